What follows belongs to an exercise in optimizing a design on an open flow for small area; a production flow would make more cautious choices.
Only simulation tests tie the RTL to the original design; equivalence was not proved.
Runs are listed by start time; runs that overlapped did not see each other's results, and the first one shown may already differ from the original design.
The series may have gaps, and a smaller design here may also do less where the tests do not look.
Power and IR drop assume default switching activity.

--- design/flow/config.mk ---
export PLATFORM = sky130hd
export DESIGN_NAME = regfile_wb_demux
export DESIGN_NICKNAME = regfile_wb_demux
export VERILOG_FILES = /design/flow/design.v
export SDC_FILE = /design/flow/constraint.sdc
export NUM_CORES = 4
export LEC_CHECK = 0
export CAP_MARGIN = 20
export CORE_MARGIN = 2
export CORE_UTILIZATION = 40
export SLEW_MARGIN = 20
--- design/flow/constraint.sdc ---
create_clock -name core_clock -period 6.5 [get_ports {clk}]
set_input_delay 1.3000 -clock core_clock [delete_from_list [all_inputs] [get_ports {clk}]]
set_output_delay 1.3000 -clock core_clock [all_outputs]
set_load 0.01 [all_outputs]
--- design/flow/design.v ---
module regfile_wb_demux #(
  parameter int DATA_W   = 32,
  parameter int ADDR_W   = 5,
  parameter int ZERO_REG = 0
) (
  input  logic                   clk,
  input  logic                   rst_n,
  input  logic                   reg_write,
  input  logic [ADDR_W-1:0]      wr_addr,
  input  logic [DATA_W-1:0]      wr_data,
  input  logic [ADDR_W-1:0]      rd_addr1,
  input  logic [ADDR_W-1:0]      rd_addr2,
  output logic [DATA_W-1:0]      rd_data1,
  output logic [DATA_W-1:0]      rd_data2,
  output logic [(2**ADDR_W)-1:0] wr_onehot
);
  localparam int DEPTH = 2**ADDR_W;
  localparam logic [ADDR_W-1:0] ZERO_ADDR = ADDR_W'(ZERO_REG);
  logic [DATA_W-1:0] regs [DEPTH];
  logic [DEPTH-1:0]  dec;
  always_comb begin
    dec = '0;
    for (int i = 0; i < DEPTH; i++) begin
      dec[i] = reg_write && (wr_addr == ADDR_W'(i));
    end
    dec[ZERO_REG] = 1'b0;
  end
  always_ff @(posedge clk or negedge rst_n) begin
    if (!rst_n) begin
      for (int i = 0; i < DEPTH; i++) begin
        regs[i] <= '0;
      end
    end else begin
      for (int i = 0; i < DEPTH; i++) begin
        if (dec[i]) begin
          regs[i] <= wr_data;
        end
      end
    end
  end
  always_ff @(posedge clk or negedge rst_n) begin
    if (!rst_n) begin
      wr_onehot <= '0;
    end else begin
      wr_onehot <= dec;
    end
  end
  always_comb begin
    rd_data1 = (rd_addr1 == ZERO_ADDR) ? '0 : regs[rd_addr1];
    rd_data2 = (rd_addr2 == ZERO_ADDR) ? '0 : regs[rd_addr2];
  end
endmodule
--- design/flow/run.sh ---
#!/bin/bash
# synth_recipe.tcl (not shown) runs the flow's synth.tcl, then flattens the netlist and writes it again
# the make line also repeats each setting of config.mk as NAME=value (left out here)
make -C /OpenROAD-flow-scripts/flow DESIGN_CONFIG=/design/flow/config.mk WORK_HOME=/design/flow/orfs CLKGATE_MAP_FILE= SYNTH_SCRIPT=/design/flow/synth_recipe.tcl finish
==> summary.md, run 1 <==
| Metric | Value |
|---|---|
| Crit path cell chain | clkdlybuf4s50_1, buf_4, nor2b_4, buf_4, and2_1, buf_4, a22oi_1, and4_1, a31oi_1, clkdlybuf4s50_1 |
| Syn Inst Count | just under 5000 |
| Pwr/cell area | between 300 and 400 mW/mm^2 |
| RSZ-0062 raised after global routing | false |
| Starting Density | around two fifths |
| DRC violations left | 0 |
| Reg-to-reg startpoint | regs[20][24] |
| CP Max Fanout | 22 |
| Hold path depth | 2 |
| FILL cells | around 12000 |
| Total gr overflow | 0 |
| Count leader, synth | dfrtp_1 |
| Post-CTS Setup Bufs | 0 |
| Largest cells by area after synthesis | dfrtp_1, mux2_2, nand3_1 |
| Num Clock Sinks | 1023 |
| Worst skew pair latency | roughly 790 ps |
| YS warnings | 2 |
| Setup Skew | 0 ps |
| Critical R2R Capture | regs[20][24] |
| Rows | 133 |
| Setup TNS | 0 ps |
| Vias per Instance | about 7.5 |
| Worst Max-Slew Pin Slew | ~1300 ps |
| Final ANT Viol Nets | 0 |
| Synth Register Bits | roughly 1000 |
| Status | no timing/DRC/antenna violations |
| Root Buffer | clkbuf_16 |
| Critical path's slowest cell | clkdlybuf4s50_1 |
| GRT Total Usage | 41.1% |
| Async S/R FF share, synth | 100% |
| Initial antenna violation count | 27 |
| Post-synthesis sequential area ratio | about half |
| Syn nets | roughly 5000 |
| Syn avg cell area | 10.7 sq um |
| Synth Flop Type | dfrtp_1 |
| Largest net degree at the start of global routing | between 150 and 200 |
| CP Launch Type | primary input |
| Vias | ~50000 |
| Cell family with most CP delay | buffers and inverters |
| First-pass GRT wire length | ~390 mm |
| Core Area | around 0.13 sq mm |
| R2r setup slk | 5590 ps |
| Boundary pin count | around 150 |
| Reg clk slew, reported paths | 70 ps |
| Pre-antenna DRT Iters | 10 |
| Final Max Slew Viols | 0 |
| Max-cap violation count | 0 |
| Leak Pwr | roughly 27 nW |
| Critical Path End Type | output port |
| Worst path bufs/invs | 5 |
| Die X | 368 um |
| Slew HR | between 10% and 20% |
| Most used cell, CP | buf_4 |
| Initial DRC Count | between 10000 and 15000 |
| Worst hold path type | reg -> reg |
| Dpl cell area | around 0.057 sq mm |
| VDD IR max | roughly 0.25 mV |
| CTS tree | done |
| Ratio of cells with drive above 1 in the final layout | 30.1% |
| Post-synthesis cell type count | 73 |
| Arrival time worst endpoint | around 4900 ps |
| Max Buffers Root-to-Sink | 3 |
| Hold buffer count at cts | 0 |
| Final period util | between 90% and 100% |
| Top cell type by total area after synthesis | dfrtp_1 |
| Min Tclk post-route | 6190 ps |
| CTS buffer count | between 100 and 150 |
| Worst EP required | approximately 5200 ps |
| # port buffers | 144 |
| Final WL | 287 mm |
| Die height | 368 um |
| CP max stage delay | 660 ps |
| Mapped cell area | approximately 0.053 sq mm |
| Hold_sp | regs[24][2] |
| Synth-to-layout area growth | 15.8% |
| Post-synth top area share | 48.3% |
| Crit path kind | in -> out |
| H-tree levels | 3 |
| Vias in the first global route | approximately 47000 |
| FF-to-FF path depth | 2 |
| Fin nets | slightly above 5000 |
| Design area | around 0.061 sq mm |
| FMAX | between 0.15 and 0.2 GHz |
| DP Wirelength | 177 mm |
| Number of flops mapped to enable cells by yosys | 0 |
| CTS resizes | 0 |
| Final GP Congestion | approximately 1.0 |
| Synth cell count leaders | dfrtp_1, mux2_2, nand3_1 |
| Final hold viol count | 0 |
| WL per Instance | 41.9 um |
| Final setup fails | 0 |
| Hold endpoint | regs[24][2] |
| Die Footprint | approximately 0.14 sq mm |
[cells in the final DEF (no fill, tap or decap), types with 24 or more instances in the layout]
master / Yosys / final
dfrtp_1: 1023 / 1023
mux2_2: 904 / 904
nand3_1: 714 / 713
nand2_1: 348 / 336
a22oi_1: 316 / 316
buf_4: 9 / 272
nand4_1: 212 / 212
and3_1: 182 / 180
clkdlybuf4s50_1: 0 / 128
clkbuf_16: 0 / 116
a21oi_1: 82 / 82
a31oi_1: 59 / 59
a22o_1: 53 / 53
nor4_1: 49 / 49
a2111oi_0: 49 / 49
and4_1: 45 / 45
and2_1: 38 / 40
a222oi_1: 35 / 35
buf_12: 0 / 33
clkinv_2: 0 / 27
diode_2: 0 / 25
a221o_1: 24 / 24
[per-layer routing]
| layer | up-vias | global-route usage [%] | routed length [um] |
|---|---|---|---|
| li1 | 18700 | - | - |
| met1 | 25200 | 51.0 | 101000 |
| met2 | 5323 | 55.4 | 111000 |
| met3 | 1815 | 18.6 | 46300 |
| met4 | 16 | 30.7 | 28700 |
| met5 | - | 0 | 106 |
[cells by family (layout without fill, tap and decap cells)]
logic type	count (synthesis)	after routing	share of synthesized area, %
simple gates	1753	1753	17.6
buf+inv	568	676	4.56
compound gates	700	700	10.0
mux	915	915	19.4
other cells	1	26	0.00708
flops	1023	1023	48.3
[registers in the layout, indices dropped and copies added (netlist names)]
register,count
wr_onehot,31
regs,992
[tightest hold or removal path, cell delays in order (launching register included)]
cell and delay (ps):
dfrtp_1 360, nand2_1 50, nand2_1 60
[area by class of cell]
type / instances / area, sq um / area share (%)
diodes: 25 / 62.6 / 0.102
flip-flops and latches: 1023 / 25600 / 41.7
repair buffers: 449 / 4110 / 6.70
inverters: 20 / 78.8 / 0.129
clock buffers: 154 / 3280 / 5.34
multi-input cells: 3369 / 25300 / 41.3
well taps: 1755 / 2200 / 3.58
clock inverters: 53 / 687 / 1.12
[report_power, final]
group / internal (mW) / leakage, nW / switching (mW)
Sequential: 7.58 / 13.1 / 1.30
Clock: 4.08 / 1.96 / 2.93
Combinational: 1.33 / 11.6 / 1.49
[metrics by stage]
stage	setup slack, ps	hold WS (ps)	cells	total power, mW	utilization [%]
6_report	306	503	6848	18.7	46.7
5_1_grt	298	516	6824	19.1	46.6
3_3_place_gp	533	478	6612	11.5	43.6
2_1_floorplan	2320	459	4960	10.0	-
3_5_place_dp	551	484	6615	11.6	43.6
4_1_cts	531	503	6822	18.5	46.6
[worst max-delay path by stage]
stage | startpoint | depth (start not counted) | end
CTS | rd_addr2[4] | 10 | rd_data2[8]
global route | rd_addr2[4] | 10 | rd_data2[8]
finish | rd_addr2[4] | 10 | rd_data2[8]
detailed placement | rd_addr2[4] | 10 | rd_data2[8]
global placement | rd_addr2[4] | 9 | rd_data2[11]
floorplan | rd_addr2[4] | 8 | rd_data2[29]
==> run 2, diff against run 1 <==
==> design/flow/design.v (replaced) <==
module regfile_wb_demux #(
  parameter int DATA_W   = 32,
  parameter int ADDR_W   = 5,
  parameter int ZERO_REG = 0
) (
  input  logic                   clk,
  input  logic                   rst_n,
  input  logic                   reg_write,
  input  logic [ADDR_W-1:0]      wr_addr,
  input  logic [DATA_W-1:0]      wr_data,
  input  logic [ADDR_W-1:0]      rd_addr1,
  input  logic [ADDR_W-1:0]      rd_addr2,
  output logic [DATA_W-1:0]      rd_data1,
  output logic [DATA_W-1:0]      rd_data2,
  output logic [(2**ADDR_W)-1:0] wr_onehot
);
  localparam int DEPTH = 2**ADDR_W;
  logic [DEPTH*DATA_W-1:0] regs;
  logic [DEPTH*DATA_W-1:0] nxt;
  logic [DEPTH-1:0]  valid;
  logic [DEPTH-1:0]  dec, dec_n;
  logic [ADDR_W-1:0] last_addr;
  always_comb begin
    for (int i = 0; i < DEPTH; i++) begin
      dec[i]   = reg_write && (wr_addr == ADDR_W'(i)) && (i != ZERO_REG);
      dec_n[i] = !dec[i];
    end
  end
  for (genvar i = 0; i < DEPTH; i++) begin : g_reg
    if (i == ZERO_REG) begin : g_zero
      assign nxt[i*DATA_W +: DATA_W]  = '0;
      assign regs[i*DATA_W +: DATA_W] = '0;
    end else begin : g_data
      for (genvar b = 0; b < DATA_W; b++) begin : g_bit
        rf_hold u_hold (.en(dec[i]), .en_n(dec_n[i]), .d(wr_data[b]), .q(regs[i*DATA_W+b]), .o(nxt[i*DATA_W+b]));
      end
      always_ff @(posedge clk) regs[i*DATA_W +: DATA_W] <= nxt[i*DATA_W +: DATA_W];
    end
  end
  always_ff @(posedge clk or negedge rst_n) begin
    if (!rst_n) valid <= '0;
    else        valid <= valid | dec;
  end
  always_ff @(posedge clk or negedge rst_n) begin
    if (!rst_n)                                         last_addr <= ADDR_W'(ZERO_REG);
    else if (reg_write && wr_addr != ADDR_W'(ZERO_REG)) last_addr <= wr_addr;
    else                                                last_addr <= ADDR_W'(ZERO_REG);
  end
  always_comb begin
    for (int i = 0; i < DEPTH; i++)
      wr_onehot[i] = (last_addr == ADDR_W'(i)) && (i != ZERO_REG);
  end
  logic [DEPTH-1:0] sel1, sel2;
  always_comb begin
    for (int i = 0; i < DEPTH; i++) begin
      sel1[i] = (rd_addr1 == ADDR_W'(i)) && valid[i] && (i != ZERO_REG);
      sel2[i] = (rd_addr2 == ADDR_W'(i)) && valid[i] && (i != ZERO_REG);
    end
  end
  for (genvar b = 0; b < DATA_W; b++) begin : g_rd
    logic [DEPTH-1:0] col;
    for (genvar i = 0; i < DEPTH; i++) begin : g_col
      assign col[i] = regs[i*DATA_W+b];
    end
    rf_mux32 u_rd1 (.sel(sel1), .d(col), .y(rd_data1[b]));
    rf_mux32 u_rd2 (.sel(sel2), .d(col), .y(rd_data2[b]));
  end
endmodule
module rf_hold (
  input  logic en, en_n, d, q,
  output logic o
);
  assign o = (en & d) | (en_n & q);
endmodule
module rf_aoi222 (
  input  logic a1, b1, a2, b2, a3, b3,
  output logic y
);
  assign y = !((a1 & b1) | (a2 & b2) | (a3 & b3));
endmodule
module rf_nand2 (
  input  logic a, b,
  output logic y
);
  assign y = !(a & b);
endmodule
module rf_nand11 (
  input  logic [10:0] a,
  output logic        y
);
  assign y = !(&a);
endmodule
module rf_mux32 (
  input  logic [31:0] sel,
  input  logic [31:0] d,
  output logic        y
);
  logic [10:0] t;
  for (genvar g = 0; g < 10; g++) begin : g_aoi
    rf_aoi222 u (.a1(sel[3*g+1]), .b1(d[3*g+1]), .a2(sel[3*g+2]), .b2(d[3*g+2]),
                 .a3(sel[3*g+3]), .b3(d[3*g+3]), .y(t[g]));
  end
  rf_nand2 u_last (.a(sel[31]), .b(d[31]), .y(t[10]));
  rf_nand11 u_or (.a(t), .y(y));
endmodule
--- a/design/flow/config.mk
+++ b/design/flow/config.mk
@@ -9,3 +9,5 @@
 export CORE_MARGIN = 2
 export CORE_UTILIZATION = 40
 export SLEW_MARGIN = 20
+export SYNTH_HIERARCHICAL = 1
+export SYNTH_MINIMUM_KEEP_SIZE = 0
==> summary.md, run 2 <==
| Metric | Value |
|---|---|
| Status | no timing/DRC/antenna violations (unchanged) |
| Vias per Instance | 7.75 (was 7.46) |
| Flop pwr share | 50.8% (was 47.5%) |
| Design area | 0.0478 sq mm (was 0.0613 sq mm) |
| CTS resizes | 0 (unchanged) |
| Crit path cell chain | clkdlybuf4s50_1, nor3b_1, and3_2, buf_4, a222oi_1, nand4_1, or3_1, clkdlybuf4s50_1 (was clkdlybuf4s50_1, buf_4, nor2b_4, buf_4, and2_1, buf_4, a22oi_1, and4_1, a31oi_1, clkdlybuf4s50_1) |
| Synth-to-layout area growth | 21.7% (was 15.8%) |
| Ratio of cells with drive above 1 in the final layout | 11.9% (was 30.1%) |
| Largest cells by area after synthesis | dfxtp_1, a22o_1, a222oi_1 (was dfrtp_1, mux2_2, nand3_1) |
| Sw frac | 27.1% (was 30.6%) |
| Final WL | 180 mm (was 287 mm) |
| CTS tree | done (unchanged) |
| Pint | 12.3 mW (was 13.0 mW) |
| Syn avg cell area | 12.0 sq um (was 10.7 sq um) |
| Core Area | 0.0970 sq mm (was 0.131 sq mm) |
| Final Max Slew Viols | 0 (unchanged) |
| Synth Flop Type | dfxtp_1 (was dfrtp_1) |
| Largest net degree at the start of global routing | 37 (was 161) |
| WL per Instance | 35.8 um (was 41.9 um) |
| Post-synthesis sequential area ratio | 52.8% (was 48.3%) |
| Syn Inst Count | 3267 (was 4960) |
| Hold buffer count at cts | 0 (unchanged) |
| Sw power | 4.58 mW (was 5.72 mW) |
| Die X | 317 um (was 368 um) |
| GRT Total Usage | 33.6% (was 41.1%) |
| Pre-antenna DRT Iters | 14 (was 10) |
| Final GP Congestion | 0.973 (was 1.05) |
| Post-CTS Setup Bufs | 0 (unchanged) |
| Total power | 16.9 mW (was 18.7 mW) |
| Worst skew pair latency | 690 ps (was 790 ps) |
| Synth Register Bits | 1028 (was 1023) |
| # port buffers | 144 (unchanged) |
| Worst hold path type | reg -> reg (unchanged) |
| Clk network pwr share | 37.3% (was 37.5%) |
| Final setup fails | 0 (unchanged) |
| Initial DRC Count | 9673 (was 11000) |
| CP Max Fanout | 22 (unchanged) |
| Multi-input logic area | 0.0188 sq mm (was 0.0253 sq mm) |
| Boundary pin count | 146 (unchanged) |
| Register area | 0.0208 sq mm (was 0.0256 sq mm) |
| Leak Pwr | 19.3 nW (was 26.7 nW) |
| Top cell type by total area after synthesis | dfxtp_1 (was dfrtp_1) |
| FMAX | 0.159 GHz (was 0.161 GHz) |
| DRC violations left | 0 (unchanged) |
| Synth cell count leaders | a22o_1, dfxtp_1, a222oi_1 (was dfrtp_1, mux2_2, nand3_1) |
| Biggest regs | regs: 992 flops, valid: 31 flops, last_addr: 5 flops (was regs: 992 flops, wr_onehot: 31 flops) |
| Rows | 114 (was 133) |
| CP Launch Point | rd_addr1[1] (was rd_addr2[4]) |
| RSZ-0062 raised after global routing | false (unchanged) |
| FF-to-FF path depth | 1 (was 2) |
| Syn nets | 3317 (was 5010) |
| FILL cells | 8640 (was 12300) |
| Initial antenna violation count | 2 (was 27) |
| Dpl cell area | 0.0440 sq mm (was 0.0573 sq mm) |
| Root Buffer | clkbuf_16 (unchanged) |
| Pwr/cell area | 353 mW/mm^2 (was 305 mW/mm^2) |
| Die Footprint | 0.101 sq mm (was 0.135 sq mm) |
| Max reg flops | 992 (unchanged) |
| First-pass GRT wire length | 256 mm (was 390 mm) |
| Reg-to-reg startpoint | valid[19] (was regs[20][24]) |
| Final ANT Viol Nets | 0 (unchanged) |
| Max-cap violation count | 0 (unchanged) |
| Worst Max-Slew Pin Slew | 1230 ps (was 1280 ps) |
| Total gr overflow | 0 (unchanged) |
| Crit path kind | in -> out (unchanged) |
| Most used cell, CP | clkdlybuf4s50_1 (was buf_4) |
| VDD IR max | 0.215 mV (was 0.247 mV) |
| Starting Density | 40.5% (was 40.3%) |
| Num Clock Sinks | 1028 (was 1023) |
| CTS buffer count | 105 (was 114) |
| Async S/R FF share, synth | 3.50% (was 100%) |
| DP Wirelength | 106 mm (was 177 mm) |
| Mapped cell area | 0.0393 sq mm (was 0.0530 sq mm) |
| Critical R2R Capture | valid[19] (was regs[20][24]) |
| Final hold viol count | 0 (unchanged) |
| Max Buffers Root-to-Sink | 3 (unchanged) |
| Vias in the first global route | 36500 (was 47400) |
| Critical Path End Type | output port (unchanged) |
| Vias | 38800 (was 51100) |
| Slew HR | 18.0% (was 14.5%) |
| Die height | 317 um (was 368 um) |
| Post-synth top area share | 50.5% (was 48.3%) |
| YS warnings | 7 (was 2) |
| Setup slack after placement | 451 ps (was 551 ps) |
| Setup Skew | 0 ps (unchanged) |
| Arrival time worst endpoint | 4970 ps (was 4890 ps) |
| Critical path's slowest cell | and3_2 (was clkdlybuf4s50_1) |
| Final period util | 96.5% (was 95.3%) |
| Worst EP required | 5200 ps (about the same) |
| Fin nets | 3703 (was 5027) |
| Combinational Power Share | 11.9% (was 15.1%) |
| Setup TNS | 0 ps (unchanged) |
| H-tree levels | 3 (unchanged) |
| Biggest register | regs (unchanged) |
| R2r setup slk | 5800 ps (was 5590 ps) |
| CP max stage delay | 760 ps (was 660 ps) |
| CP Launch Type | primary input (unchanged) |
| Min Tclk post-route | 6270 ps (was 6190 ps) |
| Post-synthesis cell type count | 35 (was 73) |
| Number of flops mapped to enable cells by yosys | 0 (unchanged) |
| Reg clk slew, reported paths | 60 ps (was 70 ps) |
| Setup crit end | rd_data1[28] (was rd_data2[8]) |
| Final WS setup | 226 ps (was 306 ps) |
| Commonest cells after routing, fill and taps aside | a22o_1, dfxtp_1, a222oi_1, clkdlybuf4s50_1, buf_4 (was dfrtp_1, mux2_2, nand3_1, nand2_1, a22oi_1) |
run 2: changes by cell type in the layout (fill, tap and decap cells not counted), sizes merged, moves of 63 or more:
cell    before  now
dfxtp        0  992
dfrtp     1023   36
a22o        53  992
mux2       904    0
nand3      714   65
a222oi      35  640
a22oi      316    0
nand2      348   98
buf        321  163
and3       182   60
nand4      212  129
a21oi       82    0
or3          3   66
run 2: logic make-up (layout without fill, tap and decap cells):
group,Yosys count,count (layout),synth area share [%]
other,1,2,0.00954
AOI/OAI and AO/OA,1663,1663,39.0
and+or+nand+nor,548,548,7.82
buffers and inverters,27,496,0.344
DFF,1028,1028,52.8
run 2: final cells by class:
cell class                 count  area share, %
sequential                  1028           43.4
multi-input combinational   2212           39.2
timing repair buffer         306           6.56
clock buffer                 153           6.42
tap                         1276           3.34
clock inverter                37           1.04
antenna                        1        0.00523
run 2: how the worst min path moves through the flow:
stage / from / endpoint / slack (ps) / cells after the start
after global routing: valid[15] / valid[15] / 490 / 1
final: valid[15] / valid[15] / 480 / 1
after CTS: valid[25] / valid[25] / 470 / 1
after detailed placement: valid[25] / valid[25] / 450 / 1
after global placement: valid[25] / valid[25] / 450 / 1
after floorplan: valid[10] / valid[10] / 430 / 1
run 2: worst max-delay path, delay by kind of cell:
family | cells | cell delay (ps)
buffers and inverters | 3 | 1590
AO/OA/AOI/OAI | 1 | 130
AND/OR/NAND/NOR | 4 | 1920
run 2: Yosys stat by module (local to each module, per instance), excerpt:
module / cells / flip-flops and latches / times used / cell area (sq um)
regfile_wb_demux: 1315 / 1028 / 1 / 22400
rf_nand11: 4 / 0 / 64 / 23.8
rf_aoi222: 1 / 0 / 640 / 10.0
rf_hold: 1 / 0 / 992 / 8.76
rf_nand2: 1 / 0 / 64 / 3.75
run 2: per-stage QoR:
step           hold WS [ps]  utilization (%)  instances
2_1_floorplan           433                -       3267
3_3_place_gp            448             45.2       4806
3_5_place_dp            455             45.3       4811
4_1_cts                 468             49.0       5001
5_1_grt                 486             49.3       5012
6_report                480             49.3       5013
run 2: per-layer routing:
| metal | track usage (%) | vias up | part of all wire (%) |
|---|---|---|---|
| met5 | 0.142 | - | 0 |
| met4 | 17.7 | 0 | 5.7 |
| met3 | 9.93 | 597 | 15 |
| met2 | 45.8 | 3567 | 40 |
| met1 | 47.3 | 18900 | 39 |
| li1 | - | 15800 | - |
run 2: power groups by stage:
stage	clock [mW]	combinational, mW	sequential, mW
6_report	6.30	2.01	8.58
5_1_grt	6.56	2.13	8.71
3_3_place_gp	0	1.89	8.62
4_1_cts	6.30	1.96	8.52
2_1_floorplan	0	1.25	8.37
3_5_place_dp	0	1.96	8.62
==> run 3, diff against run 2 <==
==> design/flow/flow/run.sh (new file) <==
#!/bin/bash
set -euo pipefail
export BUFFER_PORTS_ARGS="-buffer_cell sky130_fd_sc_hd__buf_1"
export CTS_ARGS="-sink_clustering_enable -repair_clock_nets -dont_use_dummy_load -buf_list sky130_fd_sc_hd__clkbuf_16 -sink_clustering_size 25 -sink_clustering_max_diameter 70"
bash standard.sh > standard_make.log 2>&1
==> design/flow/standard.sh (new file) <==
#!/bin/bash
# synth_recipe.tcl (not shown) runs the flow's synth.tcl, then flattens the netlist and writes it again
# the make line also repeats each setting of config.mk as NAME=value (left out here)
make -C /OpenROAD-flow-scripts/flow DESIGN_CONFIG=/design/flow/config.mk WORK_HOME=/design/flow/orfs CLKGATE_MAP_FILE= SYNTH_SCRIPT=/design/flow/synth_recipe.tcl "${@:-finish}"
--- a/design/flow/config.mk
+++ b/design/flow/config.mk
@@ -7,7 +7,7 @@
 export LEC_CHECK = 0
 export CAP_MARGIN = 20
 export CORE_MARGIN = 2
-export CORE_UTILIZATION = 40
+export CORE_UTILIZATION = 55
 export SLEW_MARGIN = 20
 export SYNTH_HIERARCHICAL = 1
 export SYNTH_MINIMUM_KEEP_SIZE = 0
removed: design/flow/run.sh
==> summary.md, run 3 <==
| Metric | Value |
|---|---|
| Final WL | 181 mm (was 180 mm) |
| Number of flops mapped to enable cells by yosys | 0 (unchanged) |
| Sw frac | 28.7% (was 27.1%) |
| Commonest cells after routing, fill and taps aside | a22o_1, dfxtp_1, a222oi_1, buf_4, buf_1 (was a22o_1, dfxtp_1, a222oi_1, clkdlybuf4s50_1, buf_4) |
| Max layer used | met5 (was met4) |
| Status | no timing/DRC/antenna violations (unchanged) |
| Met2 wire length | 72.8 mm (was 71.1 mm) |
| DP Wirelength | 101 mm (was 106 mm) |
| Met3 WL | 31.5 mm (was 27.5 mm) |
| M1 WL | 63.0 mm (was 70.7 mm) |
| Boundary pin count | 146 (unchanged) |
| FILL cells | 5834 (was 8640) |
| Max-cap violation count | 0 (unchanged) |
| Biggest register | regs (unchanged) |
| Setup slack after placement | 822 ps (was 451 ps) |
| Worst Max-Slew Pin Slew | 1270 ps (was 1230 ps) |
| # port buffers | 144 (unchanged) |
| Setup Skew | 0 ps (unchanged) |
| Reg-to-reg startpoint | valid[11] (was valid[19]) |
| CP max stage delay | 1030 ps (was 760 ps) |
| Critical Path End Type | output port (unchanged) |
| Worst hold path type | reg -> reg (unchanged) |
| Most used cell, CP | buf_1 (was clkdlybuf4s50_1) |
| Biggest regs | regs: 992 flops, valid: 31 flops, last_addr: 5 flops (unchanged) |
| Core Area | 0.0711 sq mm (was 0.0970 sq mm) |
| Hold_sp | valid[31] (was valid[15]) |
| Worst path bufs/invs | 3 (unchanged) |
| Multi-input logic area | 0.0186 sq mm (was 0.0188 sq mm) |
| Num Clock Sinks | 1028 (unchanged) |
| H-tree levels | 2 (was 3) |
| Hold buffer count at cts | 0 (unchanged) |
| First-pass GRT wire length | 259 mm (was 256 mm) |
| Post-synthesis sequential area ratio | 52.8% (unchanged) |
| VDD IR max | 0.252 mV (was 0.215 mV) |
| Reg clk slew, reported paths | 60 ps (about the same) |
| CTS tree | done (unchanged) |
| Syn nets | 3317 (unchanged) |
| Async S/R FF share, synth | 3.50% (unchanged) |
| CP Max Fanout | 18 (was 22) |
| Final hold viol count | 0 (unchanged) |
| Mapped cell area | 0.0393 sq mm (unchanged) |
| Final period util | 92.1% (was 96.5%) |
| GRT Total Usage | 46.7% (was 33.6%) |
| Register area | 0.0208 sq mm (unchanged) |
| Die Footprint | 0.0736 sq mm (was 0.101 sq mm) |
| Rows | 98 (was 114) |
| FMAX | 0.167 GHz (was 0.159 GHz) |
| Largest net degree at the start of global routing | 37 (unchanged) |
| Initial antenna violation count | 1 (was 2) |
| Final ANT Viol Nets | 0 (unchanged) |
| Max Buffers Root-to-Sink | 3 (unchanged) |
| Pint | 9.97 mW (was 12.3 mW) |
| Largest cells by area after synthesis | dfxtp_1, a22o_1, a222oi_1 (unchanged) |
| Die height | 271 um (was 317 um) |
| Critical path's slowest cell | and3_1 (was and3_2) |
| Die X | 271 um (was 317 um) |
| Clk network pwr share | 25.0% (was 37.3%) |
| Synth Flop Type | dfxtp_1 (unchanged) |
| Post-synthesis cell type count | 35 (unchanged) |
| RSZ-0062 raised after global routing | false (unchanged) |
| Final Max Slew Viols | 0 (unchanged) |
| Total gr overflow | 0 (unchanged) |
| Sw power | 4.01 mW (was 4.58 mW) |
| Vias | 40000 (was 38800) |
| Setup TNS | 0 ps (unchanged) |
| Pre-antenna DRT Iters | 11 (was 14) |
| Root Buffer | clkbuf_16 (unchanged) |
| Vias in the first global route | 38600 (was 36500) |
| Cell family with most CP delay | simple AND/OR/NAND/NOR gates (unchanged) |
| Flop pwr share | 61.4% (was 50.8%) |
| Post-synth top area share | 50.5% (unchanged) |
| Combinational Power Share | 13.6% (was 11.9%) |
| Max reg flops | 992 (unchanged) |
| WL per Instance | 39.9 um (was 35.8 um) |
| Synth cell count leaders | a22o_1, dfxtp_1, a222oi_1 (unchanged) |
| Fin nets | 3648 (was 3703) |
| Min Tclk post-route | 5980 ps (was 6270 ps) |
| Syn avg cell area | 12.0 sq um (unchanged) |
| Crit path kind | in -> out (unchanged) |
| Worst EP required | 5200 ps (about the same) |
| Worst skew pair latency | 650 ps (was 690 ps) |
| CP Launch Point | rd_addr1[1] (unchanged) |
| Pwr/cell area | 319 mW/mm^2 (was 353 mW/mm^2) |
| DRC violations left | 0 (unchanged) |
| Starting Density | 55.3% (was 40.5%) |
| Synth Register Bits | 1028 (unchanged) |
| CTS buffer count | 52 (was 105) |
| Final Util | 61.6% (was 49.3%) |
| Ratio of cells with drive above 1 in the final layout | 7.29% (was 11.9%) |
| CP Launch Type | primary input (unchanged) |
| YS warnings | 7 (unchanged) |
| Vias per Instance | 8.79 (was 7.75) |
| Final GP Congestion | 1.10 (was 0.973) |
| Initial DRC Count | 10100 (was 9673) |
| Crit path cell chain | buf_1, nor3b_1, and3_1, buf_4, a222oi_1, nand4_1, or3_1, buf_1 (was clkdlybuf4s50_1, nor3b_1, and3_2, buf_4, a222oi_1, nand4_1, or3_1, clkdlybuf4s50_1) |
| Arrival time worst endpoint | 4680 ps (was 4970 ps) |
| Final WS setup | 515 ps (was 226 ps) |
| CTS resizes | 0 (unchanged) |
| Final setup fails | 0 (unchanged) |
| Syn Inst Count | 3267 (unchanged) |
| Top cell type by total area after synthesis | dfxtp_1 (unchanged) |
| Post-CTS Setup Bufs | 0 (unchanged) |
| Synth-to-layout area growth | 11.5% (was 21.7%) |
| Leak Pwr | 17.7 nW (was 19.3 nW) |
| Slew HR | 15.2% (was 18.0%) |
-- run 3: changes by cell type in the layout (fill, tap and decap cells not counted), sizes merged --
cell	change
bufinv	-9
clkdlybuf4s50	-143
inv	-4
clkinv	-24
buf	+140
clkbuf	-100
diode	+4
-- run 3: logic make-up after synthesis --
group	count (synthesis)	share of synthesized area (%)
other	1	0.00954
DFF	1028	52.8
buffers and inverters	27	0.344
AOI/OAI and AO/OA	1663	39.0
and+or+nand+nor	548	7.82
-- run 3: worst paths after layout --
check                      slack [ps]           end  cells past startpoint
setup / recovery                  520  rd_data1[17]                      8
hold reg to reg                   470     valid[31]                      1
setup reg to reg                 5800     valid[11]                      1
min in group asynchronous         770     valid[15]                      1
hold / removal                    470     valid[31]                      1
max in group asynchronous        5070      valid[6]                      1
-- run 3: power by group through the flow --
stage | Clock (mW) | Combinational, mW | Sequential (mW)
final | 3.50 | 1.91 | 8.58
after CTS | 3.47 | 1.84 | 8.52
after global routing | 3.68 | 2.01 | 8.71
after global placement | 0 | 1.76 | 8.56
after detailed placement | 0 | 1.83 | 8.64
after floorplan | 0 | 1.25 | 8.37
-- run 3: stage by stage --
stage / hold slack [ps] / power (mW) / std cells / cell area (sq um)
floorplan: 433 / 9.61 / 3267 / 39300
global placement: 448 / 10.3 / 4482 / 42200
detailed placement: 452 / 10.5 / 4486 / 42300
CTS: 468 / 13.8 / 4538 / 43600
global route: 485 / 14.4 / 4546 / 43800
finish: 468 / 14.0 / 4551 / 43800
-- run 3: final cells by class --
class                      instances  share of cell area (%)
multi-input combinational       2212                    42.5
clock buffer                      52                    2.97
sequential                      1028                    47.4
timing repair buffer             304                    4.47
antenna                            5                  0.0285
tap                              950                    2.71
-- run 3: modules after synthesis (local to each module, per instance), a selection --
module            cells inside  flops+latches  times used
rf_nand2                     1              0          64
regfile_wb_demux          1315           1028           1
rf_nand11                    4              0          64
rf_aoi222                    1              0         640
rf_hold                      1              0         992
-- run 3: metal layers --
metal  global-route usage, %  up-vias
met1                    61.2    19300
li1                        -    15600
met3                    16.1      827
met4                    30.6        2
met2                    65.1     4214
met5                    1.09        -
==> run 4, diff against run 3 <==
--- a/design/flow/config.mk
+++ b/design/flow/config.mk
@@ -5,9 +5,9 @@
 export SDC_FILE = /design/flow/constraint.sdc
 export NUM_CORES = 4
 export LEC_CHECK = 0
-export CAP_MARGIN = 20
+export CAP_MARGIN = 0
 export CORE_MARGIN = 2
 export CORE_UTILIZATION = 55
-export SLEW_MARGIN = 20
+export SLEW_MARGIN = 0
 export SYNTH_HIERARCHICAL = 1
 export SYNTH_MINIMUM_KEEP_SIZE = 0
==> summary.md, run 4 <==
| Metric | Value |
|---|---|
| Largest net degree at the start of global routing | 37 (unchanged) |
| Die height | 271 um (unchanged) |
| Max reg flops | 992 (unchanged) |
| YS warnings | 7 (unchanged) |
| FMAX | 0.170 GHz (was 0.167 GHz) |
| XOR/XNOR share of the synthesized area | 0% (unchanged) |
| Largest cells by area after synthesis | dfxtp_1, a22o_1, a222oi_1 (unchanged) |
| Total gr overflow | 0 (unchanged) |
| First-pass GRT wire length | 258 mm (was 259 mm) |
| Pwr/cell area | 321 mW/mm^2 (was 319 mW/mm^2) |
| CP Launch Type | primary input (unchanged) |
| DP Wirelength | 101 mm (about the same) |
| Core Area | 0.0711 sq mm (unchanged) |
| WL per Instance | 39.9 um (about the same) |
| Status | no timing/DRC/antenna violations (unchanged) |
| Min Tclk post-route | 5870 ps (was 5980 ps) |
| Hold buffer count at cts | 0 (unchanged) |
| Final GP Congestion | 1.10 (unchanged) |
| CTS buffer count | 52 (unchanged) |
| Num Clock Sinks | 1028 (unchanged) |
| Worst Max-Slew Pin Slew | 1400 ps (was 1270 ps) |
| Dpl cell area | 0.0422 sq mm (was 0.0423 sq mm) |
| Vias in the first global route | 38300 (was 38600) |
| DRC violations left | 0 (unchanged) |
| Syn nets | 3317 (unchanged) |
| Max-cap violation count | 0 (unchanged) |
| GRT Total Usage | 46.6% (was 46.7%) |
| Adder-cell share of the synthesized area | 0% (unchanged) |
| CP Max Fanout | 18 (unchanged) |
| Vias | 39900 (was 40000) |
| Simple-gate area share of the yosys netlist | 7.82% (unchanged) |
| Synth-to-layout area growth | 10.8% (was 11.5%) |
| RSZ-0062 raised after global routing | false (unchanged) |
| Slew HR | 6.57% (was 15.2%) |
| # port buffers | 144 (unchanged) |
| Biggest register | regs (unchanged) |
| Final WL | 181 mm (about the same) |
| Arrival time worst endpoint | 4570 ps (was 4680 ps) |
| Crit path cell chain | buf_1, nor3b_1, and3_1, buf_4, a222oi_1, nand4_1, or3_1, buf_1 (unchanged) |
| Synth Register Bits | 1028 (unchanged) |
| Initial DRC Count | 10700 (was 10100) |
| Ratio of cells with drive above 1 in the final layout | 6.95% (was 7.29%) |
| Die X | 271 um (unchanged) |
| CTS tree | done (unchanged) |
| Async S/R FF share, synth | 3.50% (unchanged) |
| Reg clk slew, reported paths | 70 ps (was 60 ps) |
| Design area | 0.0435 sq mm (was 0.0438 sq mm) |
| Critical Path End Type | output port (unchanged) |
| Worst hold path type | reg -> reg (unchanged) |
| Mapped cell area | 0.0393 sq mm (unchanged) |
| Synth cell count leaders | a22o_1, dfxtp_1, a222oi_1 (unchanged) |
| Fin nets | 3636 (was 3648) |
| VDD IR max | 0.278 mV (was 0.252 mV) |
| Pre-antenna DRT Iters | 13 (was 11) |
| Post-synthesis sequential area ratio | 52.8% (unchanged) |
| Root Buffer | clkbuf_16 (unchanged) |
| Final setup fails | 0 (unchanged) |
| Final hold viol count | 0 (unchanged) |
| Die Footprint | 0.0736 sq mm (unchanged) |
| Final ANT Viol Nets | 0 (unchanged) |
| Commonest cells after routing, fill and taps aside | a22o_1, dfxtp_1, a222oi_1, buf_4, buf_1 (unchanged) |
| Final Max Slew Viols | 0 (unchanged) |
| Compound-cell area share of the yosys netlist | 39.0% (unchanged) |
| CTS resizes | 0 (unchanged) |
| Post-CTS Setup Bufs | 0 (unchanged) |
| Critical path's slowest cell | and3_1 (unchanged) |
| Post-synthesis cell type count | 35 (unchanged) |
| Crit path kind | in -> out (unchanged) |
| Mux contribution to synthesized area | 0% (unchanged) |
| Worst EP required | 5200 ps (about the same) |
| Leak Pwr | 17.6 nW (was 17.7 nW) |
| Final Util | 61.2% (was 61.6%) |
| R2r setup slk | 5810 ps (was 5800 ps) |
| Boundary pin count | 146 (unchanged) |
| Final period util | 90.3% (was 92.1%) |
| Worst skew pair latency | 640 ps (was 650 ps) |
| Setup Skew | 0 ps (unchanged) |
| Worst path bufs/invs | 3 (unchanged) |
| Biggest regs | regs: 992 flops, valid: 31 flops, last_addr: 5 flops (unchanged) |
| Rows | 98 (unchanged) |
| H-tree levels | 2 (unchanged) |
| Top cell type by total area after synthesis | dfxtp_1 (unchanged) |
| Initial antenna violation count | 1 (unchanged) |
| Post-synth top area share | 50.5% (unchanged) |
| Setup TNS | 0 ps (unchanged) |
| Syn Inst Count | 3267 (unchanged) |
| Cell family with most CP delay | simple AND/OR/NAND/NOR gates (unchanged) |
| CP max stage delay | 1000 ps (was 1030 ps) |
| Max Buffers Root-to-Sink | 3 (unchanged) |
| Syn avg cell area | 12.0 sq um (unchanged) |
| Total power | 14.0 mW (about the same) |
| Number of flops mapped to enable cells by yosys | 0 (unchanged) |
| Largest family of logic cells by synthesized area | compound AO/OA/AOI/OAI gates (unchanged) |
| Vias per Instance | 8.79 (about the same) |
| Most used cell, CP | buf_1 (unchanged) |
| Synth Flop Type | dfxtp_1 (unchanged) |
| Starting Density | 55.3% (unchanged) |
[run 4: path summary, 6_finish.rpt]
kind,start,endpoint,cells after the start
min reg2reg,valid[22],valid[22],1
max in group asynchronous,rst_n,valid[26],1
max,rd_addr1[1],rd_data1[17],8
max reg2reg,valid[11],valid[11],1
min in group asynchronous,rst_n,valid[3],1
min,valid[22],valid[22],1
[run 4: Yosys stat by module, one instance, submodules excluded, a selection]
module	flip-flops and latches	cells	times used
rf_nand11	0	4	64
regfile_wb_demux	1028	1315	1
rf_nand2	0	1	64
rf_aoi222	0	1	640
rf_hold	0	1	992
[run 4: final cells by class]
type	instances	area (sq um)
diodes	2	5.00
well taps	950	1190
clock buffers	52	1300
repair buffers	292	1670
multi-input cells	2212	18600
flip-flops and latches	1028	20800
fillers	5797	27600
[run 4: where the power goes]
group / leakage [nW] / internal [mW] / switching, mW / total [mW]
Clock: 0.641 / 1.42 / 2.07 / 3.49
Combinational: 8.30 / 0.988 / 0.917 / 1.91
Sequential: 8.67 / 7.56 / 1.03 / 8.58
[run 4: stage by stage]
| stage | hold WS (ps) | instances | worst slack [ps] |
|---|---|---|---|
| floorplan | 433 | 3267 | 2240 |
| global placement | 448 | 4482 | 884 |
| detailed placement | 451 | 4482 | 882 |
| CTS | 468 | 4534 | 882 |
| global route | 491 | 4534 | 651 |
| finish | 470 | 4536 | 631 |
[run 4: cell families (layout without fill, tap and decap cells)]
group,Yosys count,after routing
other,1,3
AND/OR/NAND/NOR,548,548
buffers and inverters,27,344
flip-flops,1028,1028
AO/OA/AOI/OAI,1663,1663
[run 4: metal layers]
| metal | GRT usage, % | vias to the layer above | part of all wire [%] |
|---|---|---|---|
| li1 | - | 15600 | - |
| met1 | 61.2 | 19200 | 35 |
| met2 | 66.0 | 4236 | 40 |
| met3 | 16.0 | 852 | 17 |
| met4 | 28.1 | 0 | 7.5 |
| met5 | 0.834 | - | 0 |
==> run 5, diff against run 4 <==
--- a/design/flow/config.mk
+++ b/design/flow/config.mk
@@ -5,9 +5,9 @@
 export SDC_FILE = /design/flow/constraint.sdc
 export NUM_CORES = 4
 export LEC_CHECK = 0
-export CAP_MARGIN = 0
+export CAP_MARGIN = 8
 export CORE_MARGIN = 2
 export CORE_UTILIZATION = 55
-export SLEW_MARGIN = 0
+export SLEW_MARGIN = 8
 export SYNTH_HIERARCHICAL = 1
 export SYNTH_MINIMUM_KEEP_SIZE = 0
==> summary.md, run 5 <==
| Metric | Value |
|---|---|
| Status | no timing/DRC/antenna violations (unchanged) |
| Final setup fails | 0 (unchanged) |
| Final ANT Viol Nets | 0 (unchanged) |
| H-tree levels | 2 (unchanged) |
| Crit path cell chain | buf_1, nor3b_1, and3_1, buf_4, a222oi_1, nand4_1, or3_1, buf_1 (unchanged) |
| GRT Total Usage | 46.6% (unchanged) |
| CP max stage delay | 1000 ps (about the same) |
| Syn Inst Count | 3267 (unchanged) |
| Biggest register | regs (unchanged) |
| Vias in the first global route | 38300 (unchanged) |
| Die X | 271 um (unchanged) |
| Initial antenna violation count | 1 (unchanged) |
| Mapped cell area | 0.0393 sq mm (unchanged) |
| Arrival time worst endpoint | 4570 ps (about the same) |
| # port buffers | 144 (unchanged) |
| Crit path kind | in -> out (unchanged) |
| Final period util | 90.3% (unchanged) |
| Setup TNS | 0 ps (unchanged) |
| Combinational Power Share | 13.6% (about the same) |
| CP Max Fanout | 18 (unchanged) |
| Largest net degree at the start of global routing | 37 (unchanged) |
| Hold buffer count at cts | 0 (unchanged) |
| Synth Flop Type | dfxtp_1 (unchanged) |
| Commonest cells after routing, fill and taps aside | a22o_1, dfxtp_1, a222oi_1, buf_4, buf_1 (unchanged) |
| CP Launch Type | primary input (unchanged) |
| FILL cells | 5797 (unchanged) |
| Post-synthesis cell type count | 35 (unchanged) |
| Root Buffer | clkbuf_16 (unchanged) |
| Most used cell, CP | buf_1 (unchanged) |
| Die height | 271 um (unchanged) |
| Biggest regs | regs: 992 flops, valid: 31 flops, last_addr: 5 flops (unchanged) |
| RSZ-0062 raised after global routing | false (unchanged) |
| Syn avg cell area | 12.0 sq um (unchanged) |
| Slew HR | 6.57% (unchanged) |
| Fin nets | 3636 (unchanged) |
| Worst hold path type | reg -> reg (unchanged) |
| Hold slack | 470 ps (unchanged) |
| Async S/R FF share, synth | 3.50% (unchanged) |
| Critical Path End Type | output port (unchanged) |
| DRC violations left | 0 (unchanged) |
| YS warnings | 7 (unchanged) |
| Synth Register Bits | 1028 (unchanged) |
| Total gr overflow | 0 (unchanged) |
| Ratio of cells with drive above 1 in the final layout | 6.95% (unchanged) |
| FMAX | 0.170 GHz (unchanged) |
| Flop pwr share | 61.4% (about the same) |
| Synth-to-layout area growth | 10.8% (unchanged) |
| Final WL | 181 mm (unchanged) |
| Max reg flops | 992 (unchanged) |
| Clk network pwr share | 25.0% (about the same) |
| DP Wirelength | 101 mm (unchanged) |
| Die Footprint | 0.0736 sq mm (unchanged) |
| Boundary pin count | 146 (unchanged) |
| CTS tree | done (unchanged) |
| Leak Pwr | 17.6 nW (unchanged) |
| Post-CTS Setup Bufs | 0 (unchanged) |
| Pwr/cell area | 321 mW/mm^2 (unchanged) |
| Sw power | 4.01 mW (unchanged) |
| Critical path's slowest cell | and3_1 (unchanged) |
| Post-synth top area share | 50.5% (unchanged) |
| Sw frac | 28.7% (unchanged) |
| Max Buffers Root-to-Sink | 3 (unchanged) |
| Top cell type by total area after synthesis | dfxtp_1 (unchanged) |
| Initial DRC Count | 10700 (unchanged) |
| Vias per Instance | 8.79 (unchanged) |
| Core Area | 0.0711 sq mm (unchanged) |
| Largest cells by area after synthesis | dfxtp_1, a22o_1, a222oi_1 (unchanged) |
| Worst EP required | 5200 ps (about the same) |
| Pint | 9.97 mW (unchanged) |
| Final Max Slew Viols | 0 (unchanged) |
| Synth cell count leaders | a22o_1, dfxtp_1, a222oi_1 (unchanged) |
| Vias | 39900 (unchanged) |
| Rows | 98 (unchanged) |
| Max-cap violation count | 0 (unchanged) |
| Worst Max-Slew Pin Slew | 1400 ps (unchanged) |
| Starting Density | 55.3% (unchanged) |
| Number of flops mapped to enable cells by yosys | 0 (unchanged) |
| Final hold viol count | 0 (unchanged) |
| Min Tclk post-route | 5870 ps (unchanged) |
| Setup Skew | 0 ps (unchanged) |
| CTS buffer count | 52 (unchanged) |
| First-pass GRT wire length | 258 mm (unchanged) |
| Final GP Congestion | 1.10 (unchanged) |
| Pre-antenna DRT Iters | 13 (unchanged) |
| Worst path bufs/invs | 3 (unchanged) |
| Syn nets | 3317 (unchanged) |
| Worst skew pair latency | 640 ps (about the same) |
| Post-synthesis sequential area ratio | 52.8% (unchanged) |
| WL per Instance | 39.9 um (unchanged) |
| Num Clock Sinks | 1028 (unchanged) |
| CTS resizes | 0 (unchanged) |
| VDD IR max | 0.278 mV (unchanged) |
| Cell family with most CP delay | simple AND/OR/NAND/NOR gates (unchanged) |
| Reg clk slew, reported paths | 70 ps (about the same) |
-- run 5: metal layers --
layer	part of all wire [%]	wire length [um]	global-route usage [%]	vias up
li1	-	-	-	15600
met1	35	63200	61.2	19200
met2	40	73200	66.0	4236
met3	17	31200	16.0	852
met4	7.5	13500	28.1	0
met5	0	0	0.834	-
-- run 5: metrics by stage --
step	cells	power, mW	setup slack, ps	util (%)	area, sq um
final	4536	14.0	631	61.2	43500
after global routing	4534	14.4	651	61.2	43500
after CTS	4534	13.8	882	61.2	43500
after detailed placement	4482	10.5	882	59.4	42200
after global placement	4482	10.3	884	59.4	42200
after floorplan	3267	9.61	2240	-	39300
-- run 5: area by class of cell --
cell class / count / area [sq um] / share of cell area (%)
Antenna cell: 2 / 5.00 / 0.0115
Clock buffer: 52 / 1300 / 2.99
Multi-Input combinational cell: 2212 / 18600 / 42.8
Sequential cell: 1028 / 20800 / 47.7
Tap cell: 950 / 1190 / 2.73
Timing Repair Buffer: 292 / 1670 / 3.83
-- run 5: cells by family after synthesis --
family	count (synthesis)	synth area share (%)
other cells	1	0.00954
compound gates	1663	39.0
buf+inv	27	0.344
simple gates	548	7.82
flops	1028	52.8
-- run 5: final timing paths --
check	from	endpoint	slack, ps	cells past startpoint
worst min register to register	valid[22]	valid[22]	470	1
min in group asynchronous	rst_n	valid[3]	800	1
worst max register to register	valid[11]	valid[11]	5810	1
max in group asynchronous	rst_n	valid[26]	5030	1
worst max-delay path	rd_addr1[1]	rd_data1[17]	630	8
worst min-delay path	valid[22]	valid[22]	470	1
-- run 5: power by group through the flow --
stage	Sequential (mW)	Clock, mW	Combinational, mW
after floorplan	8.37	0	1.25
after global placement	8.56	0	1.76
after detailed placement	8.64	0	1.83
after CTS	8.52	3.48	1.84
after global routing	8.70	3.68	2.00
final	8.58	3.49	1.91
-- run 5: Yosys stat by module (local to each module, per instance), a selection --
| module | times used | cells inside | area (sq um) |
|---|---|---|---|
| regfile_wb_demux | 1 | 1315 | 22400 |
| rf_nand11 | 64 | 4 | 23.8 |
| rf_aoi222 | 640 | 1 | 10.0 |
| rf_hold | 992 | 1 | 8.76 |
| rf_nand2 | 64 | 1 | 3.75 |
==> run 6, diff against run 5 <==
==> design/flow/flow/run.sh (replaced) <==
#!/bin/bash
set -euo pipefail
export BUFFER_PORTS_ARGS="-buffer_cell sky130_fd_sc_hd__buf_1"
export CTS_ARGS="-sink_clustering_enable -repair_clock_nets -dont_use_dummy_load -buf_list sky130_fd_sc_hd__clkbuf_16 -sink_clustering_size 25 -sink_clustering_max_diameter 90"
bash standard.sh > standard_make.log 2>&1
==> design/flow/config.mk (replaced) <==
export PLATFORM = sky130hd
export DESIGN_NAME = regfile_wb_demux
export DESIGN_NICKNAME = regfile_wb_demux
export VERILOG_FILES = /design/flow/design.v
export SDC_FILE = /design/flow/constraint.sdc
export NUM_CORES = 4
export LEC_CHECK = 0
export CAP_MARGIN = 0
export CORE_MARGIN = 2
export CORE_UTILIZATION = 65
export SLEW_MARGIN = 0
export SYNTH_HIERARCHICAL = 1
export SYNTH_MINIMUM_KEEP_SIZE = 0
==> summary.md, run 6 <==
| Metric | Value |
|---|---|
| Slew HR | 3.77% (was 6.57%) |
| Largest net degree at the start of global routing | 37 (unchanged) |
| Non-filler instance count after layout | 4362 (was 4536) |
| Status | no timing/DRC/antenna violations (unchanged) |
| Starting Density | 65.5% (was 55.3%) |
| YS warnings | 7 (unchanged) |
| Commonest cells after routing, fill and taps aside | a22o_1, dfxtp_1, a222oi_1, buf_4, buf_1 (unchanged) |
| Fin nets | 3628 (was 3636) |
| Pre-antenna DRT Iters | 15 (was 13) |
| Vias | 40500 (was 39900) |
| Boundary pin count | 146 (unchanged) |
| Biggest register | regs (unchanged) |
| Mapped cell area | 0.0393 sq mm (unchanged) |
| Synth Register Bits | 1028 (unchanged) |
| Final WS setup | 515 ps (was 631 ps) |
| Final setup fails | 0 (unchanged) |
| Vias per Instance | 9.28 (was 8.79) |
| Post-synthesis sequential area ratio | 52.8% (unchanged) |
| Worst path bufs/invs | 2 (was 3) |
| Max-cap violation count | 0 (unchanged) |
| Final Max Slew Viols | 0 (unchanged) |
| Post-synthesis cell type count | 35 (unchanged) |
| Post-CTS Setup Bufs | 0 (unchanged) |
| Setup TNS | 0 ps (unchanged) |
| Num Clock Sinks | 1028 (unchanged) |
| FF-to-FF path depth | 1 (unchanged) |
| Hold buffer count at cts | 0 (unchanged) |
| CTS resizes | 0 (unchanged) |
| WL per Instance | 39.7 um (was 39.9 um) |
| Syn Inst Count | 3267 (unchanged) |
| Worst EP required | 5200 ps (about the same) |
| Most used cell, CP | buf_1 (unchanged) |
| Number of flops mapped to enable cells by yosys | 0 (unchanged) |
| Final GP Congestion | 1.07 (was 1.10) |
| Critical Path End Type | output port (unchanged) |
| CTS tree | done (unchanged) |
| Setup slack after placement | 1040 ps (was 882 ps) |
| Biggest regs | regs: 992 flops, valid: 31 flops, last_addr: 5 flops (unchanged) |
| FMAX | 0.167 GHz (was 0.170 GHz) |
| Syn nets | 3317 (unchanged) |
| WP depth | 7 (was 8) |
| Worst hold path type | reg -> reg (unchanged) |
| Final period util | 92.1% (was 90.3%) |
| GRT Total Usage | 52.6% (was 46.6%) |
| Hold path depth | 1 (unchanged) |
| Die X | 250 um (was 271 um) |
| Vias in the first global route | 39300 (was 38300) |
| Async S/R FF share, synth | 3.50% (unchanged) |
| Core Area | 0.0600 sq mm (was 0.0711 sq mm) |
| DRC violations left | 0 (unchanged) |
| Syn avg cell area | 12.0 sq um (unchanged) |
| Final WL | 173 mm (was 181 mm) |
| Synth Flop Type | dfxtp_1 (unchanged) |
| Die height | 250 um (was 271 um) |
| Die Footprint | 0.0624 sq mm (was 0.0736 sq mm) |
| Post-synth top area share | 50.5% (unchanged) |
| Initial antenna violation count | 7 (was 1) |
| Total power | 13.8 mW (was 14.0 mW) |
| Final ANT Viol Nets | 0 (unchanged) |
| Cell family with most CP delay | simple AND/OR/NAND/NOR gates (unchanged) |
| Max reg flops | 992 (unchanged) |
| Largest cells by area after synthesis | dfxtp_1, a22o_1, a222oi_1 (unchanged) |
| Max Buffers Root-to-Sink | 3 (unchanged) |
| Root Buffer | clkbuf_16 (unchanged) |
| CP Launch Type | primary input (unchanged) |
| Pwr/cell area | 320 mW/mm^2 (was 321 mW/mm^2) |
| Rows | 90 (was 98) |
| Min Tclk post-route | 5990 ps (was 5870 ps) |
| Worst Max-Slew Pin Slew | 1440 ps (was 1400 ps) |
| Worst skew pair latency | 640 ps (about the same) |
| Crit path cell chain | buf_1, nor3_1, and3_1, a222oi_1, nand4_1, or3_1, buf_1 (was buf_1, nor3b_1, and3_1, buf_4, a222oi_1, nand4_1, or3_1, buf_1) |
| CTS buffer count | 47 (was 52) |
| H-tree levels | 2 (unchanged) |
| # port buffers | 144 (unchanged) |
| Synth cell count leaders | a22o_1, dfxtp_1, a222oi_1 (unchanged) |
| First-pass GRT wire length | 250 mm (was 258 mm) |
| Final hold viol count | 0 (unchanged) |
| DP Wirelength | 96.8 mm (was 101 mm) |
| Ratio of cells with drive above 1 in the final layout | 6.46% (was 6.95%) |
| VDD IR max | 0.257 mV (was 0.278 mV) |
| Synth-to-layout area growth | 9.83% (was 10.8%) |
| Initial DRC Count | 10800 (was 10700) |
| Leak Pwr | 17.5 nW (was 17.6 nW) |
| Critical path's slowest cell | or3_1 (was and3_1) |
| Arrival time worst endpoint | 4690 ps (was 4570 ps) |
| CP max stage delay | 700 ps (was 1000 ps) |
| Top cell type by total area after synthesis | dfxtp_1 (unchanged) |
| Total gr overflow | 0 (unchanged) |
| RSZ-0062 raised after global routing | false (unchanged) |
| Crit path kind | in -> out (unchanged) |
| Reg clk slew, reported paths | 80 ps (was 70 ps) |
| Setup Skew | 0 ps (unchanged) |
| CP Max Fanout | 16 (was 18) |
| Dpl cells | 4311 (was 4482) |
| FILL cells | 4289 (was 5797) |
run 6: path summary, 6_finish.rpt:
check | from | endpoint | slack [ps]
setup / recovery | rd_addr1[1] | rd_data1[19] | 510
hold / removal | valid[16] | valid[16] | 480
setup reg to reg | valid[25] | valid[25] | 5810
hold reg to reg | valid[16] | valid[16] | 480
max in group asynchronous | rst_n | valid[23] | 5030
min in group asynchronous | rst_n | valid[13] | 800
run 6: routing by layer:
layer / vias to the layer above / routed length, um / global-route usage [%]
li1: 15600 / - / -
met1: 19000 / 56500 / 66.7
met2: 4805 / 67800 / 72.7
met3: 1130 / 32900 / 20.6
met4: 4 / 15900 / 37.6
met5: - / 27 / 0.232
run 6: layout make-up:
class	count	area (sq um)	area share (%)
repair buffers	289	1640	3.81
well taps	782	978	2.27
flip-flops and latches	1028	20800	48.1
multi-input cells	2212	18600	43.1
clock buffers	47	1180	2.73
diodes	4	10.0	0.0232
run 6: cell families (layout without fill, tap and decap cells):
family	Yosys count	in the layout	share of synthesized area, %
AO/OA/AOI/OAI	1663	1663	39.0
flip-flops	1028	1028	52.8
buffers and inverters	27	336	0.344
AND/OR/NAND/NOR	548	548	7.82
other	1	5	0.00954
run 6: stage by stage:
step / utilization, % / hold slack [ps] / cell area, sq um
finish: 71.9 / 475 / 43200
detailed placement: 69.9 / 454 / 42000
floorplan: - / 433 / 39300
CTS: 71.9 / 471 / 43200
global placement: 69.9 / 446 / 42000
global route: 71.9 / 491 / 43200
run 6: modules after synthesis (local to each module, per instance), excerpt:
module | copies in the design | area, sq um
rf_hold | 992 | 8.76
regfile_wb_demux | 1 | 22400
rf_nand11 | 64 | 23.8
rf_aoi222 | 640 | 10.0
rf_nand2 | 64 | 3.75
run 6: report_power, final:
group,switching (mW),internal (mW),leakage [nW]
combinational,0.930,0.990,8.28
sequential,1.04,7.56,8.67
clock,2.01,1.30,0.579
==> run 7, diff against run 6 <==
--- a/design/flow/design.v
+++ b/design/flow/design.v
@@ -18,12 +18,28 @@
   logic [DEPTH*DATA_W-1:0] regs;
   logic [DEPTH*DATA_W-1:0] nxt;
   logic [DEPTH-1:0]  valid;
-  logic [DEPTH-1:0]  dec, dec_n;
+  logic [DEPTH-1:0]  dec;
+  logic [DEPTH-1:0]  en_lo, en_n_lo, en_hi, en_n_hi;
+  logic [3:0]        wpre_lo;    
+  logic [7:0]        wpre_hi;    
   logic [ADDR_W-1:0] last_addr;
   always_comb begin
-    for (int i = 0; i < DEPTH; i++) begin
-      dec[i]   = reg_write && (wr_addr == ADDR_W'(i)) && (i != ZERO_REG);
-      dec_n[i] = !dec[i];
+    for (int i = 0; i < DEPTH; i++)
+      dec[i] = reg_write && (wr_addr == ADDR_W'(i)) && (i != ZERO_REG);
+  end
+  for (genvar j = 0; j < 4; j++) begin : g_wlo
+    assign wpre_lo[j] = reg_write && (wr_addr[1:0] == 2'(j));
+  end
+  for (genvar j = 0; j < 8; j++) begin : g_whi
+    assign wpre_hi[j] = (wr_addr[4:2] == 3'(j));
+  end
+  for (genvar i = 0; i < DEPTH; i++) begin : g_en
+    if (i == ZERO_REG) begin : g_zero
+      assign en_lo[i] = 1'b0; assign en_n_lo[i] = 1'b1;
+      assign en_hi[i] = 1'b0; assign en_n_hi[i] = 1'b1;
+    end else begin : g_dec
+      rf_dec u_lo (.a(wpre_lo[i % 4]), .b(wpre_hi[i / 4]), .en(en_lo[i]), .en_n(en_n_lo[i]));
+      rf_dec u_hi (.a(wpre_lo[i % 4]), .b(wpre_hi[i / 4]), .en(en_hi[i]), .en_n(en_n_hi[i]));
     end
   end
   for (genvar i = 0; i < DEPTH; i++) begin : g_reg
@@ -32,7 +48,10 @@
       assign regs[i*DATA_W +: DATA_W] = '0;
     end else begin : g_data
       for (genvar b = 0; b < DATA_W; b++) begin : g_bit
-        rf_hold u_hold (.en(dec[i]), .en_n(dec_n[i]), .d(wr_data[b]), .q(regs[i*DATA_W+b]), .o(nxt[i*DATA_W+b]));
+        logic en_b, en_n_b;
+        assign en_b   = (b < DATA_W/2) ? en_lo[i]   : en_hi[i];
+        assign en_n_b = (b < DATA_W/2) ? en_n_lo[i] : en_n_hi[i];
+        rf_hold u_hold (.en(en_b), .en_n(en_n_b), .d(wr_data[b]), .q(regs[i*DATA_W+b]), .o(nxt[i*DATA_W+b]));
       end
       always_ff @(posedge clk) regs[i*DATA_W +: DATA_W] <= nxt[i*DATA_W +: DATA_W];
     end
@@ -50,11 +69,26 @@
     for (int i = 0; i < DEPTH; i++)
       wr_onehot[i] = (last_addr == ADDR_W'(i)) && (i != ZERO_REG);
   end
-  logic [DEPTH-1:0] sel1, sel2;
-  always_comb begin
-    for (int i = 0; i < DEPTH; i++) begin
-      sel1[i] = (rd_addr1 == ADDR_W'(i)) && valid[i] && (i != ZERO_REG);
-      sel2[i] = (rd_addr2 == ADDR_W'(i)) && valid[i] && (i != ZERO_REG);
+  logic [3:0] r1_lo, r2_lo;
+  logic [7:0] r1_hi, r2_hi;
+  for (genvar j = 0; j < 4; j++) begin : g_rlo
+    assign r1_lo[j] = (rd_addr1[1:0] == 2'(j));
+    assign r2_lo[j] = (rd_addr2[1:0] == 2'(j));
+  end
+  for (genvar j = 0; j < 8; j++) begin : g_rhi
+    assign r1_hi[j] = (rd_addr1[4:2] == 3'(j));
+    assign r2_hi[j] = (rd_addr2[4:2] == 3'(j));
+  end
+  logic [DEPTH-1:0] sel1_lo, sel1_hi, sel2_lo, sel2_hi;
+  for (genvar i = 0; i < DEPTH; i++) begin : g_sel
+    if (i == ZERO_REG) begin : g_zero
+      assign sel1_lo[i] = 1'b0; assign sel1_hi[i] = 1'b0;
+      assign sel2_lo[i] = 1'b0; assign sel2_hi[i] = 1'b0;
+    end else begin : g_and
+      rf_and3 u1l (.a(r1_lo[i % 4]), .b(r1_hi[i / 4]), .c(valid[i]), .y(sel1_lo[i]));
+      rf_and3 u1h (.a(r1_lo[i % 4]), .b(r1_hi[i / 4]), .c(valid[i]), .y(sel1_hi[i]));
+      rf_and3 u2l (.a(r2_lo[i % 4]), .b(r2_hi[i / 4]), .c(valid[i]), .y(sel2_lo[i]));
+      rf_and3 u2h (.a(r2_lo[i % 4]), .b(r2_hi[i / 4]), .c(valid[i]), .y(sel2_hi[i]));
     end
   end
   for (genvar b = 0; b < DATA_W; b++) begin : g_rd
@@ -62,8 +96,11 @@
     for (genvar i = 0; i < DEPTH; i++) begin : g_col
       assign col[i] = regs[i*DATA_W+b];
     end
-    rf_mux32 u_rd1 (.sel(sel1), .d(col), .y(rd_data1[b]));
-    rf_mux32 u_rd2 (.sel(sel2), .d(col), .y(rd_data2[b]));
+    logic [DEPTH-1:0] s1, s2;
+    assign s1 = (b < DATA_W/2) ? sel1_lo : sel1_hi;
+    assign s2 = (b < DATA_W/2) ? sel2_lo : sel2_hi;
+    rf_mux32 u_rd1 (.sel(s1), .d(col), .y(rd_data1[b]));
+    rf_mux32 u_rd2 (.sel(s2), .d(col), .y(rd_data2[b]));
   end
 endmodule
 module rf_hold (
@@ -71,6 +108,19 @@
   output logic o
 );
   assign o = (en & d) | (en_n & q);
+endmodule
+module rf_dec (
+  input  logic a, b,
+  output logic en, en_n
+);
+  assign en   = a & b;
+  assign en_n = !(a & b);
+endmodule
+module rf_and3 (
+  input  logic a, b, c,
+  output logic y
+);
+  assign y = a & b & c;
 endmodule
 module rf_aoi222 (
   input  logic a1, b1, a2, b2, a3, b3,
==> design/flow/config.mk (replaced) <==
export PLATFORM = sky130hd
export DESIGN_NAME = regfile_wb_demux
export DESIGN_NICKNAME = regfile_wb_demux
export VERILOG_FILES = /design/flow/design.v
export SDC_FILE = /design/flow/constraint.sdc
export NUM_CORES = 4
export LEC_CHECK = 0
export CAP_MARGIN = 10
export CORE_MARGIN = 2
export CORE_UTILIZATION = 55
export SLEW_MARGIN = 10
export SYNTH_HIERARCHICAL = 1
export SYNTH_MINIMUM_KEEP_SIZE = 0
==> summary.md, run 7 <==
| Metric | Value |
|---|---|
| Status | no timing/DRC/antenna violations (unchanged) |
| VDD IR max | 0.330 mV (was 0.257 mV) |
| YS warnings | 7 (unchanged) |
| Total gr overflow | 0 (unchanged) |
| CTS buffer count | 48 (was 47) |
| Die X | 273 um (was 250 um) |
| Vias per Instance | 8.80 (was 9.28) |
| DP Wirelength | 114 mm (was 96.8 mm) |
| Commonest cells after routing, fill and taps aside | a22o_1, dfxtp_1, a222oi_1, nand2_1, nand4_1 (was a22o_1, dfxtp_1, a222oi_1, buf_4, buf_1) |
| Post-synthesis sequential area ratio | 52.1% (was 52.8%) |
| CP Launch Type | primary input (unchanged) |
| Worst Max-Slew Pin Slew | 1170 ps (was 1440 ps) |
| Rows | 98 (was 90) |
| Fin nets | 3634 (was 3628) |
| Sw power | 4.12 mW (was 3.98 mW) |
| Largest cells by area after synthesis | dfxtp_1, a22o_1, a222oi_1 (unchanged) |
| Synth Flop Type | dfxtp_1 (unchanged) |
| Combinational Power Share | 13.6% (was 13.9%) |
| Final WL | 177 mm (was 173 mm) |
| Num Clock Sinks | 1028 (unchanged) |
| Largest net degree at the start of global routing | 37 (unchanged) |
| Max-cap violation count | 0 (unchanged) |
| Syn avg cell area | 11.8 sq um (was 12.0 sq um) |
| Post-CTS Setup Bufs | 0 (unchanged) |
| Clk network pwr share | 24.1% (was 23.9%) |
| Sw frac | 29.5% (was 28.8%) |
| GRT Total Usage | 44.9% (was 52.6%) |
| First-pass GRT wire length | 252 mm (was 250 mm) |
| Pwr/cell area | 324 mW/mm^2 (was 320 mW/mm^2) |
| Non-filler instance count after layout | 4536 (was 4362) |
| Hold_sp | regs[239] (was valid[16]) |
| Setup TNS | 0 ps (unchanged) |
| Final ANT Viol Nets | 0 (unchanged) |
| Number of flops mapped to enable cells by yosys | 0 (unchanged) |
| Final GP Congestion | 1.03 (was 1.07) |
| CP Max Fanout | 16 (unchanged) |
| Syn nets | 3412 (was 3317) |
| Synth cell count leaders | a22o_1, dfxtp_1, a222oi_1 (unchanged) |
| RSZ-0062 raised after global routing | false (unchanged) |
| Final period util | 90.9% (was 92.1%) |
| Min Tclk post-route | 5910 ps (was 5990 ps) |
| Ratio of cells with drive above 1 in the final layout | 3.71% (was 6.46%) |
| Crit path kind | in -> out (unchanged) |
| Reg-to-reg startpoint | valid[28] (was valid[25]) |
| Leak Pwr | 17.5 nW (about the same) |
| Pre-antenna DRT Iters | 13 (was 15) |
| H-tree levels | 2 (unchanged) |
| Setup Skew | 0 ps (unchanged) |
| CP max stage delay | 940 ps (was 700 ps) |
| Critical path's slowest cell | nor3b_2 (was or3_1) |
| # port buffers | 144 (unchanged) |
| Starting Density | 55.6% (was 65.5%) |
| Synth-to-layout area growth | 8.11% (was 9.83%) |
| Top cell type by total area after synthesis | dfxtp_1 (unchanged) |
| Initial antenna violation count | 9 (was 7) |
| Biggest register | regs (unchanged) |
| Total power | 14.0 mW (was 13.8 mW) |
| Die Footprint | 0.0746 sq mm (was 0.0624 sq mm) |
| Boundary pin count | 146 (unchanged) |
| Biggest regs | regs: 992 flops, valid: 31 flops, last_addr: 5 flops (unchanged) |
| Synth Register Bits | 1028 (unchanged) |
| FILL cells | 5950 (was 4289) |
| Arrival time worst endpoint | 4610 ps (was 4690 ps) |
| Slew HR | 21.7% (was 3.77%) |
| Mapped cell area | 0.0398 sq mm (was 0.0393 sq mm) |
| Final hold viol count | 0 (unchanged) |
| CTS tree | done (unchanged) |
| Pint | 9.85 mW (about the same) |
| Worst skew pair latency | 650 ps (was 640 ps) |
| DRC violations left | 0 (unchanged) |
| Syn Inst Count | 3362 (was 3267) |
| Initial DRC Count | 10700 (was 10800) |
| Vias in the first global route | 36300 (was 39300) |
| FF-to-FF path depth | 1 (unchanged) |
| Reg clk slew, reported paths | 100 ps (was 80 ps) |
| Worst EP required | 5200 ps (about the same) |
| Hold buffer count at cts | 0 (unchanged) |
| FMAX | 0.169 GHz (was 0.167 GHz) |
| Post-synthesis cell type count | 31 (was 35) |
| Crit path cell chain | buf_1, nor3b_2, and3_1, a222oi_1, nand4_1, or3_1, buf_1 (was buf_1, nor3_1, and3_1, a222oi_1, nand4_1, or3_1, buf_1) |
| Max reg flops | 992 (unchanged) |
| Final setup fails | 0 (unchanged) |
| CP Launch Point | rd_addr1[4] (was rd_addr1[1]) |
| Multi-input logic area | 0.0190 sq mm (was 0.0186 sq mm) |
| Core Area | 0.0716 sq mm (was 0.0600 sq mm) |
| Critical Path End Type | output port (unchanged) |
| Post-synth top area share | 49.9% (was 50.5%) |
| Dpl cell area | 0.0419 sq mm (was 0.0420 sq mm) |
| CTS resizes | 0 (unchanged) |
| Vias | 39900 (was 40500) |
| Final Max Slew Viols | 0 (unchanged) |
| Root Buffer | clkbuf_16 (unchanged) |
| Register area | 0.0208 sq mm (unchanged) |
| Hold path depth | 1 (unchanged) |
| Most used cell, CP | buf_1 (unchanged) |
| Flop pwr share | 62.3% (was 62.2%) |
| Dpl cells | 4484 (was 4311) |
| Hold slack | 507 ps (was 475 ps) |
| Design area | 0.0431 sq mm (was 0.0432 sq mm) |
| Max Buffers Root-to-Sink | 3 (unchanged) |
| Async S/R FF share, synth | 3.50% (unchanged) |
| Worst hold path type | reg -> reg (unchanged) |
| WL per Instance | 39.0 um (was 39.7 um) |
| Die height | 273 um (was 250 um) |
[run 7: critical path: cells and delay by family]
family	cells	cell delay [ps]
and+or+nand+nor	4	2370
buffers and inverters	2	450
AOI/OAI and AO/OA	1	470
[run 7: layout make-up]
| cell class | count | area share [%] |
|---|---|---|
| timing repair buffer | 179 | 1.96 |
| tap | 950 | 2.76 |
| inverter | 8 | 0.0813 |
| clock buffer | 48 | 2.79 |
| sequential | 1028 | 48.2 |
| multi-input combinational | 2319 | 44.2 |
| antenna | 4 | 0.0232 |
[run 7: per-module statistics from Yosys (local to each module, per instance), excerpt]
module | cells inside | flops+latches
rf_and3 | 1 | 0
rf_nand2 | 1 | 0
rf_dec | 2 | 0
rf_aoi222 | 1 | 0
rf_nand11 | 4 | 0
rf_hold | 1 | 0
regfile_wb_demux | 1162 | 1028
[run 7: kinds of logic after synthesis]
logic type / count (synthesis) / synth area share, %
flip-flops: 1028 / 52.1
AO/OA/AOI/OAI: 1663 / 38.5
buffers and inverters: 15 / 0.176
AND/OR/NAND/NOR: 655 / 9.23
other: 1 / 0.00941
[run 7: worst paths after layout]
path	endpoint	slack [ps]
max	rd_data1[24]	590
max reg2reg	valid[28]	5690
min in group asynchronous	last_addr[3]	760
min	regs[239]	510
max in group asynchronous	valid[15]	5130
min reg2reg	regs[239]	510
[run 7: power by group through the flow]
stage	clock (mW)	combinational, mW	sequential (mW)
after floorplan	0	1.25	8.38
after global placement	0	1.75	8.65
after detailed placement	0	1.83	8.73
after CTS	3.35	1.83	8.61
after global routing	3.55	1.99	8.79
final	3.37	1.91	8.70
[run 7: routing by layer]
metal,track usage [%],part of all wire [%],up-vias
li1,-,-,15800
met1,59.0,35,19400
met2,66.2,42,4049
met3,12.1,15,732
met4,26.5,7.5,6
met5,0,0.021,-
[run 7: through the flow]
step	util (%)	worst slack, ps
floorplan	-	2490
global placement	58.4	942
detailed placement	58.4	953
CTS	60.1	946
global route	60.1	703
finish	60.1	591
==> run 8, diff against run 7 <==
==> design/flow/flow/run.sh (replaced) <==
#!/bin/bash
set -euo pipefail
export BUFFER_PORTS_ARGS="-buffer_cell sky130_fd_sc_hd__buf_1"
export CTS_ARGS="-sink_clustering_enable -repair_clock_nets -dont_use_dummy_load -buf_list sky130_fd_sc_hd__clkbuf_16 -sink_clustering_size 27 -sink_clustering_max_diameter 100"
bash standard.sh > standard_make.log 2>&1
==> summary.md, run 8 <==
| Metric | Value |
|---|---|
| Status | no timing/DRC/antenna violations (unchanged) |
| Worst skew pair latency | 630 ps (was 650 ps) |
| FMAX | 0.170 GHz (was 0.169 GHz) |
| CTS tree | done (unchanged) |
| RSZ-0062 raised after global routing | false (unchanged) |
| Post-synth top area share | 49.9% (unchanged) |
| First-pass GRT wire length | 252 mm (about the same) |
| Async S/R FF share, synth | 3.50% (unchanged) |
| Critical Path End Type | output port (unchanged) |
| GRT Total Usage | 44.8% (was 44.9%) |
| Hold buffer count at cts | 0 (unchanged) |
| Post-synthesis sequential area ratio | 52.1% (unchanged) |
| Root Buffer | clkbuf_16 (unchanged) |
| Critical path's slowest cell | nor3b_2 (unchanged) |
| Worst hold path type | reg -> reg (unchanged) |
| Setup TNS | 0 ps (unchanged) |
| Largest net degree at the start of global routing | 37 (unchanged) |
| H-tree levels | 2 (unchanged) |
| Crit path kind | in -> out (unchanged) |
| VDD IR max | 0.341 mV (was 0.330 mV) |
| Vias per Instance | 8.78 (was 8.80) |
| Final WL | 177 mm (about the same) |
| DP Wirelength | 114 mm (unchanged) |
| # port buffers | 144 (unchanged) |
| Final period util | 90.3% (was 90.9%) |
| Setup slack after placement | 953 ps (unchanged) |
| Die X | 273 um (unchanged) |
| DRC violations left | 0 (unchanged) |
| Core Area | 0.0716 sq mm (unchanged) |
| Starting Density | 55.6% (unchanged) |
| Commonest cells after routing, fill and taps aside | a22o_1, dfxtp_1, a222oi_1, nand2_1, nand4_1 (unchanged) |
| Final setup fails | 0 (unchanged) |
| Final GP Congestion | 1.03 (unchanged) |
| Die Footprint | 0.0746 sq mm (unchanged) |
| CP Max Fanout | 16 (unchanged) |
| Final WS setup | 629 ps (was 591 ps) |
| Max Buffers Root-to-Sink | 3 (unchanged) |
| Max reg flops | 992 (unchanged) |
| Pre-antenna DRT Iters | 17 (was 13) |
| Post-synthesis cell type count | 31 (unchanged) |
| Initial antenna violation count | 8 (was 9) |
| Num Clock Sinks | 1028 (unchanged) |
| Setup Skew | 0 ps (unchanged) |
| Final Max Slew Viols | 0 (unchanged) |
| CTS buffer count | 44 (was 48) |
| Met1 usage | 58.9% (was 59.0%) |
| WL per Instance | 39.0 um (about the same) |
| Worst Max-Slew Pin Slew | 1210 ps (was 1170 ps) |
| Vias in the first global route | 36200 (was 36300) |
| Boundary pin count | 146 (unchanged) |
| Ratio of cells with drive above 1 in the final layout | 3.61% (was 3.71%) |
| Mapped cell area | 0.0398 sq mm (unchanged) |
| Reg clk slew, reported paths | 80 ps (was 100 ps) |
| Global route hottest layer | met2 (unchanged) |
| YS warnings | 7 (unchanged) |
| Total power | 13.8 mW (was 14.0 mW) |
| Most used cell, CP | buf_1 (unchanged) |
| Grt met2 use | 66.8% (was 66.2%) |
| Syn nets | 3412 (unchanged) |
| CP max stage delay | 930 ps (was 940 ps) |
| Top cell type by total area after synthesis | dfxtp_1 (unchanged) |
| Synth-to-layout area growth | 7.87% (was 8.11%) |
| Final ANT Viol Nets | 0 (unchanged) |
| Die height | 273 um (unchanged) |
| Largest cells by area after synthesis | dfxtp_1, a22o_1, a222oi_1 (unchanged) |
| Min Tclk post-route | 5870 ps (was 5910 ps) |
| Biggest regs | regs: 992 flops, valid: 31 flops, last_addr: 5 flops (unchanged) |
| Rows | 98 (unchanged) |
| Pwr/cell area | 322 mW/mm^2 (was 324 mW/mm^2) |
| CTS resizes | 0 (unchanged) |
| Worst EP required | 5200 ps (about the same) |
| Syn avg cell area | 11.8 sq um (unchanged) |
| Slew HR | 19.6% (was 21.7%) |
| Synth Flop Type | dfxtp_1 (unchanged) |
| Vias | 39800 (was 39900) |
| Arrival time worst endpoint | 4570 ps (was 4610 ps) |
| Total gr overflow | 0 (unchanged) |
| Synth cell count leaders | a22o_1, dfxtp_1, a222oi_1 (unchanged) |
| Post-CTS Setup Bufs | 0 (unchanged) |
| Leak Pwr | 17.5 nW (about the same) |
| Synth Register Bits | 1028 (unchanged) |
| Biggest register | regs (unchanged) |
| GR Layer Usage met3 | 11.9% (was 12.1%) |
| CP Launch Type | primary input (unchanged) |
| Max-cap violation count | 0 (unchanged) |
| Number of flops mapped to enable cells by yosys | 0 (unchanged) |
| Crit path cell chain | buf_1, nor3b_2, and3_1, a222oi_1, nand4_1, or3_1, buf_1 (unchanged) |
| Syn Inst Count | 3362 (unchanged) |
| Initial DRC Count | 10600 (was 10700) |
| Fin nets | 3630 (was 3634) |
| Final hold viol count | 0 (unchanged) |
run 8: cell types whose count changed in the layout (fill, tap and decap cells not counted), sizes merged:
| cell | delta |
|---|---|
| clkbuf | -4 |
| diode | +2 |
run 8: worst paths after layout:
path                        startpoint  cells after the start      endpoint  slack (ps)
setup / recovery           rd_addr1[4]                      7  rd_data1[24]         630
min in group asynchronous        rst_n                      1  last_addr[1]         780
hold / removal               regs[391]                      1     regs[391]         510
max in group asynchronous        rst_n                      1     valid[31]        5110
setup reg to reg             valid[28]                      1     valid[28]        5670
hold reg to reg              regs[391]                      1     regs[391]         510
run 8: cell type report:
cell class                      count  area [sq um]
Multi-Input combinational cell   2319         19000
Timing Repair Buffer              179           845
Clock buffer                       44          1100
Antenna cell                        6          15.0
Inverter                            8          35.0
Sequential cell                  1028         20800
Fill cell                        5974         28600
Tap cell                          950          1190
run 8: per-module statistics from Yosys, one instance, submodules excluded, excerpt:
| module | times used | area [sq um] | cells inside |
|---|---|---|---|
| rf_hold | 992 | 8.76 | 1 |
| regfile_wb_demux | 1 | 21600 | 1162 |
| rf_nand11 | 64 | 23.8 | 4 |
| rf_aoi222 | 640 | 10.0 | 1 |
| rf_and3 | 124 | 6.26 | 1 |
| rf_dec | 62 | 10.0 | 2 |
| rf_nand2 | 64 | 3.75 | 1 |
run 8: worst max-delay path, delay by kind of cell:
kind | cells | cell delay (ps)
and+or+nand+nor | 4 | 2380
AOI/OAI and AO/OA | 1 | 420
buffers and inverters | 2 | 450
run 8: per-layer routing:
layer	vias up	wire, um
met4	8	12900
met2	3922	75100
met5	-	54
li1	15700	-
met3	719	25900
met1	19500	62700
run 8: power by group:
group | internal, mW | switching [mW]
clock network | 1.22 | 1.99
registers | 7.56 | 1.14
logic | 0.974 | 0.934
total | 9.75 | 4.07
run 8: kinds of logic (layout without fill, tap and decap cells):
family / after synthesis / in the layout / share of synthesized area [%]
flops: 1028 / 1028 / 52.1
simple gates: 655 / 655 / 9.23
compound gates: 1663 / 1663 / 38.5
buf+inv: 15 / 231 / 0.176
other cells: 1 / 7 / 0.00941
run 8: stage by stage:
stage / area (sq um) / std cells / hold slack (ps) / util (%)
6_report: 43000 / 4534 / 509 / 60.0
4_1_cts: 43000 / 4528 / 504 / 60.0
3_3_place_gp: 41900 / 4484 / 472 / 58.4
2_1_floorplan: 39800 / 3362 / 460 / -
3_5_place_dp: 41900 / 4484 / 477 / 58.4
5_1_grt: 43000 / 4529 / 519 / 60.0

[separate check: timing with driven ports]
The flow's constraints put no driver on any port. The routed layouts listed below were extracted and timed again, unchanged, in two steps. Step 1, drivers: a clkbuf_16 drives clk and a buf_2 each remaining input, both assumed. Step 2, shift: input delay + t, output delay - t, t = (earliest + latest rising clock arrival at the registers) / 2. This alone moves slack from input paths to output paths. Three values: no drivers, after step 1, after step 2; two values: the first two.
run	t, ns	setup slack, ns	clock arrival spread, ns	worst data-port slew with drivers (ns)
run 1	0.863	0.306 / 0.132 / 0.132	0.041 / 0.041	0.17
run 2	0.749	0.226 / 0.196 / 0.196	0.027 / 0.028	0.04
run 3	0.719	0.515 / 0.495 / 0.495	0.050 / 0.050	0.04
run 4	0.713	0.631 / 0.611 / 0.611	0.070 / 0.069	0.04
run 5	0.713	0.631 / 0.611 / 0.611	0.070 / 0.069	0.04
run 6	0.703	0.515 / 0.481 / 0.481	0.035 / 0.035	0.03
run 7	0.700	0.591 / 0.475 / 0.475	0.061 / 0.061	0.11
run 8	0.699	0.629 / 0.509 / 0.509	0.039 / 0.039	0.12
After both steps setup and hold are still met in every run listed. For run 1, which loses most, drivers alone change the setup slack by -0.174 ns; drivers and shift together by -0.174 ns.
